From an optimization exercise on the open Yosys and OpenROAD flow, aimed at small area, a short achievable clock period and few clock cycles per item; shortcuts taken in it are not production practice. Function was checked by simulation only, so behaviour that the tests miss may differ from the original. Order is by start time. A run may have started before the one above it ended, and the first run may already hold edits. Not every run is shown, and edits may drop behaviour that the tests do not exercise. Power is estimated from default activity; no workload was simulated.

===== flow/run.sh =====
#!/bin/bash
# synth_recipe.tcl (not shown) runs the flow's synth.tcl, then flattens the netlist and writes it again
# the make line also repeats each setting of config.mk as NAME=value (left out here)
make -C /OpenROAD-flow-scripts/flow DESIGN_CONFIG=/design/flow/config.mk WORK_HOME=/design/flow/orfs CLKGATE_MAP_FILE= SYNTH_SCRIPT=/design/flow/synth_recipe.tcl finish

===== flow/config.mk =====
export PLATFORM = sky130hd
export DESIGN_NAME = thread_slot_manager
export DESIGN_NICKNAME = thread_slot_manager
export VERILOG_FILES = /design/flow/design.v
export SDC_FILE = /design/flow/constraint.sdc
export NUM_CORES = 4
export LEC_CHECK = 0
export CAP_MARGIN = 20
export CORE_MARGIN = 2
export CORE_UTILIZATION = 40
export SLEW_MARGIN = 20

===== flow/constraint.sdc =====
create_clock -name core_clock -period 5.0 [get_ports {clk}]
set_input_delay 1.0000 -clock core_clock [delete_from_list [all_inputs] [get_ports {clk}]]
set_output_delay 1.0000 -clock core_clock [all_outputs]
set_load 0.01 [all_outputs]

===== flow/design.v =====
package tsm_pkg;
    localparam logic [1:0] OP_CREATE = 2'd0;
    localparam logic [1:0] OP_RESUME = 2'd1;
    localparam logic [1:0] OP_YIELD  = 2'd2;
    localparam logic [1:0] OP_DONE   = 2'd3;
    localparam logic [1:0] RC_OK            = 2'd0;
    localparam logic [1:0] RC_NO_ROUTINE    = 2'd1;
    localparam logic [1:0] RC_FULL          = 2'd2;
    localparam logic [1:0] RC_NOT_RESUMABLE = 2'd3;
    localparam logic [1:0] ST_RUNNING = 2'd0;
    localparam logic [1:0] ST_SUSPEND = 2'd1;
    localparam logic [1:0] ST_DONE    = 2'd2;
    typedef struct packed {
        logic [1:0] opcode;
        logic [5:0] slot_index;
        logic       has_routine;
    } tsm_req_t;
    typedef struct packed {
        logic [1:0] result_code;
        logic [5:0] slot_out;
        logic       current_valid;
        logic [5:0] current_slot;
        logic [6:0] unfinished_count;
        logic       all_done;
    } tsm_rsp_t;
    typedef struct packed {
        logic load;
        logic rd;
        logic exec;
        logic swap;
    } tsm_cmd_t;
    typedef struct packed {
        logic two_write;
    } tsm_sts_t;
endpackage
module tsm_ctrl (
    input  logic              clk,
    input  logic              rst_n,
    input  logic              start,
    output logic              busy,
    input  tsm_pkg::tsm_sts_t sts,
    output tsm_pkg::tsm_cmd_t cmd
);
    localparam logic [1:0] S_IDLE = 2'd0;
    localparam logic [1:0] S_READ = 2'd1;
    localparam logic [1:0] S_EXEC = 2'd2;
    localparam logic [1:0] S_SWAP = 2'd3;
    logic [1:0] state_reg;
    logic [1:0] state_next;
    always_comb
    begin
        state_next = state_reg;
        unique case (state_reg)
            S_IDLE:
            begin
                if (start)
                begin
                    state_next = S_READ;
                end
            end
            S_READ:
            begin
                state_next = S_EXEC;
            end
            S_EXEC:
            begin
                state_next = sts.two_write ? S_SWAP : S_IDLE;
            end
            S_SWAP:
            begin
                state_next = S_IDLE;
            end
            default:
            begin
                state_next = S_IDLE;
            end
        endcase
    end
    always_ff @(posedge clk or negedge rst_n)
    begin
        if (!rst_n)
        begin
            state_reg <= S_IDLE;
        end
        else
        begin
            state_reg <= state_next;
        end
    end
    assign busy     = (state_reg != S_IDLE);
    assign cmd.load = start && (state_reg == S_IDLE);
    assign cmd.rd   = (state_reg == S_READ);
    assign cmd.exec = (state_reg == S_EXEC);
    assign cmd.swap = (state_reg == S_SWAP);
endmodule
module tsm_datapath #(
    parameter int SLOTS = 64
) (
    input  logic              clk,
    input  logic              rst_n,
    input  tsm_pkg::tsm_req_t request,
    input  tsm_pkg::tsm_cmd_t cmd,
    output tsm_pkg::tsm_sts_t sts,
    output tsm_pkg::tsm_rsp_t result,
    output logic              result_valid
);
    localparam int IW = (SLOTS > 1) ? $clog2(SLOTS) : 1;
    localparam int CW = $clog2(SLOTS + 1);
    logic [1:0] op_reg;
    logic [5:0] idx_reg;
    logic       hr_reg;
    logic [1:0]  st_mem [SLOTS];
    logic [IW:0] ln_mem [SLOTS];
    logic [1:0]  st_rd_reg;
    logic [IW:0] ln_rd_reg;
    logic          fv_reg, fv_next;
    logic [IW-1:0] fh_reg, fh_next;
    logic          rv_reg, rv_next;
    logic [IW-1:0] rs_reg, rs_next;
    logic [IW-1:0] old_reg, old_next;
    logic [CW-1:0] used_reg, used_next;
    logic [CW-1:0] live_reg, live_next;
    tsm_pkg::tsm_rsp_t res_reg, res_next;
    logic     res_valid_reg, res_valid_next;
    logic [CW+5:0] idx_w;
    logic [IW-1:0] idx_addr;
    logic [IW-1:0] rd_addr;
    logic          idx_in_range;
    logic          st_we;
    logic [IW-1:0] st_wa;
    logic [1:0]    st_wd;
    logic          ln_we;
    logic [IW-1:0] ln_wa;
    logic [IW:0]   ln_wd;
    logic [1:0]    code;
    logic          alloc_ok;
    logic [IW-1:0] alloc_slot;
    logic          two_write;
    logic [IW+5:0] alloc_ext;
    logic [IW+5:0] run_ext;
    logic [CW+6:0] live_ext;
    assign idx_w        = {{CW{1'b0}}, idx_reg};
    assign idx_addr     = idx_w[IW-1:0];
    assign idx_in_range = (idx_w < {6'b0, used_reg});
    assign rd_addr      = (op_reg == tsm_pkg::OP_CREATE) ? fh_reg : idx_addr;
    always_ff @(posedge clk)
    begin
        if (cmd.load)
        begin
            op_reg  <= request.opcode;
            idx_reg <= request.slot_index;
            hr_reg  <= request.has_routine;
        end
    end
    always_ff @(posedge clk)
    begin
        if (st_we)
        begin
            st_mem[st_wa] <= st_wd;
        end
        if (ln_we)
        begin
            ln_mem[ln_wa] <= ln_wd;
        end
    end
    always_ff @(posedge clk)
    begin
        if (cmd.rd)
        begin
            st_rd_reg <= st_mem[rd_addr];
            ln_rd_reg <= ln_mem[rd_addr];
        end
    end
    always_comb
    begin
        fv_next    = fv_reg;
        fh_next    = fh_reg;
        rv_next    = rv_reg;
        rs_next    = rs_reg;
        old_next   = old_reg;
        used_next  = used_reg;
        live_next  = live_reg;
        code       = tsm_pkg::RC_OK;
        alloc_ok   = 1'b0;
        alloc_slot = fh_reg;
        two_write  = 1'b0;
        st_we      = 1'b0;
        st_wa      = rs_reg;
        st_wd      = tsm_pkg::ST_SUSPEND;
        ln_we      = 1'b0;
        ln_wa      = rs_reg;
        ln_wd      = {fv_reg, fh_reg};
        if (cmd.exec)
        begin
            unique case (op_reg)
                tsm_pkg::OP_CREATE:
                begin
                    if (!hr_reg)
                    begin
                        code = tsm_pkg::RC_NO_ROUTINE;
                    end
                    else if (fv_reg)
                    begin
                        alloc_ok   = 1'b1;
                        alloc_slot = fh_reg;
                        fv_next    = ln_rd_reg[IW];
                        fh_next    = ln_rd_reg[IW-1:0];
                    end
                    else if (used_reg < CW'(SLOTS))
                    begin
                        alloc_ok   = 1'b1;
                        alloc_slot = used_reg[IW-1:0];
                        used_next  = used_reg + CW'(1);
                    end
                    else
                    begin
                        code = tsm_pkg::RC_FULL;
                    end
                    if (alloc_ok)
                    begin
                        st_we     = 1'b1;
                        st_wa     = alloc_slot;
                        st_wd     = tsm_pkg::ST_SUSPEND;
                        ln_we     = 1'b1;
                        ln_wa     = alloc_slot;
                        ln_wd     = '0;
                        live_next = live_reg + CW'(1);
                    end
                end
                tsm_pkg::OP_RESUME:
                begin
                    if (!idx_in_range || (st_rd_reg != tsm_pkg::ST_SUSPEND))
                    begin
                        code = tsm_pkg::RC_NOT_RESUMABLE;
                    end
                    else
                    begin
                        st_we     = 1'b1;
                        st_wa     = idx_addr;
                        st_wd     = tsm_pkg::ST_RUNNING;
                        two_write = rv_reg;
                        old_next  = rs_reg;
                        rv_next   = 1'b1;
                        rs_next   = idx_addr;
                    end
                end
                tsm_pkg::OP_YIELD:
                begin
                    st_we   = rv_reg;
                    st_wa   = rs_reg;
                    st_wd   = tsm_pkg::ST_SUSPEND;
                    rv_next = 1'b0;
                    rs_next = '0;
                end
                tsm_pkg::OP_DONE:
                begin
                    if (rv_reg)
                    begin
                        st_we   = 1'b1;
                        st_wa   = rs_reg;
                        st_wd   = tsm_pkg::ST_DONE;
                        ln_we   = 1'b1;
                        ln_wa   = rs_reg;
                        ln_wd   = {fv_reg, fh_reg};
                        fv_next = 1'b1;
                        fh_next = rs_reg;
                        if (live_reg != '0)
                        begin
                            live_next = live_reg - CW'(1);
                        end
                        rv_next = 1'b0;
                        rs_next = '0;
                    end
                end
                default:
                begin
                end
            endcase
        end
        if (cmd.swap)
        begin
            st_we = 1'b1;
            st_wa = old_reg;
            st_wd = tsm_pkg::ST_SUSPEND;
        end
    end
    assign alloc_ext = {6'b0, alloc_slot};
    assign run_ext   = {6'b0, rs_next};
    assign live_ext  = {7'b0, live_next};
    always_comb
    begin
        res_next                  = res_reg;
        res_next.result_code      = code;
        res_next.slot_out         = alloc_ok ? alloc_ext[5:0] : 6'd0;
        res_next.current_valid    = rv_next;
        res_next.current_slot     = rv_next ? run_ext[5:0] : 6'd0;
        res_next.unfinished_count = live_ext[6:0];
        res_next.all_done         = (live_next == '0);
    end
    assign res_valid_next = (cmd.exec && !two_write) || cmd.swap;
    always_ff @(posedge clk)
    begin
        if (cmd.exec)
        begin
            res_reg <= res_next;
            old_reg <= old_next;
        end
    end
    always_ff @(posedge clk or negedge rst_n)
    begin
        if (!rst_n)
        begin
            fv_reg        <= 1'b0;
            fh_reg        <= '0;
            rv_reg        <= 1'b0;
            rs_reg        <= '0;
            used_reg      <= '0;
            live_reg      <= '0;
            res_valid_reg <= 1'b0;
        end
        else
        begin
            fv_reg        <= fv_next;
            fh_reg        <= fh_next;
            rv_reg        <= rv_next;
            rs_reg        <= rs_next;
            used_reg      <= used_next;
            live_reg      <= live_next;
            res_valid_reg <= res_valid_next;
        end
    end
    assign sts.two_write = two_write;
    assign result        = res_reg;
    assign result_valid  = res_valid_reg;
endmodule
module thread_slot_manager #(
    parameter int SLOTS = 64
) (
    input  logic              clk,
    input  logic              rst_n,
    input  logic              start,
    output logic              busy,
    input  logic [8:0]        request,
    output logic              result_valid,
    output logic [22:0]       result
);
    tsm_pkg::tsm_cmd_t cmd;
    tsm_pkg::tsm_sts_t sts;
    tsm_pkg::tsm_req_t request_s;
    tsm_pkg::tsm_rsp_t result_s;
    assign request_s = request;
    assign result    = result_s;
    tsm_ctrl u_ctrl (
        .clk   (clk),
        .rst_n (rst_n),
        .start (start),
        .busy  (busy),
        .sts   (sts),
        .cmd   (cmd)
    );
    tsm_datapath #(
        .SLOTS (SLOTS)
    ) u_datapath (
        .clk          (clk),
        .rst_n        (rst_n),
        .request      (request_s),
        .cmd          (cmd),
        .sts          (sts),
        .result       (result_s),
        .result_valid (result_valid)
    );
endmodule

==> impl_results.md, run 1 <==
* Clk sinks at 654
* Vias per inst at 5.74
* IO Count at 37
* Initial antenna violation count at 2
* Synth Cell Area at 27000 um2
* Total negative slack at 0 ns
* Worst slew margin at 28.3%
* Die area at 69700 um2
* CP startpoint kind: flip-flop
* TritonCTS clock tree: built
* EDFF count, synth at 623
* Final Skew at 0.0386 ns
* Yosys warning total at 2
* Share of cells above drive strength 1 at 13.3%
* Tightest Pin Transition at 1.07 ns
* Crit. End Element: flip-flop
* Cells after Synth at 1866
* Max Clk Rate at 0.229 GHz
* Max_cap viols at 0
* Peak supply drop at 0.000238 V
* Final core utilization at 46.1%
* Root buffer cell: clkbuf_16
* Starting DRC count in detailed routing at 1887
* DRT Pass-1 Iters at 6
* Detailed-placement wirelength estimate at 42600 um
* Crit path time final at 4.38 ns
* Top FF cell, synth: edfxtp_1
* Final WS setup at 0.624 ns
* Outcome: complete, no violations
* Sequential fraction of the synthesis area at 72.1%
* Critical path data arrival time at 4.63 ns
* Pwr per Cell Area at 457 nW/um2
* Final hold vios at 0
* DIE HEIGHT at 264 um
* First-pass GRT wire length at 103000 um
* Diodes inserted at 0
* Die W at 264 um
* Critical path fanouts, max at 34
* Mapped Nets at 1892
* Htree depth at 3
* PostCTS Resize Cnt at 0
* Clock Path Buffers at 3
* # Post-CTS Setup Buffers at 0
* Clk Latency, worst-skew pair at 0.64 ns
* Row count at 95
* GPL Wtd Cong at 0.868
* Clock slew at the register clock pins of the worst setup and hold paths at 0.06 ns
* Final WL at 68100 um
* DP Worst Slack at 0.757 ns
* Core Region at 67000 um2
* Leak at 0.0102 uW
* Worst endpoint required time at 5.26 ns
* Total grt overflow at 0
* Port Buffers at 36
* Area Overhead vs Synth at 14.2%
* Vias in the first global route at 16.3k
* Final ANT Viol Nets at 0
* Seq cells post-synth at 654
* RSZ-0062 raised after global routing: false
* NumNets Final at 1943
* Post-synth ARST share at 4.74%
* Hold Path Class: flip-flop to flip-flop
* Vias at 16.3k
* Wirelength per Cell at 24.0 um
* Unique cell type count in the Yosys netlist at 78
* Path type of the worst setup path: flip-flop to flip-flop
* Final setup fails at 0
* DRC viols at 0
* Total track usage at 19.6%
* Max reg flops at 448
* Power Total at 14100 uW
* Slew Viols, Final at 0
* CTS Hold Bufs at 0
* Tcrit/Tclk final at 87.5%
* TritonCTS Buffers at 68
* Pin count of the biggest net entering global routing at 82
* Mean Syn Cell Area at 14.5 um2
* Initial Util at 40.3%
* Setup slack, reg-to-reg at 0.62 ns
layout make-up:
cell class,instances,area (um2)
clock buffer,81,1780
sequential,654,19500
timing repair buffer,80,761
multi-input combinational,1089,7200
tap,873,1090
fill,5799,36200
clock inverter,40,467
inverter,24,90.1
logic make-up (layout without fill, tap and decap cells):
family / Yosys count / count (layout) / share of synthesized area (%)
adder cells (fa/ha/maj): 14 / 14 / 0.648
AO/OA/AOI/OAI: 189 / 189 / 5.24
AND/OR/NAND/NOR: 782 / 782 / 13.0
multiplexers: 98 / 98 / 6.98
buffers and inverters: 123 / 225 / 1.89
XOR/XNOR: 6 / 6 / 0.194
flip-flops: 654 / 654 / 72.1
stage by stage:
| stage | hold slack (ns) | instances | cell area, um2 |
|---|---|---|---|
| 4_1_cts | 0.509 | 2840 | 30900 |
| 3_3_place_gp | 0.500 | 2719 | 28600 |
| 3_5_place_dp | 0.498 | 2719 | 28600 |
| 6_report | 0.507 | 2841 | 30900 |
| 5_1_grt | 0.533 | 2841 | 30900 |
| 2_1_floorplan | 0.423 | 1866 | 27000 |
worst max-delay path, cell delays in order (launching register included):
cell	delay (ns)
edfxtp_1	0.44
inv_1	0.13
ha_2	0.66
nand2_1	0.27
or3_1	0.53
a21oi_1	0.68
nand3_1	0.61
nor2_1	0.67
placed cells by master (no fill, tap or decap), types with 7 or more instances in the layout:
| master | n |
|---|---|
| a21o_1 | 8 |
| a21oi_1 | 11 |
| a221oi_1 | 35 |
| a31oi_1 | 42 |
| and2_1 | 9 |
| and4_1 | 9 |
| buf_4 | 39 |
| bufinv_16 | 8 |
| clkbuf_1 | 11 |
| clkbuf_16 | 69 |
| clkdlybuf4s50_1 | 36 |
| clkinv_1 | 14 |
| clkinv_2 | 11 |
| dfrtp_1 | 31 |
| edfxtp_1 | 623 |
| ha_1 | 13 |
| inv_1 | 21 |
| mux2i_1 | 22 |
| mux4_2 | 72 |
| nand2_1 | 378 |
| nand2b_1 | 10 |
| nand3_1 | 115 |
| nand4_1 | 39 |
| nor2_1 | 130 |
| nor2_2 | 7 |
| nor2b_1 | 9 |
| nor3_1 | 25 |
| o21ai_0 | 21 |
| or3_1 | 9 |
Yosys cell counts (all sizes together) (24+ instances only):
master | n | area [um2]
nor2 | 140 | 543
dfrtp | 31 | 776
clkbuf | 71 | 267
nand4 | 39 | 244
mux2i | 24 | 244
edfxtp | 623 | 18700
nand3 | 115 | 576
buf | 28 | 155
nor3 | 27 | 145
nand2 | 379 | 1420
a221oi | 35 | 307
mux4 | 72 | 1620
a31oi | 43 | 275
metal layers:
layer / vias up / GRT usage [%] / part of all wire, %
met5: - / 0 / 0.019
met4: 2 / 7.16 / 2.8
met3: 112 / 3.82 / 7.9
met2: 733 / 31.0 / 47
met1: 8244 / 27.0 / 42
li1: 7216 / - / -
power breakdown:
| part | internal, uW | leakage [uW] | switching (uW) | total (uW) |
|---|---|---|---|---|
| combinational | 706 | 0.00285 | 1620 | 2330 |
| clock | 2990 | 0.00110 | 2140 | 5130 |
| sequential | 6500 | 0.00621 | 165 | 6660 |
path summary, 6_finish.rpt:
| check | to | startpoint | cells after the start |
|---|---|---|---|
| max | u_datapath.ln_mem[2][4]$_DFFE_PP_ | u_datapath.op_reg[1]$_DFFE_PP_ | 7 |
| max reg2reg | u_datapath.ln_mem[2][4]$_DFFE_PP_ | u_datapath.op_reg[1]$_DFFE_PP_ | 7 |
| min in group asynchronous | u_datapath.fh_reg[1]$_DFFE_PN0P_ | rst_n | 2 |
| min reg2reg | u_datapath.used_reg[5]$_DFFE_PN0P_ | u_datapath.used_reg[5]$_DFFE_PN0P_ | 1 |
| max in group asynchronous | u_datapath.live_reg[6]$_DFF_PN0_ | rst_n | 2 |
| min | u_datapath.used_reg[5]$_DFFE_PN0P_ | u_datapath.used_reg[5]$_DFFE_PN0P_ | 1 |
Testbench counts, summed over its fixed seeds: cycles 40,622, items 12,800.
==> run 2, diff against run 1 <==
==> flow/design.v (replaced) <==
package tsm_pkg;
    localparam logic [1:0] OP_CREATE = 2'd0;
    localparam logic [1:0] OP_RESUME = 2'd1;
    localparam logic [1:0] OP_YIELD  = 2'd2;
    localparam logic [1:0] OP_DONE   = 2'd3;
    localparam logic [1:0] RC_OK            = 2'd0;
    localparam logic [1:0] RC_NO_ROUTINE    = 2'd1;
    localparam logic [1:0] RC_FULL          = 2'd2;
    localparam logic [1:0] RC_NOT_RESUMABLE = 2'd3;
    typedef struct packed {
        logic [1:0] opcode;
        logic [5:0] slot_index;
        logic       has_routine;
    } tsm_req_t;
    typedef struct packed {
        logic [1:0] result_code;
        logic [5:0] slot_out;
        logic       current_valid;
        logic [5:0] current_slot;
        logic [6:0] unfinished_count;
        logic       all_done;
    } tsm_rsp_t;
    typedef struct packed {
        logic       valid;    
        logic       create;   
        logic       nort;     
        logic       resume;
        logic       yield;
        logic       done;
        logic [5:0] idx;
    } tsm_cmd_t;
endpackage
module tsm_ctrl (
    input  logic              clk,
    input  logic              rst_n,
    input  logic              start,
    output logic              busy,
    input  tsm_pkg::tsm_req_t request,
    output tsm_pkg::tsm_cmd_t cmd
);
    always_ff @(posedge clk or negedge rst_n)
    begin
        if (!rst_n)
        begin
            cmd.valid  <= 1'b0;
            cmd.create <= 1'b0;
            cmd.nort   <= 1'b0;
            cmd.resume <= 1'b0;
            cmd.yield  <= 1'b0;
            cmd.done   <= 1'b0;
        end
        else
        begin
            cmd.valid  <= start;
            cmd.create <= start && (request.opcode == tsm_pkg::OP_CREATE) && request.has_routine;
            cmd.nort   <= start && (request.opcode == tsm_pkg::OP_CREATE) && !request.has_routine;
            cmd.resume <= start && (request.opcode == tsm_pkg::OP_RESUME);
            cmd.yield  <= start && (request.opcode == tsm_pkg::OP_YIELD);
            cmd.done   <= start && (request.opcode == tsm_pkg::OP_DONE);
        end
    end
    always_ff @(posedge clk)
    begin
        cmd.idx <= request.slot_index;
    end
    assign busy = 1'b0;
endmodule
module tsm_datapath #(
    parameter int SLOTS = 64
) (
    input  logic              clk,
    input  logic              rst_n,
    input  tsm_pkg::tsm_cmd_t cmd,
    output tsm_pkg::tsm_rsp_t result,
    output logic              result_valid
);
    logic [5:0] ln_mem [SLOTS];
    logic [SLOTS-1:0] alive;
    logic       fv_reg;
    logic [5:0] fcm1_reg;
    logic [5:0] fh_reg;
    logic [6:0] used_reg;
    logic [6:0] live_reg;
    logic       rv_reg;
    logic [5:0] rs_reg;
    logic       ad_reg;
    logic [1:0] code_reg;
    logic [5:0] slot_reg;
    logic       vr_reg;
    logic       alloc_pop, alloc_new, alloc, push, rok;
    logic [5:0] aslot;
    logic       we;
    logic [5:0] wa, wd;
    genvar gi;
    generate
        for (gi = 0; gi < SLOTS; gi++)
        begin : g_alive
            assign alive[gi] = (ln_mem[gi] == 6'(gi));
        end
    endgenerate
    assign alloc_pop = cmd.create && fv_reg;
    assign alloc_new = cmd.create && !fv_reg && !used_reg[6];
    assign alloc     = alloc_pop || alloc_new;
    assign aslot     = fv_reg ? fh_reg : used_reg[5:0];
    assign push      = cmd.done && rv_reg;
    assign rok       = cmd.resume && ({1'b0, cmd.idx} < used_reg) && alive[cmd.idx]
                       && !(rv_reg && (rs_reg == cmd.idx));
    assign we = alloc || push;
    assign wa = cmd.create ? aslot : rs_reg;
    assign wd = cmd.create ? aslot : (fv_reg ? fh_reg : ~rs_reg);
    always_ff @(posedge clk)
    begin
        if (we)
        begin
            ln_mem[wa] <= wd;
        end
    end
    always_ff @(posedge clk or negedge rst_n)
    begin
        if (!rst_n)
        begin
            fv_reg   <= 1'b0;
            fcm1_reg <= '0;
            fh_reg   <= '0;
            used_reg <= '0;
            live_reg <= '0;
            rv_reg   <= 1'b0;
            rs_reg   <= '0;
            ad_reg   <= 1'b1;
            code_reg <= '0;
            slot_reg <= '0;
            vr_reg   <= 1'b0;
        end
        else
        begin
            vr_reg <= cmd.valid;
            if (push)
            begin
                fv_reg   <= 1'b1;
                fcm1_reg <= fv_reg ? fcm1_reg + 6'd1 : 6'd0;
                fh_reg   <= rs_reg;
            end
            else if (alloc_pop)
            begin
                fv_reg   <= (fcm1_reg != 6'd0);
                fcm1_reg <= fcm1_reg - 6'd1;
                fh_reg   <= ln_mem[fh_reg];
            end
            if (alloc_new)
            begin
                used_reg <= used_reg + 7'd1;
            end
            if (alloc)
            begin
                live_reg <= live_reg + 7'd1;
                ad_reg   <= 1'b0;
            end
            else if (push)
            begin
                live_reg <= live_reg - 7'd1;
                ad_reg   <= (live_reg == 7'd1);
            end
            if (rok)
            begin
                rv_reg <= 1'b1;
                rs_reg <= cmd.idx;
            end
            else if (cmd.yield || cmd.done)
            begin
                rv_reg <= 1'b0;
                rs_reg <= '0;
            end
            code_reg[1] <= (cmd.create && !alloc) || (cmd.resume && !rok);
            code_reg[0] <= cmd.nort || (cmd.resume && !rok);
            slot_reg    <= alloc ? aslot : 6'd0;
        end
    end
    assign result.result_code      = code_reg;
    assign result.slot_out         = slot_reg;
    assign result.current_valid    = rv_reg;
    assign result.current_slot     = rs_reg;
    assign result.unfinished_count = live_reg;
    assign result.all_done         = ad_reg;
    assign result_valid            = vr_reg;
endmodule
module thread_slot_manager #(
    parameter int SLOTS = 64
) (
    input  logic              clk,
    input  logic              rst_n,
    input  logic              start,
    output logic              busy,
    input  logic [8:0]        request,
    output logic              result_valid,
    output logic [22:0]       result
);
    tsm_pkg::tsm_cmd_t cmd;
    tsm_pkg::tsm_req_t request_s;
    tsm_pkg::tsm_rsp_t result_s;
    assign request_s = request;
    assign result    = result_s;
    tsm_ctrl u_ctrl (
        .clk     (clk),
        .rst_n   (rst_n),
        .start   (start),
        .busy    (busy),
        .request (request_s),
        .cmd     (cmd)
    );
    tsm_datapath #(
        .SLOTS (SLOTS)
    ) u_datapath (
        .clk          (clk),
        .rst_n        (rst_n),
        .cmd          (cmd),
        .result       (result_s),
        .result_valid (result_valid)
    );
endmodule
==> run 2 against run 1 <==
Compared with the run above:
- still clean on timing, DRC and antenna
- non-clock buffer count decreased by 24
- worst setup slack improved by 0.96 ns
- register-to-register slack better by 0.96 ns
- cell area shrank 30%
- utilization fell by 0.29 points
- total power decreased by 26%
- combinational power rose by 6%
- global-route usage grew 1.8 points
- first-iteration DRC count is 30% lower
- wire length is 23% lower
- synthesized cell count down 38%
- maximum frequency up 28%
- largest power group unchanged
==> impl_results.md, run 2 <==
* Outcome: complete, no violations
* CTS Hold Bufs at 0
* Max_cap viols at 0
* R2R cell count at 6
* Vias at 11.6k
* Cell with the most instances after synthesis: edfxtp_1
* Number of fill cells at 4025
* Starting DRC count in detailed routing at 1327
* Setup slack, reg-to-reg at 1.59 ns
* Tightest Pin Transition at 1.05 ns
* CP endpoint: u_datapath.ln_mem[3][5]$_DFFE_PP_
* Most frequent cells in the layout: edfxtp_1 (384), mux4_2 (125), nor2_1 (113)
* RSZ-0062 raised after global routing: false
* Crit. End Element: flip-flop
* Yosys warning total at 2
* Htree depth at 2
* Clk Latency, worst-skew pair at 0.59 ns
* Post-synth ARST share at 11.4%
* IO Count at 37
* Crit path time final at 3.41 ns
* PostCTS Resize Cnt at 0
* Total grt overflow at 0
* Final WL at 52700 um
* Clock slew at the register clock pins of the worst setup and hold paths at 0.06 ns
* Final setup fails at 0
* EDFF count, synth at 384
* Row count at 80
* Max reg flops at 384
* Top FF cell, synth: edfxtp_1
* Synth Cell Area at 19200 um2
* TritonCTS Buffers at 44
* Final core utilization at 45.8%
* Sequential fraction of the synthesis area at 67.3%
* Worst Setup SP: u_datapath.fh_reg[1]$_DFFE_PN0P_
* DRT Pass-1 Iters at 5
* Total track usage at 21.4%
* Cells after Synth at 1149
* Path type of the worst setup path: flip-flop to flip-flop
* Peak supply drop at 0.000280 V
* Die W at 223 um
* Hold Path Class: flip-flop to flip-flop
* Critical path fanouts, max at 50
* WHS Path Cells at 0
* CP max stage delay at 0.91 ns
* Power Total at 10500 uW
* Critical path's most frequent cell: nor2_1
* DRC viols at 0
* Detailed-placement wirelength estimate at 34900 um
* Synth area leaders: edfxtp_1 (60%), mux4_2 (15%), dfrtp_1 (6.4%)
* Root buffer cell: clkbuf_16
* Critical register-to-register path startpoint: u_datapath.fh_reg[1]$_DFFE_PN0P_
* # Post-CTS Setup Buffers at 0
* Initial Util at 40.3%
* Final ANT Viol Nets at 0
* TritonCTS clock tree: built
* Biggest register: u_datapath.ln_mem
* CP cell instances: nand2_1, a21boi_0, a21o_1, nor2_1, nand3_1, nor2_1
* Slew Viols, Final at 0
* Core Region at 47500 um2
* Area Overhead vs Synth at 13.5%
* Pwr per Cell Area at 482 nW/um2
* Post-synth top cells: edfxtp_1 (384), mux4_2 (125), nor2_1 (113)
* Leak at 0.00669 uW
* Most common cell after layout, fill and taps aside: edfxtp_1
* NumNets Final at 1217
* Die area at 49700 um2
* Max Clk Rate at 0.293 GHz
* Pin count of the biggest net entering global routing at 53
* Final Skew at 0.0212 ns
* DIE HEIGHT at 223 um
* Reg2reg end: u_datapath.ln_mem[3][5]$_DFFE_PP_
* Worst slew margin at 29.9%
* Mapped Nets at 1173
* Port Buffers at 35
* Area share of the largest cell type after synthesis at 60.2%
* Slowest-stage cell, CP: dfrtp_4
* Critical path data arrival time at 3.62 ns
* Largest area contributor in the netlist: edfxtp_1
* Wirelength per Cell at 28.6 um
* Tcrit/Tclk final at 68.3%
* Initial antenna violation count at 2
* Vias per inst at 6.27
* Unique cell type count in the Yosys netlist at 60
* GPL Wtd Cong at 0.873
* Clock Path Buffers at 3
* First-pass GRT wire length at 77600 um
* Final hold vios at 0
* Clk sinks at 440
* Share of cells above drive strength 1 at 18.3%
* CP startpoint kind: flip-flop
* Total negative slack at 0 ns
* Seq cells post-synth at 440
* Mean Syn Cell Area at 16.7 um2
* Worst endpoint required time at 5.21 ns
* Vias in the first global route at 11.6k
run 2: cell types whose count changed after synthesis, moves of 14 or more:
cell | before | now
edfxtp_1 | 623 | 384
mux2i_1 | 23 | 9
mux4_2 | 72 | 125
nor4b_1 | 0 | 20
nor4bb_1 | 2 | 23
nand3_1 | 115 | 32
dfrtp_1 | 31 | 49
a31oi_1 | 42 | 7
a221oi_1 | 35 | 1
nor2_1 | 133 | 113
clkbuf_1 | 71 | 32
nand2_1 | 379 | 54
nand4b_1 | 0 | 15
run 2: cell type report:
class                      count  area [um2]  area share (%)
clock inverter                25         238            1.09
tap                          615         769            3.54
timing repair buffer          56         566            2.60
clock buffer                  56        1200            5.51
antenna                        1        2.50          0.0115
multi-input combinational    630        6000            27.6
sequential                   440       12900            59.3
inverter                      21        78.8           0.362
run 2: worst min path at each step:
stage                             startpoint                     endpoint  slack (ns)
CTS                 u_ctrl.cmd[11]$_DFF_PN0_  u_datapath.vr_reg$_DFF_PN0_        0.35
finish              u_ctrl.cmd[11]$_DFF_PN0_  u_datapath.vr_reg$_DFF_PN0_        0.35
global route        u_ctrl.cmd[11]$_DFF_PN0_  u_datapath.vr_reg$_DFF_PN0_        0.37
detailed placement  u_ctrl.cmd[11]$_DFF_PN0_  u_datapath.vr_reg$_DFF_PN0_        0.34
floorplan           u_ctrl.cmd[11]$_DFF_PN0_  u_datapath.vr_reg$_DFF_PN0_        0.33
global placement    u_ctrl.cmd[11]$_DFF_PN0_  u_datapath.vr_reg$_DFF_PN0_        0.34
run 2: metrics by stage:
step | hold slack [ns] | instance area [um2] | worst slack [ns] | cells
6_report | 0.348 | 21800 | 1.59 | 1844
5_1_grt | 0.369 | 21800 | 1.52 | 1843
4_1_cts | 0.354 | 21800 | 1.62 | 1843
3_5_place_dp | 0.341 | 20300 | 1.64 | 1762
3_3_place_gp | 0.342 | 20300 | 1.69 | 1762
2_1_floorplan | 0.331 | 19200 | 0.215 | 1149
run 2: logic make-up after synthesis:
logic type,count (synthesis),share of synthesized area [%]
simple gates,357,10.4
compound gates,107,3.70
mux,134,15.2
flops,440,67.3
fa+ha+maj,12,0.783
xor+xnor,19,0.868
buf+inv,79,1.75
other cells,1,0.0196
run 2: critical path: cells and delay by family, from the launching register on:
family	cells	cell delay, ns
simple gates	4	1.60
flops	1	0.91
compound gates	2	0.50
run 2: power by group:
group	internal, uW	switching [uW]
Sequential	4470	268
Combinational	1040	1420
Clock	1910	1400
run 2: layer usage:
metal	vias to the layer above	share of wire, %	global-route usage (%)
li1	4790	-	-
met2	633	46	33.5
met4	2	5.3	10.3
met3	159	8.9	5.39
met5	-	0.025	0
met1	5983	39	28.0
Testbench counts for the RTL of run 2, summed over its fixed seeds: cycles 12,808, items 12,800.
==> run 3, diff against run 2 <==
--- a/flow/config.mk
+++ b/flow/config.mk
@@ -8,4 +8,5 @@
 export CAP_MARGIN = 20
 export CORE_MARGIN = 2
 export CORE_UTILIZATION = 40
+export SETUP_SLACK_MARGIN = 3.0
 export SLEW_MARGIN = 20
==> run 3 against run 2 <==
Compared with the run above:
- register-to-register slack better by 0.69 ns
- sequential power down 2%
- final cell count up 8.0%
- non-clock buffer count up 140
- sequential share of layout area down 7.4 points
- highest routed layer unchanged
- critical path depth up 1
- total power up 11%
- flip-flop and latch count unchanged
- still clean
- worst hold slack better by 0.014 ns
- critical endpoint is now u_datapath.fh_reg[0]$_DFFE_PN0P_
- combinational power up 47%
- first-iteration DRC count up 30%
- area after synthesis unchanged
==> impl_results.md, run 3 <==
* Area share of the largest cell type after synthesis at 60.2%
* Yosys warning total at 2
* Clock Path Buffers at 3
* Max reg flops at 384
* TritonCTS clock tree: built
* DRC viols at 0
* Tightest Pin Transition at 0.801 ns
* Crit. End Element: flip-flop
* Tcrit/Tclk final at 54.5%
* Switching power of the nets at 3610 uW
* Final core utilization at 52.4%
* Slew Viols, Final at 0
* Synth area leaders: edfxtp_1 (60%), mux4_2 (15%), dfrtp_1 (6.4%)
* Internal power at 8060 uW
* Wirelength per Cell at 30.6 um
* Most common cell after layout, fill and taps aside: edfxtp_1
* Most frequent cells in the layout: edfxtp_1 (384), mux4_2 (125), buf_4 (78)
* Cells after Synth at 1149
* Final Skew at 0.0217 ns
* Root buffer cell: clkbuf_16
* Vias at 12.7k
* Outcome: complete, no violations
* Synth Cell Area at 19200 um2
* Total negative slack at 0 ns
* Clk sinks at 440
* Mapped Nets at 1173
* Die area at 49700 um2
* Leak at 0.00789 uW
* Htree depth at 2
* Final hold vios at 0
* Crit path time final at 2.72 ns
* Final setup fails at 0
* Clk Latency, worst-skew pair at 0.59 ns
* Largest area contributor in the netlist: edfxtp_1
* Path type of the worst setup path: flip-flop to flip-flop
* Total grt overflow at 0
* Top FF cell, synth: edfxtp_1
* Peak supply drop at 0.000270 V
* Final ANT Viol Nets at 0
* Worst endpoint required time at 5.45 ns
* Sequential fraction of the synthesis area at 67.3%
* Pin count of the biggest net entering global routing at 65
* Vias in the first global route at 12.5k
* Biggest register: u_datapath.ln_mem
* GPL Wtd Cong at 0.851
* Critical path fanouts, max at 7
* Initial Util at 40.3%
* Comb pwr share at 31.0%
* Clk pwr share at 29.3%
* Max_cap viols at 0
* Share of cells above drive strength 1 at 40.9%
* Hold Path Class: flip-flop to flip-flop
* Cell with the most instances after synthesis: edfxtp_1
* Pwr per Cell Area at 469 nW/um2
* Sw frac at 30.9%
* WHS at 0.363 ns
* Clock slew at the register clock pins of the worst setup and hold paths at 0.06 ns
* Core Region at 47500 um2
* Row count at 80
* IO Count at 37
* Area Overhead vs Synth at 29.9%
* Worst slew margin at 46.6%
* Sequential power share at 39.7%
* Starting DRC count in detailed routing at 1726
* RSZ-0062 raised after global routing: true
* NumNets Final at 1362
* Detailed-placement wirelength estimate at 34300 um
* TritonCTS Buffers at 46
* Mean Syn Cell Area at 16.7 um2
* Post-synth top cells: edfxtp_1 (384), mux4_2 (125), nor2_1 (113)
* Max Clk Rate at 0.367 GHz
* Port Buffers at 35
* Setup slack, reg-to-reg at 2.28 ns
* Total track usage at 24.1%
* CTS Hold Bufs at 0
* DIE HEIGHT at 223 um
* First-pass GRT wire length at 86400 um
* Die W at 223 um
* Vias per inst at 6.37
* CP startpoint kind: flip-flop
* Critical path data arrival time at 3.17 ns
* Seq cells post-synth at 440
* Unique cell type count in the Yosys netlist at 60
* Initial antenna violation count at 6
* EDFF count, synth at 384
* Final WL at 61000 um
* DRT Pass-1 Iters at 5
* Post-synth ARST share at 11.4%
-- run 3: stage by stage --
stage / std cells / setup slack (ns) / total power [uW] / area, um2
floorplan: 1149 / 2.66 / 6420 / 20000
global placement: 1764 / 1.53 / 7290 / 20900
detailed placement: 1764 / 1.53 / 7310 / 20900
CTS: 1967 / 2.37 / 11400 / 24400
global route: 1989 / 2.27 / 12000 / 24900
finish: 1992 / 2.28 / 11700 / 24900
-- run 3: kinds of logic (layout without fill, tap and decap cells) --
logic type      after synthesis  in the layout  share of synthesized area (%)
mux                         134            134                           15.2
xor+xnor                     19             19                          0.868
flops                       440            440                           67.3
simple gates                357            357                           10.4
compound gates              107            109                           3.70
buf+inv                      79            302                           1.75
other cells                   1              4                         0.0196
fa+ha+maj                    12             12                          0.783
-- run 3: layer usage --
layer  vias up  global-route usage (%)  part of all wire [%]
met5         -                       0                 0.038
met4         4                    10.4                   4.5
met3       163                    5.76                    10
met2       845                    37.8                    46
met1      6557                    32.4                    39
li1       5113                       -                     -
-- run 3: worst paths after layout --
check	startpoint	to	depth (start not counted)
max	u_datapath.fh_reg[0]$_DFFE_PN0P_	u_datapath.fh_reg[0]$_DFFE_PN0P_	7
min	u_ctrl.cmd[11]$_DFF_PN0_	u_datapath.vr_reg$_DFF_PN0_	0
max reg2reg	u_datapath.fh_reg[0]$_DFFE_PN0P_	u_datapath.fh_reg[0]$_DFFE_PN0P_	7
min reg2reg	u_ctrl.cmd[11]$_DFF_PN0_	u_datapath.vr_reg$_DFF_PN0_	0
max in group asynchronous	rst_n	u_datapath.fh_reg[0]$_DFFE_PN0P_	2
min in group asynchronous	rst_n	u_datapath.live_reg[6]$_DFFE_PN0P_	2
-- run 3: worst max-delay path, stage by stage, from the launching register on --
cell and delay (ns):
dfrtp_4 0.46, buf_12 0.17, buf_16 0.17, mux4_2 0.54, mux4_2 0.58, mux4_2 0.49, nand4_1 0.10, nand2_1 0.08
-- run 3: timing repair --
| item | in CTS | in global routing |
|---|---|---|
| endpoints found under the setup margin | 783 | 701 |
| gates cloned | 10 | 4 |
| setup buffers | 109 | 18 |
| pin swaps | 94 | 55 |
| gates resized for setup | 288 | 56 |
-- run 3: power by group through the flow --
| stage | combinational [uW] | clock (uW) | sequential, uW |
|---|---|---|---|
| 2_1_floorplan | 1770 | 0 | 4650 |
| 3_5_place_dp | 2430 | 0 | 4880 |
| 6_report | 3620 | 3420 | 4640 |
| 4_1_cts | 3340 | 3460 | 4630 |
| 5_1_grt | 3740 | 3600 | 4650 |
| 3_3_place_gp | 2410 | 0 | 4880 |
-- run 3: final cells by class --
class                           count  area (um2)
Fill cell                        3678       22600
Sequential cell                   440       12900
Multi-Input combinational cell    632        7320
Timing Repair Buffer              196        2290
Clock buffer                       62        1250
Tap cell                          615         769
Clock inverter                     22         225
Inverter                           21        90.1
Timing Repair inverter              1        7.51
Antenna cell                        3        7.51
==> run 4, diff against run 3 <==
--- a/flow/config.mk
+++ b/flow/config.mk
@@ -5,6 +5,7 @@
 export SDC_FILE = /design/flow/constraint.sdc
 export NUM_CORES = 4
 export LEC_CHECK = 0
+export ABC_CLOCK_PERIOD_IN_PS = 1500
 export CAP_MARGIN = 20
 export CORE_MARGIN = 2
 export CORE_UTILIZATION = 40
==> run 4 against run 3 <==
Compared with the run above:
- still clean on timing, DRC and antenna
- final cell count is the same
- clock power is essentially flat
- area after synthesis is the same
- via count is the same
- clock-buffer cell count is the same
- clock skew is the same
- non-clock buffer count is the same
- cell area is the same
- critical path depth is the same
- worst setup slack is the same
- utilization is the same
- critical path type unchanged
- critical endpoint unchanged
==> impl_results.md, run 4 <==
* Outcome: complete, no violations
* Port Buffers at 35
* Cells after Synth at 1149
* Final hold vios at 0
* Max_cap viols at 0
* Pin count of the biggest net entering global routing at 65
* R2R cell count at 7
* Most common cell after layout, fill and taps aside: edfxtp_1
* Yosys warning total at 2
* Vias in the first global route at 12.5k
* Crit path time final at 2.72 ns
* Critical register-to-register path startpoint: u_datapath.fh_reg[0]$_DFFE_PN0P_
* RSZ-0062 raised after global routing: true
* NumNets Final at 1362
* WHS Path Cells at 0
* CP cell instances: buf_12, buf_16, mux4_2, mux4_2, mux4_2, nand4_1, nand2_1
* Tcrit/Tclk final at 54.5%
* Levels on crit path at 7
* Hold path endpoint: u_datapath.vr_reg$_DFF_PN0_
* Critical path data arrival time at 3.17 ns
* Area Overhead vs Synth at 29.9%
* Row count at 80
* Clock Path Buffers at 3
* CTS Hold Bufs at 0
* Worst slew margin at 46.6%
* TritonCTS clock tree: built
* Area share of the largest cell type after synthesis at 60.2%
* Clock slew at the register clock pins of the worst setup and hold paths at 0.06 ns
* First-pass GRT wire length at 86400 um
* Number of fill cells at 3678
* Tightest Pin Transition at 0.801 ns
* Starting DRC count in detailed routing at 1726
* Peak supply drop at 0.000270 V
* Mapped Nets at 1173
* Area share of fa/ha/maj cells after synthesis at 0.783%
* Delay-heaviest family, CP: multiplexers
* Initial antenna violation count at 6
* Mean Syn Cell Area at 16.7 um2
* Crit. End Element: flip-flop
* Final ANT Viol Nets at 0
* Final Skew at 0.0217 ns
* DRC viols at 0
* DRT Pass-1 Iters at 5
* TritonCTS Buffers at 46
* Post-synth ARST share at 11.4%
* Leak at 0.00789 uW
* Htree depth at 2
* Setup slack, reg-to-reg at 2.28 ns
* Area fraction in compound gates after synthesis at 3.70%
* Mux contribution to synthesized area at 15.2%
* Root buffer cell: clkbuf_16
* Critical path fanouts, max at 7
* Total negative slack at 0 ns
* Slowest-stage cell, CP: mux4_2
* Top FF cell, synth: edfxtp_1
* Unique cell type count in the Yosys netlist at 60
* Sequential fraction of the synthesis area at 67.3%
* Most frequent cells in the layout: edfxtp_1 (384), mux4_2 (125), buf_4 (78)
* Detailed-placement wirelength estimate at 34300 um
* DIE HEIGHT at 223 um
* Final WS setup at 2.28 ns
* Vias at 12.7k
* Cell with the most instances after synthesis: edfxtp_1
* Largest area contributor in the netlist: edfxtp_1
* Synth area leaders: edfxtp_1 (60%), mux4_2 (15%), dfrtp_1 (6.4%)
* Wirelength per Cell at 30.6 um
* Die W at 223 um
* EDFF count, synth at 384
* Clk Latency, worst-skew pair at 0.59 ns
* Slew Viols, Final at 0
* Final core utilization at 52.4%
* Total grt overflow at 0
* Reg2reg end: u_datapath.fh_reg[0]$_DFFE_PN0P_
* Worst endpoint required time at 5.45 ns
* Die area at 49700 um2
* Seq cells post-synth at 440
* GPL Wtd Cong at 0.851
* Largest family of logic cells by synthesized area: multiplexers
* Clk sinks at 440
* Path type of the worst setup path: flip-flop to flip-flop
* DP Worst Slack at 1.53 ns
* Post-synth top cells: edfxtp_1 (384), mux4_2 (125), nor2_1 (113)
* Max Clk Rate at 0.367 GHz
* Critical path's most frequent cell: mux4_2
* Vias per inst at 6.37
* Min-delay src: u_ctrl.cmd[11]$_DFF_PN0_
* Hold Path Class: flip-flop to flip-flop
* CP bufs+invs at 2
* Final setup fails at 0
* Max reg flops at 384
* Biggest register: u_datapath.ln_mem
* Final WL at 61000 um
* Core Region at 47500 um2
* Total track usage at 24.1%
* CP max stage delay at 0.58 ns
* Xor/xnor share of the synthesized area at 0.868%
* Worst Setup SP: u_datapath.fh_reg[0]$_DFFE_PN0P_
* Simple-gate share of the synthesized area at 10.4%
* Share of cells above drive strength 1 at 40.9%
* Initial Util at 40.3%
* IO Count at 37
* Synth Cell Area at 19200 um2
* CP startpoint kind: flip-flop
* Pwr per Cell Area at 469 nW/um2
[run 4: cell counts in the layout (fill, tap and decap cells not counted)]
Identical to the previous run, type by type.
[run 4: worst max-delay path by stage]
stage | endpoint | slack [ns]
2_1_floorplan | u_datapath.fh_reg[3]$_DFFE_PN0P_ | 2.66
3_3_place_gp | u_datapath.fh_reg[3]$_DFFE_PN0P_ | 1.53
3_5_place_dp | u_datapath.fh_reg[2]$_DFFE_PN0P_ | 1.53
4_1_cts | u_datapath.fh_reg[2]$_DFFE_PN0P_ | 2.37
5_1_grt | u_datapath.fh_reg[0]$_DFFE_PN0P_ | 2.27
6_report | u_datapath.fh_reg[0]$_DFFE_PN0P_ | 2.28
[run 4: repair_timing]
item	in CTS	in global routing
gates resized for setup	288	56
gates cloned	10	4
endpoints found under the setup margin	783	701
setup buffers	109	18
pin swaps	94	55
[run 4: final cells by class]
type	count	area [um2]	area share (%)
sequential	440	12900	52.0
multi-input combinational	632	7320	29.4
timing repair buffer	196	2290	9.21
clock buffer	62	1250	5.03
tap	615	769	3.09
clock inverter	22	225	0.904
inverter	21	90.1	0.362
timing repair inverter	1	7.51	0.0301
antenna	3	7.51	0.0301
[run 4: layer usage]
metal / GRT usage (%) / vias to the layer above / share of wire (%)
li1: - / 5113 / -
met3: 5.76 / 163 / 10
met1: 32.4 / 6557 / 39
met4: 10.4 / 4 / 4.5
met2: 37.8 / 845 / 46
met5: 0 / - / 0.038
[run 4: metrics by stage]
stage          hold WS (ns)  total power, uW  instance area, um2  std cells
2_1_floorplan         0.331             6420               20000       1149
3_3_place_gp          0.336             7290               20900       1764
3_5_place_dp          0.340             7310               20900       1764
4_1_cts               0.357            11400               24400       1967
5_1_grt               0.382            12000               24900       1989
6_report              0.363            11700               24900       1992
[run 4: report_power, final]
group	internal, uW	leakage (uW)	switching, uW	total, uW
Clock	1970	0.000718	1450	3420
Sequential	4470	0.00409	168	4640
Combinational	1620	0.00308	1990	3620
Total	8060	0.00789	3610	11700
[run 4: logic make-up (layout without fill, tap and decap cells)]
group | after synthesis | count (layout)
other | 1 | 4
AOI/OAI and AO/OA | 107 | 109
DFF | 440 | 440
adders and majority gates | 12 | 12
and+or+nand+nor | 357 | 357
xor gates and xnor gates | 19 | 19
muxes | 134 | 134
buffers and inverters | 79 | 302
[run 4: worst register-to-register path: cells and delay by family, from the launching register on]
| family | cells | cell delay [ns] |
|---|---|---|
| simple gates | 2 | 0.19 |
| flops | 1 | 0.46 |
| buf+inv | 2 | 0.35 |
| mux | 3 | 1.61 |
==> run 5, diff against run 4 <==
--- a/flow/design.v
+++ b/flow/design.v
@@ -28,6 +28,7 @@
         logic       yield;
         logic       done;
         logic [5:0] idx;
+        logic [63:0] idx_oh;   
     } tsm_cmd_t;
 endpackage
 module tsm_ctrl (
@@ -61,7 +62,8 @@
     end
     always_ff @(posedge clk)
     begin
-        cmd.idx <= request.slot_index;
+        cmd.idx    <= request.slot_index;
+        cmd.idx_oh <= 64'd1 << request.slot_index;
     end
     assign busy = 1'b0;
 endmodule
@@ -74,11 +76,10 @@
     output tsm_pkg::tsm_rsp_t result,
     output logic              result_valid
 );
-    logic [5:0] ln_mem [SLOTS];
+    logic [5:0]       stk [SLOTS];
     logic [SLOTS-1:0] alive;
     logic       fv_reg;
     logic [5:0] fcm1_reg;
-    logic [5:0] fh_reg;
     logic [6:0] used_reg;
     logic [6:0] live_reg;
     logic       rv_reg;
@@ -87,64 +88,82 @@
     logic [1:0] code_reg;
     logic [5:0] slot_reg;
     logic       vr_reg;
+    logic       pp_v_reg;
+    logic [5:0] pp_s_reg;
+    logic       lw_we_reg;
+    logic [5:0] lw_wa_reg;
+    logic       lw_wd_reg;
+    logic       alive_idx;
     logic       alloc_pop, alloc_new, alloc, push, rok;
     logic [5:0] aslot;
     logic       we;
-    logic [5:0] wa, wd;
-    genvar gi;
-    generate
-        for (gi = 0; gi < SLOTS; gi++)
-        begin : g_alive
-            assign alive[gi] = (ln_mem[gi] == 6'(gi));
-        end
-    endgenerate
     assign alloc_pop = cmd.create && fv_reg;
     assign alloc_new = cmd.create && !fv_reg && !used_reg[6];
     assign alloc     = alloc_pop || alloc_new;
-    assign aslot     = fv_reg ? fh_reg : used_reg[5:0];
+    assign aslot     = pp_v_reg ? pp_s_reg : (fv_reg ? stk[0] : used_reg[5:0]);
     assign push      = cmd.done && rv_reg;
-    assign rok       = cmd.resume && ({1'b0, cmd.idx} < used_reg) && alive[cmd.idx]
-                       && !(rv_reg && (rs_reg == cmd.idx));
     assign we = alloc || push;
-    assign wa = cmd.create ? aslot : rs_reg;
-    assign wd = cmd.create ? aslot : (fv_reg ? fh_reg : ~rs_reg);
-    always_ff @(posedge clk)
-    begin
-        if (we)
-        begin
-            ln_mem[wa] <= wd;
-        end
+    always_ff @(posedge clk)
+    begin
+        if (lw_we_reg)
+        begin
+            alive[lw_wa_reg] <= lw_wd_reg;
+        end
+    end
+    always_ff @(posedge clk)
+    begin
+        lw_wa_reg <= cmd.create ? aslot : rs_reg;
+        lw_wd_reg <= cmd.create;
+        pp_s_reg  <= rs_reg;
+    end
+    assign alive_idx = (lw_we_reg && (lw_wa_reg == cmd.idx)) ? lw_wd_reg : |(alive & cmd.idx_oh);
+    assign rok = cmd.resume && ({1'b0, cmd.idx} < used_reg) && alive_idx
+                 && !(rv_reg && (rs_reg == cmd.idx));
+    logic st_dn, st_up, st_hold;
+    assign st_dn   = pp_v_reg && !cmd.create;
+    assign st_up   = cmd.create && !pp_v_reg;
+    assign st_hold = !(st_dn || st_up);
+    always_ff @(posedge clk)
+    begin
+        stk[0] <= (st_hold ? stk[0] : 6'd0) | (st_dn ? pp_s_reg : 6'd0) | (st_up ? ~stk[1] : 6'd0);
+        for (int i = 1; i < SLOTS - 1; i++)
+        begin
+            stk[i] <= ~((st_hold ? ~stk[i] : 6'd0) | (st_dn ? stk[i-1] : 6'd0)
+                        | (st_up ? stk[i+1] : 6'd0));
+        end
+        stk[SLOTS-1] <= ~((st_hold ? ~stk[SLOTS-1] : 6'd0) | (st_dn ? stk[SLOTS-2] : 6'd0));
     end
     always_ff @(posedge clk or negedge rst_n)
     begin
         if (!rst_n)
         begin
-            fv_reg   <= 1'b0;
-            fcm1_reg <= '0;
-            fh_reg   <= '0;
-            used_reg <= '0;
-            live_reg <= '0;
-            rv_reg   <= 1'b0;
-            rs_reg   <= '0;
-            ad_reg   <= 1'b1;
-            code_reg <= '0;
-            slot_reg <= '0;
-            vr_reg   <= 1'b0;
+            fv_reg    <= 1'b0;
+            fcm1_reg  <= '0;
+            used_reg  <= '0;
+            live_reg  <= '0;
+            rv_reg    <= 1'b0;
+            rs_reg    <= '0;
+            ad_reg    <= 1'b1;
+            code_reg  <= '0;
+            slot_reg  <= '0;
+            vr_reg    <= 1'b0;
+            pp_v_reg  <= 1'b0;
+            lw_we_reg <= 1'b0;
         end
         else
         begin
-            vr_reg <= cmd.valid;
+            vr_reg    <= cmd.valid;
+            pp_v_reg  <= push;
+            lw_we_reg <= we;
             if (push)
             begin
                 fv_reg   <= 1'b1;
                 fcm1_reg <= fv_reg ? fcm1_reg + 6'd1 : 6'd0;
-                fh_reg   <= rs_reg;
             end
             else if (alloc_pop)
             begin
                 fv_reg   <= (fcm1_reg != 6'd0);
                 fcm1_reg <= fcm1_reg - 6'd1;
-                fh_reg   <= ln_mem[fh_reg];
             end
             if (alloc_new)
             begin
--- a/flow/config.mk
+++ b/flow/config.mk
@@ -5,9 +5,10 @@
 export SDC_FILE = /design/flow/constraint.sdc
 export NUM_CORES = 4
 export LEC_CHECK = 0
-export ABC_CLOCK_PERIOD_IN_PS = 1500
 export CAP_MARGIN = 20
 export CORE_MARGIN = 2
-export CORE_UTILIZATION = 40
+export CORE_UTILIZATION = 65
+export CTS_CLUSTER_DIAMETER = 60
+export CTS_CLUSTER_SIZE = 20
 export SETUP_SLACK_MARGIN = 3.0
 export SLEW_MARGIN = 20
==> run 5 against run 4 <==
Compared with the run above:
- maximum frequency increased by 24%
- worst setup slack better by 0.53 ns
- clock-buffer cell count down 12
- via count up 29%
- critical path depth down 1
- clock power is 6.1% lower
- global-route usage is 2.9 points higher
- flip-flop and latch count rose by 137
- final cell count up 25%
- critical endpoint is now u_datapath.rs_reg[2]$_DFFE_PN0P_
- largest cell class unchanged
- highest routed layer is now met4
==> impl_results.md, run 5 <==
* Area Overhead vs Synth at 14.9%
* Vias in the first global route at 14.7k
* Critical register-to-register path startpoint: u_datapath.alive[44]$_DFFE_PP_
* Slew Viols, Final at 0
* Pwr per Cell Area at 545 nW/um2
* Root buffer cell: clkbuf_16
* Crit path time final at 2.20 ns
* Final core utilization at 75.8%
* Most frequent cells in the layout: dfxtp_1 (456), inv_1 (392), a222oi_1 (372)
* Total negative slack at 0 ns
* Hold Path Class: flip-flop to flip-flop
* TritonCTS Buffers at 38
* GPL Wtd Cong at 0.910
* Detailed-placement wirelength estimate at 26600 um
* Initial antenna violation count at 0
* Biggest register: u_datapath.stk
* DRT Pass-1 Iters at 17
* Tcrit/Tclk final at 43.9%
* Max reg flops at 384
* CP cell instances: a22oi_1, nand4_1, or4_4, o41ai_4, buf_4, a22o_1
* Cells after Synth at 2020
* DIE HEIGHT at 185 um
* Tightest Pin Transition at 0.710 ns
* Peak supply drop at 0.000417 V
* Share of cells above drive strength 1 at 15.0%
* Worst slew margin at 52.5%
* Final hold vios at 0
* Synth area leaders: dfxtp_1 (44%), a222oi_1 (17%), edfxtp_1 (9.0%)
* Mapped Nets at 2050
* Yosys warning total at 3
* CP max stage delay at 0.60 ns
* Vias per inst at 6.56
* Critical path fanouts, max at 6
* Total grt overflow at 0
* Final setup fails at 0
* Total track usage at 27.1%
* Multi-input combinational cell area at 7420 um2
* Clk Latency, worst-skew pair at 0.56 ns
* Leak at 0.0116 uW
* NumNets Final at 2059
* Final Skew at 0.0212 ns
* Max Clk Rate at 0.455 GHz
* DRC viols at 0
* Slowest-stage cell, CP: or4_4
* Row count at 66
* Die W at 185 um
* Min-delay src: u_ctrl.cmd[75]$_DFF_PN0_
* Cell with the most instances after synthesis: dfxtp_1
* Final ANT Viol Nets at 0
* Starting DRC count in detailed routing at 2746
* IO Count at 37
* Diodes inserted at 0
* Mean Syn Cell Area at 10.6 um2
* Vias at 16.3k
* Max_cap viols at 0
* Wirelength per Cell at 19.9 um
* Core Region at 32500 um2
* Die area at 34400 um2
* Clk sinks at 577
* Delay-heaviest family, CP: simple AND/OR/NAND/NOR gates
* EDFF count, synth at 64
* Unique cell type count in the Yosys netlist at 62
* Area share of the largest cell type after synthesis at 43.7%
* TritonCTS clock tree: built
* Seq cells post-synth at 577
* CP startpoint kind: flip-flop
* Port Buffers at 35
* Worst endpoint required time at 5.48 ns
* Clock slew at the register clock pins of the worst setup and hold paths at 0.08 ns
* Crit. End Element: flip-flop
* Outcome: complete, no violations
* Critical path data arrival time at 2.67 ns
* Sequential fraction of the synthesis area at 58.0%
* Path type of the worst setup path: flip-flop to flip-flop
* Post-synth ARST share at 7.97%
* Clock Path Buffers at 3
* Htree depth at 2
* Pin count of the biggest net entering global routing at 108
* Flip-flop and latch area at 12500 um2
* RSZ-0062 raised after global routing: true
* Synth Cell Area at 21400 um2
* Largest area contributor in the netlist: dfxtp_1
* Post-synth top cells: dfxtp_1 (467), inv_1 (397), a222oi_1 (372)
* Top FF cell, synth: dfxtp_1
* Final WL at 49500 um
* Most common cell after layout, fill and taps aside: dfxtp_1
* Initial Util at 66.0%
* Worst Setup SP: u_datapath.alive[44]$_DFFE_PP_
* First-pass GRT wire length at 76200 um
* CP bufs+invs at 1
* Number of fill cells at 2158
-- run 5: changes by cell type in the layout (fill, tap and decap cells not counted), moves of 41 or more --
cell      before  now
edfxtp_1     384   64
o21ai_1        4   51
mux4_2       125    0
dfxtp_1        2  456
inv_1         17  392
nor2_4        71   13
a222oi_1       0  372
o21ai_0       13   54
-- run 5: path summary, 6_finish.rpt --
kind	to	slack, ns	cells past startpoint
max	u_datapath.rs_reg[2]$_DFFE_PN0P_	2.80	6
max in group asynchronous	u_datapath.lw_we_reg$_DFF_PN0_	4.11	1
min in group asynchronous	u_datapath.slot_reg[3]$_DFF_PN0_	0.46	1
min	u_datapath.vr_reg$_DFF_PN0_	0.37	0
min reg2reg	u_datapath.vr_reg$_DFF_PN0_	0.37	0
max reg2reg	u_datapath.rs_reg[2]$_DFFE_PN0P_	2.80	6
-- run 5: area by class of cell --
| class | instances | area share [%] |
|---|---|---|
| multi-input combinational | 887 | 30.2 |
| clock buffer | 50 | 4.48 |
| timing repair buffer | 128 | 5.86 |
| tap | 442 | 2.25 |
| inverter | 397 | 6.11 |
| sequential | 577 | 50.7 |
| clock inverter | 9 | 0.468 |
-- run 5: layer usage --
layer | part of all wire, % | global-route usage (%)
met5 | 0 | 0
met3 | 6.3 | 3.83
met2 | 48 | 44.4
met4 | 2.6 | 8.22
met1 | 43 | 37.4
-- run 5: metrics by stage --
step	setup WS [ns]	cells	power, uW	area, um2	hold WS, ns
2_1_floorplan	3.01	2020	8820	21400	0.331
3_3_place_gp	2.47	2349	9390	21900	0.344
3_5_place_dp	2.42	2349	9610	21900	0.343
4_1_cts	2.81	2464	13100	23900	0.368
5_1_grt	2.78	2490	14100	24600	0.380
6_report	2.80	2490	13400	24600	0.367
-- run 5: timing repair --
action | CTS | global route
setup endpoints to repair | 495 | 360
setup buffers | 51 | 23
hold buffers | 0 | 0
pin swaps | 15 | 31
gates resized for setup | 190 | 164
gates cloned | 5 | 3
-- run 5: report_power, final --
part	switching, uW	internal, uW
Sequential	1200	6170
Combinational	1440	1370
Clock	1580	1630
-- run 5: worst register-to-register path: stages, from the launching register on --
cell and delay, ns:
edfxtp_1 0.43, a22oi_1 0.27, nand4_1 0.22, or4_4 0.60, o41ai_4 0.31, buf_4 0.19, a22o_1 0.13
-- run 5: cells by family after synthesis --
kind of cell | share of synthesized area (%)
buf+inv | 9.86
xor+xnor | 1.23
fa+ha+maj | 1.05
other cells | 0.0175
mux | 1.44
flops | 58.0
simple gates | 5.22
compound gates | 23.1
Testbench counts for the RTL of run 5, summed over its fixed seeds: cycles 12,808, items 12,800.
==> run 6, diff against run 5 <==
--- a/flow/design.v
+++ b/flow/design.v
@@ -100,7 +100,7 @@
     assign alloc_pop = cmd.create && fv_reg;
     assign alloc_new = cmd.create && !fv_reg && !used_reg[6];
     assign alloc     = alloc_pop || alloc_new;
-    assign aslot     = pp_v_reg ? pp_s_reg : (fv_reg ? stk[0] : used_reg[5:0]);
+    assign aslot     = pp_v_reg ? pp_s_reg : (fv_reg ? stk_top : used_reg[5:0]);
     assign push      = cmd.done && rv_reg;
     assign we = alloc || push;
     always_ff @(posedge clk)
@@ -119,19 +119,25 @@
     assign alive_idx = (lw_we_reg && (lw_wa_reg == cmd.idx)) ? lw_wd_reg : |(alive & cmd.idx_oh);
     assign rok = cmd.resume && ({1'b0, cmd.idx} < used_reg) && alive_idx
                  && !(rv_reg && (rs_reg == cmd.idx));
-    logic st_dn, st_up, st_hold;
+    logic       st_dn, st_up, st_hold;
+    logic       stk_inv_reg;
+    logic [5:0] stk_top;
+    logic [5:0] stk_in;
     assign st_dn   = pp_v_reg && !cmd.create;
     assign st_up   = cmd.create && !pp_v_reg;
     assign st_hold = !(st_dn || st_up);
-    always_ff @(posedge clk)
-    begin
-        stk[0] <= (st_hold ? stk[0] : 6'd0) | (st_dn ? pp_s_reg : 6'd0) | (st_up ? ~stk[1] : 6'd0);
+    assign stk_top = stk[0] ^ {6{stk_inv_reg}};
+    assign stk_in  = pp_s_reg ^ {6{stk_inv_reg}};
+    always_ff @(posedge clk)
+    begin
+        stk[0] <= ~((st_hold ? stk[0] : 6'd0) | (st_dn ? stk_in : 6'd0)
+                    | (st_up ? stk[1] : 6'd0));
         for (int i = 1; i < SLOTS - 1; i++)
         begin
-            stk[i] <= ~((st_hold ? ~stk[i] : 6'd0) | (st_dn ? stk[i-1] : 6'd0)
+            stk[i] <= ~((st_hold ? stk[i] : 6'd0) | (st_dn ? stk[i-1] : 6'd0)
                         | (st_up ? stk[i+1] : 6'd0));
         end
-        stk[SLOTS-1] <= ~((st_hold ? ~stk[SLOTS-1] : 6'd0) | (st_dn ? stk[SLOTS-2] : 6'd0));
+        stk[SLOTS-1] <= ~((st_hold ? stk[SLOTS-1] : 6'd0) | (st_dn ? stk[SLOTS-2] : 6'd0));
     end
     always_ff @(posedge clk or negedge rst_n)
     begin
@@ -149,12 +155,14 @@
             vr_reg    <= 1'b0;
             pp_v_reg  <= 1'b0;
             lw_we_reg <= 1'b0;
+            stk_inv_reg <= 1'b0;
         end
         else
         begin
             vr_reg    <= cmd.valid;
             pp_v_reg  <= push;
             lw_we_reg <= we;
+            stk_inv_reg <= !stk_inv_reg;
             if (push)
             begin
                 fv_reg   <= 1'b1;
==> run 6 against run 5 <==
Compared with the run above:
- largest power group unchanged
- worst setup slack got worse by 0.046 ns
- sequential power is essentially flat
- total power decreased by 1.7%
- flip-flop and latch count grew 1
- worst hold slack better by 0.0017 ns
- register-to-register slack worse by 0.05 ns
- critical path type unchanged
- clock-buffer cell count down 1
- global-route usage shrank 0.33 points
- non-clock buffer count shrank 3
- sequential share of layout area up 3.1 points
- final cell count is 17% lower
- utilization rose by 0.34 points
==> impl_results.md, run 6 <==
* DRC viols at 0
* Starting DRC count in detailed routing at 3412
* Sw frac at 28.8%
* Total negative slack at 0 ns
* Cells after Synth at 1654
* Detailed-placement wirelength estimate at 23300 um
* Peak supply drop at 0.000326 V
* Internal power at 9370 uW
* Synth Cell Area at 20100 um2
* Max Clk Rate at 0.446 GHz
* TritonCTS clock tree: built
* Final WS setup at 2.76 ns
* GPL Wtd Cong at 0.846
* Tcrit/Tclk final at 44.8%
* DIE HEIGHT at 180 um
* Yosys warning total at 3
* Clk Latency, worst-skew pair at 0.54 ns
* Final WL at 47700 um
* Wirelength per Cell at 23.0 um
* Critical path's most frequent cell: nor2_4
* Area Overhead vs Synth at 15.6%
* Largest area contributor in the netlist: dfxtp_1
* Most common cell after layout, fill and taps aside: dfxtp_1
* EDFF count, synth at 64
* Top FF cell, synth: dfxtp_1
* Path type of the worst setup path: flip-flop to flip-flop
* Row count at 64
* Share of cells above drive strength 1 at 19.5%
* Clk pwr share at 24.5%
* CP max stage delay at 0.38 ns
* Max reg flops at 384
* Tightest Pin Transition at 0.633 ns
* Crit path time final at 2.24 ns
* Die W at 180 um
* Post-synth ARST share at 8.13%
* Area share of the largest cell type after synthesis at 46.5%
* Hold Path Class: flip-flop to flip-flop
* Clk sinks at 578
* DP Worst Slack at 2.38 ns
* Critical path data arrival time at 2.54 ns
* Most frequent cells in the layout: dfxtp_1 (462), a222oi_1 (378), nor2_1 (77)
* Final setup fails at 0
* Worst slew margin at 57.7%
* Mapped Nets at 1684
* Total track usage at 26.7%
* DRT Pass-1 Iters at 17
* Crit. End Element: flip-flop
* Initial Util at 65.9%
* NumNets Final at 1682
* Non-Filler Instances at 2070
* Htree depth at 2
* CP bufs+invs at 2
* Clock slew at the register clock pins of the worst setup and hold paths at 0.08 ns
* Slowest-stage cell, CP: dfxtp_4
* Power Total at 13200 uW
* Vias at 15.4k
* CP cell instances: inv_4, ha_4, nor3b_4, xnor2_2, buf_4, nor2_4, nand2_4, nor2_4, mux2_4
* Post-synth top cells: dfxtp_1 (467), a222oi_1 (378), clkbuf_1 (142)
* Root buffer cell: clkbuf_16
* Max_cap viols at 0
* Final hold vios at 0
* Switching power of the nets at 3800 uW
* First-pass GRT wire length at 72400 um
* Slew Viols, Final at 0
* Synth area leaders: dfxtp_1 (47%), a222oi_1 (19%), edfxtp_1 (9.6%)
* RSZ-0062 raised after global routing: true
* Comb pwr share at 19.5%
* Biggest register: u_datapath.stk
* Final Skew at 0.0164 ns
* Diodes inserted at 0
* Clock Path Buffers at 3
* Pwr per Cell Area at 567 nW/um2
* Worst endpoint required time at 5.29 ns
* Seq cells post-synth at 578
* Final ANT Viol Nets at 0
* Sequential power share at 56.0%
* Delay-heaviest family, CP: simple AND/OR/NAND/NOR gates
* Outcome: complete, no violations
* Critical path fanouts, max at 4
* Unique cell type count in the Yosys netlist at 63
* Pin count of the biggest net entering global routing at 101
* Sequential fraction of the synthesis area at 61.9%
* Vias in the first global route at 13.5k
* Vias per inst at 7.43
* CTS Hold Bufs at 0
* Total grt overflow at 0
* Mean Syn Cell Area at 12.1 um2
* Core Region at 30500 um2
* Port Buffers at 35
* Placed Instances at 1926
* Die area at 32300 um2
* Leak at 0.00835 uW
* CP startpoint kind: flip-flop
* IO Count at 37
* Cell with the most instances after synthesis: dfxtp_1
* Initial antenna violation count at 0
* TritonCTS Buffers at 38
-- run 6: cell families after synthesis --
| family | Yosys count | synth area share, % |
|---|---|---|
| AOI/OAI and AO/OA | 582 | 25.1 |
| xor gates and xnor gates | 41 | 1.82 |
| adders and majority gates | 18 | 1.12 |
| buffers and inverters | 185 | 3.63 |
| DFF | 578 | 61.9 |
| muxes | 16 | 0.897 |
| other | 1 | 0.0187 |
| and+or+nand+nor | 233 | 5.45 |
-- run 6: final cells by class --
type	count	area (um2)
Tap cell	396	495
Fill cell	1959	7280
Inverter	18	77.6
Clock buffer	49	1080
Clock inverter	13	156
Timing Repair Buffer	125	1450
Sequential cell	578	12500
Multi-Input combinational cell	891	7480
-- run 6: layer usage --
| layer | share of wire (%) | global-route usage [%] | vias up |
|---|---|---|---|
| li1 | - | - | 6879 |
| met1 | 43 | 39.7 | 7634 |
| met2 | 46 | 41.5 | 760 |
| met3 | 7.8 | 3.44 | 105 |
| met4 | 2.6 | 7.41 | 0 |
| met5 | 0 | 0 | - |
-- run 6: per-stage QoR --
stage	area [um2]	util, %	hold slack, ns
4_1_cts	22600	74.0	0.373
3_5_place_dp	20500	67.0	0.347
3_3_place_gp	20500	67.0	0.345
6_report	23200	76.1	0.368
5_1_grt	23200	76.1	0.375
2_1_floorplan	20100	-	0.331
-- run 6: timing repair --
action,CTS,global route
gates resized for setup,217,149
endpoints found under the setup margin,498,496
pin swaps,20,24
cloned,8,4
setup buffers,44,26
-- run 6: worst paths after layout --
check / slack (ns) / to / start / depth (start not counted)
max: 2.76 / u_datapath.alive[52]$_DFFE_PP_ / u_datapath.lw_wa_reg[0]$_DFF_P_ / 9
min: 0.37 / u_datapath.vr_reg$_DFF_PN0_ / u_ctrl.cmd[75]$_DFF_PN0_ / 0
max reg2reg: 2.76 / u_datapath.alive[52]$_DFFE_PP_ / u_datapath.lw_wa_reg[0]$_DFF_P_ / 9
min reg2reg: 0.37 / u_datapath.vr_reg$_DFF_PN0_ / u_ctrl.cmd[75]$_DFF_PN0_ / 0
max in group asynchronous: 4.08 / u_datapath.lw_we_reg$_DFF_PN0_ / rst_n / 1
min in group asynchronous: 0.46 / u_ctrl.cmd[73]$_DFF_PN0_ / rst_n / 1
-- run 6: power by group through the flow --
| stage | combinational, uW | sequential (uW) | clock, uW |
|---|---|---|---|
| after floorplan | 1730 | 7100 | 0 |
| after global placement | 1940 | 7390 | 0 |
| after detailed placement | 2020 | 7450 | 0 |
| after CTS | 2340 | 7330 | 3270 |
| after global routing | 2770 | 7560 | 3450 |
| final | 2570 | 7370 | 3220 |
Testbench counts for the RTL of run 6, summed over its fixed seeds: cycles 12,808, items 12,800.
==> run 7, diff against run 6 <==
--- a/flow/design.v
+++ b/flow/design.v
@@ -28,7 +28,8 @@
         logic       yield;
         logic       done;
         logic [5:0] idx;
-        logic [63:0] idx_oh;   
+        logic [7:0] idx_lo;    
+        logic [7:0] idx_hi;    
     } tsm_cmd_t;
 endpackage
 module tsm_ctrl (
@@ -63,7 +64,8 @@
     always_ff @(posedge clk)
     begin
         cmd.idx    <= request.slot_index;
-        cmd.idx_oh <= 64'd1 << request.slot_index;
+        cmd.idx_lo <= 8'd1 << request.slot_index[2:0];
+        cmd.idx_hi <= 8'd1 << request.slot_index[5:3];
     end
     assign busy = 1'b0;
 endmodule
@@ -116,7 +118,15 @@
         lw_wd_reg <= cmd.create;
         pp_s_reg  <= rs_reg;
     end
-    assign alive_idx = (lw_we_reg && (lw_wa_reg == cmd.idx)) ? lw_wd_reg : |(alive & cmd.idx_oh);
+    logic [7:0] alive_grp;
+    always_comb
+    begin
+        for (int a = 0; a < 8; a++)
+        begin
+            alive_grp[a] = |(alive[8*a +: 8] & cmd.idx_lo);
+        end
+    end
+    assign alive_idx = (lw_we_reg && (lw_wa_reg == cmd.idx)) ? lw_wd_reg : |(alive_grp & cmd.idx_hi);
     assign rok = cmd.resume && ({1'b0, cmd.idx} < used_reg) && alive_idx
                  && !(rv_reg && (rs_reg == cmd.idx));
     logic       st_dn, st_up, st_hold;
@@ -150,8 +160,6 @@
             rv_reg    <= 1'b0;
             rs_reg    <= '0;
             ad_reg    <= 1'b1;
-            code_reg  <= '0;
-            slot_reg  <= '0;
             vr_reg    <= 1'b0;
             pp_v_reg  <= 1'b0;
             lw_we_reg <= 1'b0;
@@ -197,10 +205,13 @@
                 rv_reg <= 1'b0;
                 rs_reg <= '0;
             end
-            code_reg[1] <= (cmd.create && !alloc) || (cmd.resume && !rok);
-            code_reg[0] <= cmd.nort || (cmd.resume && !rok);
-            slot_reg    <= alloc ? aslot : 6'd0;
-        end
+        end
+    end
+    always_ff @(posedge clk)
+    begin
+        code_reg[1] <= (cmd.create && !alloc) || (cmd.resume && !rok);
+        code_reg[0] <= cmd.nort || (cmd.resume && !rok);
+        slot_reg    <= alloc ? aslot : 6'd0;
     end
     assign result.result_code      = code_reg;
     assign result.slot_out         = slot_reg;
==> run 7 against run 6 <==
Compared with the run above:
- global-route usage shrank 0.98 points
- clock-buffer cell count is 8 lower
- critical path depth down 8
- worst setup slack better by 0.074 ns
- worst hold slack got worse by 0.018 ns
- total power shrank 8.3%
- first-iteration DRC count shrank 0.47%
- synthesized cell count down 5.9%
==> impl_results.md, run 7 <==
* Outcome: complete, no violations
* Slowest-stage cell, CP: dfstp_2
* GPL Wtd Cong at 0.839
* Clock Path Buffers at 3
* Wirelength per Cell at 21.6 um
* Crit. End Element: primary output
* Final ANT Viol Nets at 0
* Area Overhead vs Synth at 16.1%
* RSZ-0062 raised after global routing: true
* Htree depth at 2
* Reg2reg end: u_datapath.rv_reg$_DFFE_PN0P_
* Pin count of the biggest net entering global routing at 128
* Mean Syn Cell Area at 12.2 um2
* Switching power of the nets at 3420 uW
* Critical path fanouts, max at 2
* Initial Util at 65.9%
* Vias at 14.4k
* Seq cells post-synth at 530
* Post-synth top cells: dfxtp_1 (427), a222oi_1 (378), clkbuf_1 (140)
* Row count at 62
* Worst slew margin at 39.7%
* Critical register-to-register path startpoint: u_datapath.alive[53]$_DFFE_PP_
* Path type of the worst setup path: flip-flop to primary output
* DIE HEIGHT at 175 um
* Total grt overflow at 0
* Cells after Synth at 1556
* Pwr per Cell Area at 549 nW/um2
* Biggest register: u_datapath.stk
* Xor/xnor share of the synthesized area at 1.98%
* Top FF cell, synth: dfxtp_1
* WHS Path Cells at 0
* NumNets Final at 1581
* Max Clk Rate at 0.461 GHz
* Vias per inst at 7.39
* Mux contribution to synthesized area at 1.27%
* Area fraction in compound gates after synthesis at 26.5%
* Clk pwr share at 24.8%
* Largest family of logic cells by synthesized area: compound AO/OA/AOI/OAI gates
* WHS at 0.351 ns
* Largest area contributor in the netlist: dfxtp_1
* First-pass GRT wire length at 66300 um
* Peak supply drop at 0.000387 V
* Critical path data arrival time at 1.17 ns
* Hold Path Class: flip-flop to flip-flop
* Total track usage at 25.8%
* Post-synth ARST share at 7.36%
* Most common cell after layout, fill and taps aside: dfxtp_1
* Synth Cell Area at 18900 um2
* Simple-gate share of the synthesized area at 4.43%
* Slew Viols, Final at 0
* Core Region at 28700 um2
* CP max stage delay at 0.54 ns
* EDFF count, synth at 64
* Cell with the most instances after synthesis: dfxtp_1
* Tcrit/Tclk final at 43.4%
* Root buffer cell: clkbuf_16
* Number of fill cells at 1835
* Hold path endpoint: u_datapath.vr_reg$_DFF_PN0_
* Total negative slack at 0 ns
* Area share of fa/ha/maj cells after synthesis at 1.19%
* Clock slew at the register clock pins of the worst setup and hold paths at 0.07 ns
* IO Count at 37
* TritonCTS Buffers at 37
* Final hold vios at 0
* Max reg flops at 384
* Vias in the first global route at 12.9k
* Unique cell type count in the Yosys netlist at 63
* CP cell instances: buf_6
* Crit path time final at 2.17 ns
* CP bufs+invs at 1
* R2R cell count at 8
* Setup slack, reg-to-reg at 2.93 ns
* Synth area leaders: dfxtp_1 (45%), a222oi_1 (20%), edfxtp_1 (10%)
* Share of cells above drive strength 1 at 21.3%
* Delay-heaviest family, CP: flip-flops
* Port Buffers at 35
* DRT Pass-1 Iters at 13
* Initial antenna violation count at 0
* Min-delay src: u_ctrl.cmd[27]$_DFF_PN0_
* Sw frac at 28.3%
* Detailed-placement wirelength estimate at 20800 um
* Internal power at 8650 uW
* Most frequent cells in the layout: dfxtp_1 (405), a222oi_1 (378), edfxtp_1 (64)
* Sequential fraction of the synthesis area at 60.5%
* Final setup fails at 0
* Die area at 30500 um2
* Clk Latency, worst-skew pair at 0.54 ns
* Clk sinks at 530
* TritonCTS clock tree: built
* DRC viols at 0
* Starting DRC count in detailed routing at 3396
* CP startpoint kind: flip-flop
* Tightest Pin Transition at 0.905 ns
* Final Skew at 0.0193 ns
* Area share of the largest cell type after synthesis at 45.2%
* Sequential power share at 57.0%
* Diodes inserted at 0
* Yosys warning total at 3
* Die W at 175 um
* Comb pwr share at 18.2%
* Leak at 0.00783 uW
* Mapped Nets at 1586
* Final WL at 42100 um
* Worst endpoint required time at 4.00 ns
* Max_cap viols at 0
[run 7: how the worst max path moves through the flow]
| stage | slack [ns] | to | from | cells after the start |
|---|---|---|---|---|
| 6_report | 2.83 | result[0] | u_datapath.ad_reg$_DFFE_PN1P_ | 1 |
| 5_1_grt | 2.79 | result[0] | u_datapath.ad_reg$_DFFE_PN1P_ | 1 |
| 4_1_cts | 2.82 | result[0] | u_datapath.ad_reg$_DFFE_PN1P_ | 1 |
| 3_5_place_dp | 1.97 | u_datapath.stk[40][5]$_DFF_P_ | u_ctrl.cmd[26]$_DFF_PN0_ | 4 |
| 3_3_place_gp | 2.07 | u_datapath.stk[61][1]$_DFF_P_ | u_ctrl.cmd[26]$_DFF_PN0_ | 4 |
| 2_1_floorplan | 2.98 | u_datapath.rs_reg[0]$_DFFE_PN0P_ | u_datapath.lw_we_reg$_DFF_PN0_ | 5 |
[run 7: repair_timing]
action                     in CTS  in global routing
gates resized for setup       217                190
setup endpoints to repair     496                471
pin swaps                      19                 32
hold buffers                    0                  0
setup buffers                  51                 21
cloned                          7                  3
[run 7: area by class of cell]
class / count / area (um2) / share of cell area [%]
Clock buffer: 41 / 972 / 4.43
Clock inverter: 13 / 180 / 0.820
Sequential cell: 530 / 11500 / 52.5
Inverter: 26 / 109 / 0.496
Tap cell: 384 / 480 / 2.19
Timing Repair Buffer: 125 / 1380 / 6.29
Multi-Input combinational cell: 831 / 7310 / 33.3
[run 7: layer usage]
layer	up-vias	global-route usage, %	routed length, um
met5	-	0	0
met4	0	7.64	965
met3	78	2.92	2680
met2	591	41.0	20000
met1	7173	37.5	18400
li1	6570	-	-
[run 7: power by group through the flow]
stage	Clock, uW	Sequential, uW	Combinational, uW
final	2990	6880	2200
after global routing	3200	7070	2400
after CTS	3050	6840	2030
after detailed placement	0	6950	1830
after global placement	0	6890	1750
after floorplan	0	6590	1600
[run 7: cells by family (layout without fill, tap and decap cells)]
family	after synthesis	after routing
adder cells (fa/ha/maj)	18	18
multiplexers	22	22
flip-flops	530	530
buffers and inverters	195	205
AND/OR/NAND/NOR	166	166
XOR/XNOR	41	41
AO/OA/AOI/OAI	583	583
other	1	1
[run 7: metrics by stage]
step / std cells / cell area (um2) / setup WS, ns / total power [uW] / utilization, %
final: 1950 / 22000 / 2.83 / 12100 / 76.5
after global routing: 1950 / 22000 / 2.79 / 12700 / 76.5
after CTS: 1926 / 21300 / 2.82 / 11900 / 74.3
after detailed placement: 1814 / 19200 / 1.97 / 8780 / 67.1
after global placement: 1814 / 19200 / 2.07 / 8650 / 67.1
after floorplan: 1556 / 18900 / 2.98 / 8200 / -
Testbench counts for the RTL of run 7, summed over its fixed seeds: cycles 12,808, items 12,800.
==> run 8, diff against run 7 <==
--- a/flow/design.v
+++ b/flow/design.v
@@ -86,7 +86,7 @@
     logic [6:0] live_reg;
     logic       rv_reg;
     logic [5:0] rs_reg;
-    logic       ad_reg;
+    logic       nad_reg;    
     logic [1:0] code_reg;
     logic [5:0] slot_reg;
     logic       vr_reg;
@@ -159,7 +159,7 @@
             live_reg  <= '0;
             rv_reg    <= 1'b0;
             rs_reg    <= '0;
-            ad_reg    <= 1'b1;
+            nad_reg   <= 1'b0;
             vr_reg    <= 1'b0;
             pp_v_reg  <= 1'b0;
             lw_we_reg <= 1'b0;
@@ -188,12 +188,12 @@
             if (alloc)
             begin
                 live_reg <= live_reg + 7'd1;
-                ad_reg   <= 1'b0;
+                nad_reg  <= 1'b1;
             end
             else if (push)
             begin
                 live_reg <= live_reg - 7'd1;
-                ad_reg   <= (live_reg == 7'd1);
+                nad_reg  <= (live_reg != 7'd1);
             end
             if (rok)
             begin
@@ -218,7 +218,7 @@
     assign result.current_valid    = rv_reg;
     assign result.current_slot     = rs_reg;
     assign result.unfinished_count = live_reg;
-    assign result.all_done         = ad_reg;
+    assign result.all_done         = !nad_reg;
     assign result_valid            = vr_reg;
 endmodule
 module thread_slot_manager #(
==> run 8 against run 7 <==
Compared with the run above:
- still clean on timing, DRC and antenna
- clock power is 2% lower
- clock-buffer cell count is 6 higher
- flip-flop and latch count stayed put
- non-clock buffer count is 2 lower
- area after synthesis is 0.22% lower
- critical path depth is 8 higher
- worst setup slack better by 0.044 ns
- worst hold slack better by 0.0018 ns
- wire length is 0.19% lower
- die area is 0.21% lower
- largest power group unchanged
==> impl_results.md, run 8 <==
* IO Count at 37
* Critical path data arrival time at 2.40 ns
* Share of cells above drive strength 1 at 19.4%
* Power Total at 12000 uW
* Outcome: complete, no violations
* Met2 GRT Util at 42.1%
* Seq cells post-synth at 530
* Critical path fanouts, max at 6
* Pin count of the biggest net entering global routing at 129
* Final WL at 42000 um
* Slew Viols, Final at 0
* Total track usage at 25.8%
* Largest area contributor in the netlist: dfxtp_1
* Total grt overflow at 0
* Tightest Pin Transition at 0.913 ns
* Hold Path Class: flip-flop to flip-flop
* Cells after Synth at 1552
* DRC viols at 0
* Tcrit/Tclk final at 42.5%
* Core Region at 28600 um2
* GRT met1 Usage at 36.6%
* Max Clk Rate at 0.471 GHz
* CP cell instances: inv_4, ha_4, nor3b_4, buf_6, xor2_4, nor2_4, nand2_4, nor2_2, mux2_2
* GRT busiest layer: met2
* Clock Path Buffers at 3
* Post-synth ARST share at 7.36%
* Final Skew at 0.0173 ns
* CP startpoint kind: flip-flop
* Sw frac at 27.9%
* Area share of the largest cell type after synthesis at 45.3%
* Most frequent cells in the layout: dfxtp_1 (405), a222oi_1 (378), o21ai_0 (64), edfxtp_1 (64), buf_4 (47)
* Pwr per Cell Area at 550 nW/um2
* EDFF count, synth at 64
* Min-delay src: u_ctrl.cmd[27]$_DFF_PN0_
* Cell with the most instances after synthesis: dfxtp_1
* DIE HEIGHT at 174 um
* CP max stage delay at 0.39 ns
* Vias at 14.3k
* Max_cap viols at 0
* Vias in the first global route at 13.0k
* Post-synth top cells: dfxtp_1 (427), a222oi_1 (378), clkbuf_1 (140)
* Clk sinks at 530
* Synth area leaders: dfxtp_1 (45%), a222oi_1 (20%), edfxtp_1 (10%)
* Most common cell after layout, fill and taps aside: dfxtp_1
* Worst endpoint required time at 5.28 ns
* Htree depth at 2
* Slowest-stage cell, CP: dfxtp_4
* Die area at 30400 um2
* Die W at 174 um
* Worst Setup SP: u_datapath.lw_wa_reg[1]$_DFF_P_
* Row count at 62
* Biggest register: u_datapath.stk
* Starting DRC count in detailed routing at 3092
* Switching power of the nets at 3340 uW
* Clock slew at the register clock pins of the worst setup and hold paths at 0.07 ns
* Mapped Nets at 1582
* First-pass GRT wire length at 66300 um
* Detailed-placement wirelength estimate at 20900 um
* CP bufs+invs at 2
* Initial Util at 65.9%
* TritonCTS clock tree: built
* GPL Wtd Cong at 0.844
* Clk Latency, worst-skew pair at 0.53 ns
* Delay-heaviest family, CP: simple AND/OR/NAND/NOR gates
* DRT Pass-1 Iters at 14
* Wirelength per Cell at 21.6 um
* Diodes inserted at 0
* Root buffer cell: clkbuf_16
* Internal power at 8620 uW
* Crit. End Element: flip-flop
* Yosys warning total at 3
* Peak supply drop at 0.000387 V
* Total negative slack at 0 ns
* Path type of the worst setup path: flip-flop to flip-flop
* Sequential fraction of the synthesis area at 60.6%
* Comb pwr share at 18.1%
* Mean Syn Cell Area at 12.2 um2
* NumNets Final at 1580
* TritonCTS Buffers at 37
* Crit path time final at 2.12 ns
* Initial antenna violation count at 0
* Sequential power share at 57.4%
* Critical register-to-register path startpoint: u_datapath.lw_wa_reg[1]$_DFF_P_
* Worst slew margin at 39.1%
* RSZ-0062 raised after global routing: true
* Leak at 0.00780 uW
* CTS Hold Bufs at 0
* Final hold vios at 0
* GR Util met3 at 3.87%
* Area Overhead vs Synth at 15.2%
* Number of fill cells at 1842
* Top FF cell, synth: dfxtp_1
* Clk pwr share at 24.5%
* Port Buffers at 35
* Vias per inst at 7.34
* Final setup fails at 0
* Max reg flops at 384
* Final ANT Viol Nets at 0
* Synth Cell Area at 18900 um2
* Unique cell type count in the Yosys netlist at 58
-- run 8: cell types whose count changed after synthesis, sizes merged, moves of 2 or more --
cell / previous run / this run
buf: 28 / 26
a21oi: 23 / 25
nand4: 13 / 11
xor2: 16 / 14
nand2: 47 / 45
nor3b: 11 / 9
and3: 5 / 7
nor3: 12 / 14
xnor2: 25 / 27
-- run 8: timing repair --
| action | CTS | global route |
|---|---|---|
| gates cloned | 5 | 3 |
| setup buffers | 45 | 28 |
| setup endpoints to repair | 492 | 451 |
| gates resized for setup | 197 | 130 |
| pin swaps | 15 | 23 |
-- run 8: area by class of cell --
type / count / area (um2) / share of cell area, %
Clock buffer: 47 / 1070 / 4.91
Timing Repair Buffer: 123 / 1340 / 6.16
Multi-Input combinational cell: 832 / 7180 / 33.0
Tap cell: 384 / 480 / 2.21
Clock inverter: 8 / 63.8 / 0.293
Inverter: 26 / 106 / 0.489
Sequential cell: 530 / 11500 / 52.9
-- run 8: path summary, 6_finish.rpt --
path / cells past startpoint / slack, ns / to
setup / recovery: 9 / 2.88 / u_datapath.alive[8]$_DFFE_PP_
hold / removal: 0 / 0.35 / u_datapath.vr_reg$_DFF_PN0_
setup reg to reg: 9 / 2.88 / u_datapath.alive[8]$_DFFE_PP_
hold reg to reg: 0 / 0.35 / u_datapath.vr_reg$_DFF_PN0_
max in group asynchronous: 1 / 3.71 / u_datapath.fv_reg$_DFFE_PN0P_
min in group asynchronous: 1 / 0.62 / u_datapath.live_reg[2]$_DFFE_PN0P_
-- run 8: cells by family after synthesis --
group | count (synthesis) | synth area share (%)
buffers and inverters | 192 | 3.97
adder cells (fa/ha/maj) | 18 | 1.19
AND/OR/NAND/NOR | 166 | 4.43
flip-flops | 530 | 60.6
XOR/XNOR | 41 | 1.94
other | 1 | 0.0199
AO/OA/AOI/OAI | 582 | 26.5
multiplexers | 22 | 1.27
-- run 8: per-layer routing --
| layer | vias to the layer above | routed length (um) |
|---|---|---|
| li1 | 6559 | - |
| met1 | 7164 | 18200 |
| met2 | 521 | 20300 |
| met3 | 72 | 2600 |
| met4 | 0 | 926 |
| met5 | - | 0 |
-- run 8: power by group through the flow --
stage                     combinational, uW  sequential [uW]  clock, uW
after floorplan                        1580             6590          0
after global placement                 1750             6880          0
after detailed placement               1830             6930          0
after CTS                              2030             6830       2990
after global routing                   2370             7050       3150
final                                  2160             6870       2930
-- run 8: worst register-to-register path, stage by stage, from the launching register on --
cell and delay (ns):
dfxtp_4 0.39, inv_4 0.05, ha_4 0.16, nor3b_4 0.16, buf_6 0.13, xor2_4 0.16
nor2_4 0.22, nand2_4 0.13, nor2_2 0.13, mux2_2 0.35
-- run 8: through the flow --
stage / utilization [%] / area, um2 / hold slack [ns] / worst slack, ns / cells
floorplan: - / 18900 / 0.331 / 2.98 / 1552
global placement: 67.2 / 19200 / 0.332 / 2.20 / 1814
detailed placement: 67.2 / 19200 / 0.341 / 2.12 / 1814
CTS: 73.7 / 21100 / 0.357 / 2.91 / 1919
global route: 76.0 / 21700 / 0.362 / 2.78 / 1950
finish: 76.0 / 21700 / 0.353 / 2.88 / 1950
Testbench counts for the RTL of run 8, summed over its fixed seeds: cycles 12,808, items 12,800.
==> run 9, diff against run 8 <==
--- a/flow/config.mk
+++ b/flow/config.mk
@@ -10,5 +10,6 @@
 export CORE_UTILIZATION = 65
 export CTS_CLUSTER_DIAMETER = 60
 export CTS_CLUSTER_SIZE = 20
+export GPL_TIMING_DRIVEN = 0
 export SETUP_SLACK_MARGIN = 3.0
 export SLEW_MARGIN = 20
==> run 9 against run 8 <==
Compared with the run above:
- sequential share of layout area fell by 0.29 points
- maximum frequency fell by 1.7%
- total power fell by 0.75%
- critical path type unchanged
- largest power group unchanged
==> impl_results.md, run 9 <==
* DIE HEIGHT at 174 um
* Vias at 14.6k
* Area Overhead vs Synth at 15.6%
* RSZ-0062 raised after global routing: true
* Final setup fails at 0
* Die area at 30400 um2
* DP Area at 19700 um2
* Clock slew at the register clock pins of the worst setup and hold paths at 0.07 ns
* Most common cell after layout, fill and taps aside: dfxtp_1
* Met2 Wirelength at 19900 um
* Synth Cell Area at 18900 um2
* Max Clk Rate at 0.463 GHz
* Delay-heaviest family, CP: simple AND/OR/NAND/NOR gates
* Number of fill cells at 1910
* GPL Wtd Cong at 0.853
* Total negative slack at 0 ns
* Top FF cell, synth: dfxtp_1
* Post-synth top cells: dfxtp_1 (427), a222oi_1 (378), clkbuf_1 (140)
* Wire length on met1 at 18400 um
* Path type of the worst setup path: flip-flop to flip-flop
* Final Instance Area at 21800 um2
* DRT Pass-1 Iters at 12
* Mean Syn Cell Area at 12.2 um2
* Leak at 0.00802 uW
* Worst slew margin at 65.5%
* Final Skew at 0.0157 ns
* Synth area leaders: dfxtp_1 (45%), a222oi_1 (20%), edfxtp_1 (10%)
* Share of cells above drive strength 1 at 21.5%
* Clock Path Buffers at 3
* IO Count at 37
* WHS at 0.356 ns
* Outcome: complete, no violations
* Crit. End Element: flip-flop
* Pwr per Cell Area at 544 nW/um2
* Final core utilization at 76.2%
* Initial antenna violation count at 0
* Yosys warning total at 3
* Pin count of the biggest net entering global routing at 33
* CP bufs+invs at 1
* Hold Path Class: flip-flop to flip-flop
* Levels on crit path at 8
* Diodes inserted at 0
* WHS Path Cells at 0
* Worst endpoint required time at 5.27 ns
* TritonCTS Buffers at 37
* Most frequent cells in the layout: dfxtp_1 (414), a222oi_1 (378), clkbuf_2 (70)
* Post-synth ARST share at 7.36%
* Mapped Nets at 1582
* Final ANT Viol Nets at 0
* Initial Util at 65.9%
* Unique cell type count in the Yosys netlist at 58
* Peak supply drop at 0.000382 V
* Detailed-placement wirelength estimate at 26400 um
* EDFF count, synth at 64
* Critical path fanouts, max at 6
* Core Region at 28600 um2
* Root buffer cell: clkbuf_16
* Die W at 174 um
* Wirelength per Cell at 20.2 um
* Port Buffers at 35
* Row count at 62
* Htree depth at 2
* Clk sinks at 530
* DRC viols at 0
* Vias in the first global route at 13.4k
* First-pass GRT wire length at 67100 um
* Total grt overflow at 0
* Slew Viols, Final at 0
* Tcrit/Tclk final at 43.2%
* TritonCTS clock tree: built
* Largest area contributor in the netlist: dfxtp_1
* CTS Hold Bufs at 0
* Vias per inst at 7.04
* Starting DRC count in detailed routing at 2658
* Final WL at 41900 um
* Biggest register: u_datapath.stk
* Clk Latency, worst-skew pair at 0.53 ns
* Final hold vios at 0
* Top Metal Used: met4
* NumNets Final at 1699
* Area share of the largest cell type after synthesis at 45.3%
* CP max stage delay at 0.37 ns
* Total track usage at 26.2%
* Total length of routed met3 wires at 2570 um
* Cells after Synth at 1552
* Tightest Pin Transition at 0.517 ns
* Seq cells post-synth at 530
* CP cell instances: inv_4, ha_4, nor3b_4, xnor2_2, nor2_2, nand2_2, nor2_1, mux2_2
* Sequential fraction of the synthesis area at 60.6%
* Critical path data arrival time at 2.43 ns
* Max reg flops at 384
* R2R cell count at 8
* CP startpoint kind: flip-flop
* Slowest-stage cell, CP: dfxtp_4
* Crit path time final at 2.16 ns
* Max_cap viols at 0
* Cell with the most instances after synthesis: dfxtp_1
-- run 9: power by group --
part	internal, uW	switching [uW]
registers	5720	1140
logic	1350	790
clock network	1490	1380
total	8560	3310
-- run 9: cell type report --
class / count / area (um2) / area share, %
sequential: 530 / 11500 / 52.6
multi-input combinational: 830 / 7010 / 32.1
clock buffer: 48 / 1060 / 4.86
buffer: 166 / 982 / 4.50
timing repair buffer: 78 / 656 / 3.00
tap: 384 / 480 / 2.20
inverter: 26 / 106 / 0.487
clock inverter: 6 / 36.3 / 0.166
-- run 9: worst paths after layout --
path | start | end | slack [ns]
hold / removal | u_ctrl.cmd[27]$_DFF_PN0_ | u_datapath.vr_reg$_DFF_PN0_ | 0.36
setup reg to reg | u_datapath.lw_wa_reg[0]$_DFF_P_ | u_datapath.alive[24]$_DFFE_PP_ | 2.84
hold reg to reg | u_ctrl.cmd[27]$_DFF_PN0_ | u_datapath.vr_reg$_DFF_PN0_ | 0.36
min in group asynchronous | rst_n | u_datapath.live_reg[2]$_DFFE_PN0P_ | 0.45
max in group asynchronous | rst_n | u_datapath.lw_we_reg$_DFF_PN0_ | 4.05
setup / recovery | u_datapath.lw_wa_reg[0]$_DFF_P_ | u_datapath.alive[24]$_DFFE_PP_ | 2.84
-- run 9: routing by layer --
metal  GRT usage [%]  vias to the layer above
met4            7.91                        0
met5               0                        -
li1                -                     6774
met1            36.5                     7112
met2            42.8                      573
met3            3.54                       98
-- run 9: cell families after synthesis --
family,Yosys count,synth area share (%)
buf+inv,192,3.97
simple gates,166,4.43
xor+xnor,41,1.94
compound gates,582,26.5
fa+ha+maj,18,1.19
other cells,1,0.0199
mux,22,1.27
flops,530,60.6
-- run 9: stage by stage --
step	instances	worst slack [ns]	total power, uW
after floorplan	1552	2.98	8170
after global placement	1971	1.74	8680
after detailed placement	1972	2.33	8820
after CTS	2051	2.84	11800
after global routing	2068	2.70	12500
final	2068	2.84	11900
-- run 9: what timing repair did --
action / CTS / global route
hold endpoints to repair: 0 / 0
gates cloned: 1 / 4
setup endpoints to repair: 488 / 448
pin swaps: 12 / 34
gates resized for setup: 256 / 287
setup buffers: 24 / 13
==> run 10, diff against run 9 <==
--- a/flow/design.v
+++ b/flow/design.v
@@ -93,28 +93,35 @@
     logic       pp_v_reg;
     logic [5:0] pp_s_reg;
     logic       lw_we_reg;
-    logic [5:0] lw_wa_reg;
+    logic [7:0] lw_lo_reg;   
+    logic [7:0] lw_hi_reg;   
     logic       lw_wd_reg;
     logic       alive_idx;
     logic       alloc_pop, alloc_new, alloc, push, rok;
     logic [5:0] aslot;
     logic       we;
+    logic [5:0] wa;
     assign alloc_pop = cmd.create && fv_reg;
     assign alloc_new = cmd.create && !fv_reg && !used_reg[6];
     assign alloc     = alloc_pop || alloc_new;
     assign aslot     = pp_v_reg ? pp_s_reg : (fv_reg ? stk_top : used_reg[5:0]);
     assign push      = cmd.done && rv_reg;
     assign we = alloc || push;
-    always_ff @(posedge clk)
-    begin
-        if (lw_we_reg)
-        begin
-            alive[lw_wa_reg] <= lw_wd_reg;
-        end
-    end
-    always_ff @(posedge clk)
-    begin
-        lw_wa_reg <= cmd.create ? aslot : rs_reg;
+    assign wa = cmd.create ? aslot : rs_reg;
+    always_ff @(posedge clk)
+    begin
+        for (int i = 0; i < SLOTS; i++)
+        begin
+            if (lw_we_reg && lw_hi_reg[i / 8] && lw_lo_reg[i % 8])
+            begin
+                alive[i] <= lw_wd_reg;
+            end
+        end
+    end
+    always_ff @(posedge clk)
+    begin
+        lw_lo_reg <= 8'd1 << wa[2:0];
+        lw_hi_reg <= 8'd1 << wa[5:3];
         lw_wd_reg <= cmd.create;
         pp_s_reg  <= rs_reg;
     end
@@ -126,7 +133,7 @@
             alive_grp[a] = |(alive[8*a +: 8] & cmd.idx_lo);
         end
     end
-    assign alive_idx = (lw_we_reg && (lw_wa_reg == cmd.idx)) ? lw_wd_reg : |(alive_grp & cmd.idx_hi);
+    assign alive_idx = (lw_we_reg && |(lw_lo_reg & cmd.idx_lo) && |(lw_hi_reg & cmd.idx_hi)) ? lw_wd_reg : |(alive_grp & cmd.idx_hi);
     assign rok = cmd.resume && ({1'b0, cmd.idx} < used_reg) && alive_idx
                  && !(rv_reg && (rs_reg == cmd.idx));
     logic       st_dn, st_up, st_hold;
--- a/flow/config.mk
+++ b/flow/config.mk
@@ -10,6 +10,5 @@
 export CORE_UTILIZATION = 65
 export CTS_CLUSTER_DIAMETER = 60
 export CTS_CLUSTER_SIZE = 20
-export GPL_TIMING_DRIVEN = 0
 export SETUP_SLACK_MARGIN = 3.0
 export SLEW_MARGIN = 20
==> run 10 against run 9 <==
Compared with the run above:
- still clean
- critical path depth unchanged
- clock skew up 0.0029 ns
- cell area shrank 4.0%
- worst setup slack got worse by 0.043 ns
- via count decreased by 6.9%
- critical endpoint is now u_datapath.rs_reg[1]$_DFFE_PN0P_
- largest cell class unchanged
==> impl_results.md, run 10 <==
* Outcome: complete, no violations
* Critical path fanouts, max at 8
* Area fraction in compound gates after synthesis at 24.7%
* Biggest register: u_datapath.stk
* Wire length on met1 at 16600 um
* Crit. End Element: flip-flop
* WHS Path Cells at 0
* Final Skew at 0.0186 ns
* Reg2reg end: u_datapath.rs_reg[1]$_DFFE_PN0P_
* Number of fill cells at 1939
* Final core utilization at 73.4%
* Max Clk Rate at 0.454 GHz
* Final setup fails at 0
* Max reg flops at 384
* Yosys warning total at 3
* CP cell instances: inv_2, ha_4, and4b_1, o21ai_2, o211ai_4, nor4b_1, mux2_4, a221o_1
* Top Metal Used: met4
* Total length of routed met3 wires at 2480 um
* Final WL at 38200 um
* Total grt overflow at 0
* DRC viols at 0
* Initial antenna violation count at 0
* Vias per inst at 7.28
* Htree depth at 2
* Final Instance Area at 21000 um2
* Simple-gate share of the synthesized area at 6.60%
* Worst slew margin at 40.8%
* Delay-heaviest family, CP: compound AO/OA/AOI/OAI gates
* Tcrit/Tclk final at 44.1%
* Diodes inserted at 0
* Setup slack, reg-to-reg at 2.80 ns
* Hold path endpoint: u_datapath.vr_reg$_DFF_PN0_
* IO Count at 37
* Unique cell type count in the Yosys netlist at 56
* Top FF cell, synth: dfxtp_1
* Leak at 0.00794 uW
* EDFF count, synth at 64
* Synth Cell Area at 18800 um2
* Cell with the most instances after synthesis: dfxtp_1
* Detailed-placement wirelength estimate at 19500 um
* Xor/xnor share of the synthesized area at 1.35%
* CP bufs+invs at 1
* Cells after Synth at 1483
* Wirelength per Cell at 20.5 um
* CP startpoint kind: flip-flop
* Tightest Pin Transition at 0.888 ns
* Slew Viols, Final at 0
* Crit path time final at 2.20 ns
* Area Overhead vs Synth at 11.7%
* Mux contribution to synthesized area at 0.360%
* Slowest-stage cell, CP: o211ai_4
* Largest family of logic cells by synthesized area: compound AO/OA/AOI/OAI gates
* DIE HEIGHT at 174 um
* Peak supply drop at 0.000426 V
* Critical path data arrival time at 2.61 ns
* Path type of the worst setup path: flip-flop to flip-flop
* Clock slew at the register clock pins of the worst setup and hold paths at 0.08 ns
* Post-synth ARST share at 7.22%
* Core Region at 28500 um2
* TritonCTS Buffers at 35
* DP Area at 19100 um2
* Largest area contributor in the netlist: dfxtp_1
* Total negative slack at 0 ns
* Vias at 13.5k
* CP max stage delay at 0.41 ns
* DRT Pass-1 Iters at 15
* NumNets Final at 1483
* Pwr per Cell Area at 571 nW/um2
* Post-synth top cells: dfxtp_1 (437), a222oi_1 (378), clkbuf_1 (135)
* Area share of fa/ha/maj cells after synthesis at 0.934%
* Met2 Wirelength at 18500 um
* Mapped Nets at 1509
* Die area at 30200 um2
* Final hold vios at 0
* Sequential fraction of the synthesis area at 62.1%
* Min-delay src: u_ctrl.cmd[27]$_DFF_PN0_
* Clk sinks at 540
* Max_cap viols at 0
* Clk Latency, worst-skew pair at 0.53 ns
* Most frequent cells in the layout: dfxtp_1 (422), a222oi_1 (378), and3_1 (71)
* Row count at 62
* Power Total at 12000 uW
* Levels on crit path at 8
* Synth area leaders: dfxtp_1 (47%), a222oi_1 (20%), edfxtp_1 (10%)
* Mean Syn Cell Area at 12.7 um2
* Area share of the largest cell type after synthesis at 46.6%
* Most common cell after layout, fill and taps aside: dfxtp_1
* Die W at 174 um
* Worst endpoint required time at 5.40 ns
* Critical register-to-register path startpoint: u_datapath.used_reg[4]$_DFFE_PN0P_
* Vias in the first global route at 12.2k
* Final ANT Viol Nets at 0
* Hold Path Class: flip-flop to flip-flop
* Clock Path Buffers at 3
* First-pass GRT wire length at 62200 um
* Seq cells post-synth at 540
* Initial Util at 65.7%
* TritonCTS clock tree: built
* Total track usage at 24.2%
* Starting DRC count in detailed routing at 2717
* Share of cells above drive strength 1 at 13.8%
* RSZ-0062 raised after global routing: true
* GPL Wtd Cong at 0.797
* Port Buffers at 35
* Root buffer cell: clkbuf_16
* Pin count of the biggest net entering global routing at 116
* R2R cell count at 8
==> run 10: power breakdown <==
part | switching [uW] | internal (uW)
logic | 736 | 1140
clock network | 1400 | 1530
registers | 1280 | 5870
total | 3410 | 8550
==> run 10: through the flow <==
step | hold WS (ns) | cells | worst slack (ns)
after global placement | 0.332 | 1753 | 2.14
final | 0.354 | 1861 | 2.80
after global routing | 0.385 | 1861 | 2.75
after floorplan | 0.331 | 1483 | 3.01
after CTS | 0.354 | 1847 | 2.86
after detailed placement | 0.336 | 1753 | 2.02
==> run 10: cell families (layout without fill, tap and decap cells) <==
group	after synthesis	in the layout
xor+xnor	29	29
fa+ha+maj	14	14
mux	6	6
buf+inv	176	170
simple gates	220	220
flops	540	540
compound gates	497	497
other cells	1	1
==> run 10: worst max path at each step <==
stage / start / end / slack (ns)
floorplan: u_datapath.used_reg[4]$_DFFE_PN0P_ / u_datapath.rs_reg[0]$_DFFE_PN0P_ / 3.01
global placement: u_ctrl.cmd[26]$_DFF_PN0_ / u_datapath.stk[58][0]$_DFF_P_ / 2.14
detailed placement: u_ctrl.cmd[26]$_DFF_PN0_ / u_datapath.stk[59][1]$_DFF_P_ / 2.02
CTS: u_datapath.live_reg[4]$_DFFE_PN0P_ / result[5] / 2.86
global route: u_datapath.used_reg[4]$_DFFE_PN0P_ / u_datapath.rs_reg[1]$_DFFE_PN0P_ / 2.75
finish: u_datapath.used_reg[4]$_DFFE_PN0P_ / u_datapath.rs_reg[1]$_DFFE_PN0P_ / 2.80
==> run 10: cell type report <==
class                   count  area, um2  area share (%)
flip-flops and latches    540      11700            55.8
clock buffers              46        978            4.67
inverters                  17       67.6           0.322
clock inverters            11        150           0.716
well taps                 384        480            2.29
multi-input cells         767       6550            31.3
repair buffers             96       1050            4.99
==> run 10: repair_timing <==
| item | in CTS | in global routing |
|---|---|---|
| hold buffers | 0 | 0 |
| setup endpoints to repair | 436 | 249 |
| setup buffers | 34 | 14 |
| pin swaps | 16 | 7 |
| cloned | 3 | 0 |
| gates resized for setup | 167 | 17 |
==> run 10: layer usage <==
layer  global-route usage, %  up-vias
met5                       0        -
met4                    5.74        0
met3                    3.26       43
met2                    39.0      522
met1                    35.1     6718
li1                        -     6266
==> run 10: worst reg2reg max path, delay by kind of cell (launching register included) <==
family,cells,cell delay [ns]
AO/OA/AOI/OAI,3,0.75
flip-flops,1,0.38
AND/OR/NAND/NOR,2,0.35
multiplexers,1,0.28
adder cells (fa/ha/maj),1,0.26
buffers and inverters,1,0.07
Testbench counts for the RTL of run 10, summed over its fixed seeds: cycles 12,808, items 12,800.
==> run 11, diff against run 10 <==
--- a/flow/design.v
+++ b/flow/design.v
@@ -75,6 +75,7 @@
     input  logic              clk,
     input  logic              rst_n,
     input  tsm_pkg::tsm_cmd_t cmd,
+    input  logic [5:0]        nxt_idx,
     output tsm_pkg::tsm_rsp_t result,
     output logic              result_valid
 );
@@ -134,8 +135,21 @@
         end
     end
     assign alive_idx = (lw_we_reg && |(lw_lo_reg & cmd.idx_lo) && |(lw_hi_reg & cmd.idx_hi)) ? lw_wd_reg : |(alive_grp & cmd.idx_hi);
-    assign rok = cmd.resume && ({1'b0, cmd.idx} < used_reg) && alive_idx
-                 && !(rv_reg && (rs_reg == cmd.idx));
+    logic lt_used_reg, le_used_reg, inc_used_reg;
+    logic eq_rs_reg, eq_pidx_reg, rok_prev_reg;
+    logic in_range, run_hit;
+    always_ff @(posedge clk)
+    begin
+        lt_used_reg  <= {1'b0, nxt_idx} < used_reg;
+        le_used_reg  <= {1'b0, nxt_idx} <= used_reg;
+        inc_used_reg <= alloc_new;
+        eq_rs_reg    <= (nxt_idx == rs_reg);
+        eq_pidx_reg  <= (nxt_idx == cmd.idx);
+        rok_prev_reg <= rok;
+    end
+    assign in_range = inc_used_reg ? le_used_reg : lt_used_reg;
+    assign run_hit  = rv_reg && (rok_prev_reg ? eq_pidx_reg : eq_rs_reg);
+    assign rok = cmd.resume && in_range && alive_idx && !run_hit;
     logic       st_dn, st_up, st_hold;
     logic       stk_inv_reg;
     logic [5:0] stk_top;
@@ -258,6 +272,7 @@
         .clk          (clk),
         .rst_n        (rst_n),
         .cmd          (cmd),
+        .nxt_idx      (request_s.slot_index),
         .result       (result_s),
         .result_valid (result_valid)
     );
==> run 11 against run 10 <==
Compared with the run above:
- combinational power decreased by 5%
- clock skew is 0.0047 ns lower
- final cell count increased by 0.16%
- worst setup slack improved by 0.077 ns
- wire length increased by 4.5%
- synthesized cell count rose by 0.81%
- clock power is 4% lower
- largest power group unchanged
==> impl_results.md, run 11 <==
* Outcome: complete, no violations
* Mean Syn Cell Area at 12.6 um2
* Total grt overflow at 0
* EDFF count, synth at 64
* Pwr per Cell Area at 558 nW/um2
* Unique cell type count in the Yosys netlist at 61
* Mapped Nets at 1522
* Diodes inserted at 0
* R2R cell count at 7
* Clk sinks at 546
* Critical path data arrival time at 2.57 ns
* Final ANT Viol Nets at 0
* Area Overhead vs Synth at 11.3%
* Synth area leaders: dfxtp_1 (47%), a222oi_1 (20%), edfxtp_1 (10%)
* Clk Latency, worst-skew pair at 0.53 ns
* Final core utilization at 73.4%
* Slew Viols, Final at 0
* Post-synth top cells: dfxtp_1 (443), a222oi_1 (378), clkbuf_1 (139)
* Path type of the worst setup path: flip-flop to flip-flop
* Final WL at 39900 um
* Pin count of the biggest net entering global routing at 190
* Final Skew at 0.0139 ns
* Starting DRC count in detailed routing at 3091
* Initial antenna violation count at 0
* DIE HEIGHT at 174 um
* Die area at 30400 um2
* Post-synth ARST share at 7.14%
* Area share of the largest cell type after synthesis at 47.0%
* Critical register-to-register path startpoint: u_ctrl.cmd[9]$_SDFF_PP0_
* Peak supply drop at 0.000411 V
* Number of fill cells at 1958
* Worst endpoint required time at 5.44 ns
* IO Count at 37
* Clock slew at the register clock pins of the worst setup and hold paths at 0.08 ns
* Max reg flops at 384
* Setup slack, reg-to-reg at 2.87 ns
* DRT Pass-1 Iters at 17
* Root buffer cell: clkbuf_16
* TritonCTS clock tree: built
* Largest area contributor in the netlist: dfxtp_1
* Total negative slack at 0 ns
* Hold path endpoint: u_datapath.vr_reg$_DFF_PN0_
* Cell with the most instances after synthesis: dfxtp_1
* Seq cells post-synth at 546
* Cells after Synth at 1495
* Htree depth at 2
* Power Total at 11700 uW
* RSZ-0062 raised after global routing: true
* Most frequent cells in the layout: dfxtp_1 (419), a222oi_1 (378), and3_1 (71)
* Core Region at 28600 um2
* Yosys warning total at 3
* Most common cell after layout, fill and taps aside: dfxtp_1
* Tcrit/Tclk final at 42.5%
* Port Buffers at 35
* Row count at 62
* CTS Hold Bufs at 0
* Critical path fanouts, max at 6
* Min-delay src: u_ctrl.cmd[27]$_DFF_PN0_
* DRC viols at 0
* First-pass GRT wire length at 64000 um
* Max Clk Rate at 0.470 GHz
* Reg2reg end: u_datapath.rs_reg[3]$_DFFE_PN0P_
* Max_cap viols at 0
* Clock Path Buffers at 3
* Wirelength per Cell at 21.4 um
* Sequential fraction of the synthesis area at 62.3%
* WHS Path Cells at 0
* WHS at 0.353 ns
* Leak at 0.00793 uW
* Biggest register: u_datapath.stk
* GPL Wtd Cong at 0.805
* Top FF cell, synth: dfxtp_1
* Total track usage at 25.2%
* CP startpoint kind: flip-flop
* TritonCTS Buffers at 35
* Crit. End Element: flip-flop
* Detailed-placement wirelength estimate at 19600 um
* Vias at 13.8k
* Vias per inst at 7.38
* NumNets Final at 1490
* Share of cells above drive strength 1 at 14.3%
* Hold Path Class: flip-flop to flip-flop
* Worst slew margin at 38.5%
* Vias in the first global route at 12.4k
* Synth Cell Area at 18900 um2
* Final hold vios at 0
* Initial Util at 65.9%
* Final setup fails at 0
* Die W at 174 um
* Crit path time final at 2.13 ns
* Tightest Pin Transition at 0.923 ns
==> run 11: cell types whose count changed in the layout (fill, tap and decap cells not counted), moves of 12 or more <==
| cell | delta |
|---|---|
| inv_1 | +13 |
| a22oi_2 | +12 |
| nor2_1 | -13 |
| a22oi_1 | -17 |
==> run 11: worst max-delay path by stage <==
stage / start / end / slack, ns
2_1_floorplan: request[1] / u_datapath.le_used_reg$_DFF_P_ / 2.97
3_3_place_gp: u_ctrl.cmd[26]$_DFF_PN0_ / u_datapath.stk[55][4]$_DFF_P_ / 1.99
3_5_place_dp: u_ctrl.cmd[26]$_DFF_PN0_ / u_datapath.stk[34][5]$_DFF_P_ / 1.87
4_1_cts: u_ctrl.cmd[9]$_SDFF_PP0_ / u_datapath.rs_reg[0]$_DFFE_PN0P_ / 2.89
5_1_grt: u_ctrl.cmd[9]$_SDFF_PP0_ / u_datapath.rs_reg[0]$_DFFE_PN0P_ / 2.83
6_report: u_ctrl.cmd[9]$_SDFF_PP0_ / u_datapath.rs_reg[3]$_DFFE_PN0P_ / 2.87
==> run 11: critical path, stage by stage, from the launching register on <==
cell      delay [ns]
dfxtp_4         0.40
buf_6           0.15
a22oi_2         0.18
a41oi_2         0.14
a2111o_1        0.46
buf_6           0.16
or4_4           0.47
o221ai_2        0.07
==> run 11: report_power, final <==
group          switching (uW)  leakage, uW  total, uW  internal [uW]
clock network            1410     0.000510       2800           1390
registers                1230      0.00480       7110           5890
logic                     708      0.00261       1790           1090
==> run 11: stage by stage <==
step / worst slack (ns) / area [um2] / cells
2_1_floorplan: 2.97 / 18900 / 1495
3_3_place_gp: 1.99 / 19200 / 1765
3_5_place_dp: 1.87 / 19200 / 1765
4_1_cts: 2.89 / 20800 / 1853
5_1_grt: 2.83 / 21000 / 1864
6_report: 2.87 / 21000 / 1864
==> run 11: layout make-up <==
type | count | area, um2 | area share (%)
Clock buffer | 46 | 973 | 4.63
Clock inverter | 8 | 67.6 | 0.322
Inverter | 29 | 111 | 0.530
Multi-Input combinational cell | 759 | 6540 | 31.1
Sequential cell | 546 | 11800 | 56.4
Tap cell | 384 | 480 | 2.29
Timing Repair Buffer | 92 | 992 | 4.72
==> run 11: repair_timing <==
action	CTS	global route
setup endpoints to repair	458	391
cloned	2	0
setup buffers	32	11
pin swaps	14	9
resized for setup	194	31
==> run 11: cells by family after synthesis <==
family | share of synthesized area (%)
compound gates | 24.7
xor+xnor | 1.62
fa+ha+maj | 0.994
buf+inv | 4.10
flops | 62.3
mux | 0.166
other cells | 0.0199
simple gates | 6.02
==> run 11: metal layers <==
metal	vias to the layer above	part of all wire, %	track usage [%]
li1	6272	-	-
met1	6894	45	37.0
met2	541	47	39.5
met3	48	6.7	3.61
met4	0	1.5	6.37
met5	-	0	0
Testbench counts for the RTL of run 11, summed over its fixed seeds: cycles 12,808, items 12,800.
==> run 12, diff against run 11 <==
--- a/flow/design.v
+++ b/flow/design.v
@@ -126,15 +126,18 @@
         lw_wd_reg <= cmd.create;
         pp_s_reg  <= rs_reg;
     end
-    logic [7:0] alive_grp;
-    always_comb
+    logic [7:0] nxt_lo;
+    logic [7:0] grp_reg;
+    assign nxt_lo = 8'd1 << nxt_idx[2:0];
+    always_ff @(posedge clk)
     begin
         for (int a = 0; a < 8; a++)
         begin
-            alive_grp[a] = |(alive[8*a +: 8] & cmd.idx_lo);
-        end
-    end
-    assign alive_idx = (lw_we_reg && |(lw_lo_reg & cmd.idx_lo) && |(lw_hi_reg & cmd.idx_hi)) ? lw_wd_reg : |(alive_grp & cmd.idx_hi);
+            grp_reg[a] <= (lw_we_reg && lw_hi_reg[a] && |(lw_lo_reg & nxt_lo)) ? lw_wd_reg
+                                                                               : |(alive[8*a +: 8] & nxt_lo);
+        end
+    end
+    assign alive_idx = (lw_we_reg && |(lw_lo_reg & cmd.idx_lo) && |(lw_hi_reg & cmd.idx_hi)) ? lw_wd_reg : |(grp_reg & cmd.idx_hi);
     logic lt_used_reg, le_used_reg, inc_used_reg;
     logic eq_rs_reg, eq_pidx_reg, rok_prev_reg;
     logic in_range, run_hit;
==> run 12 against run 11 <==
Compared with the run above:
- utilization decreased by 0.53 points
- highest routed layer unchanged
- register-to-register slack improved by 0.23 ns
- synthesized cell count rose by 3.5%
- critical path type is now flip-flop to primary output
==> impl_results.md, run 12 <==
* Cell with the most instances after synthesis: dfxtp_1
* CP max stage delay at 0.43 ns
* Crit path time final at 2.08 ns
* Sequential fraction of the synthesis area at 61.5%
* Vias at 14.1k
* Final ANT Viol Nets at 0
* Clk Latency, worst-skew pair at 0.54 ns
* Mean Syn Cell Area at 12.5 um2
* Clk sinks at 554
* Core Region at 29500 um2
* Row count at 63
* R2R cell count at 5
* Tcrit/Tclk final at 41.5%
* Initial antenna violation count at 0
* Vias per inst at 7.33
* Slew Viols, Final at 0
* Wirelength per Cell at 20.9 um
* Area share of the largest cell type after synthesis at 46.5%
* CP bufs+invs at 1
* DRT Pass-1 Iters at 13
* Clock Path Buffers at 3
* Post-synth ARST share at 7.04%
* Most common cell after layout, fill and taps aside: dfxtp_1
* DRC viols at 0
* WHS Path Cells at 0
* Final hold vios at 0
* Levels on crit path at 1
* Detailed-placement wirelength estimate at 20800 um
* Die area at 31200 um2
* Biggest register: u_datapath.stk
* Total negative slack at 0 ns
* Share of cells above drive strength 1 at 12.6%
* Peak supply drop at 0.000500 V
* Largest area contributor in the netlist: dfxtp_1
* Port Buffers at 35
* EDFF count, synth at 64
* Mapped Nets at 1574
* Worst endpoint required time at 4.00 ns
* Power Total at 11700 uW
* Hold Path Class: flip-flop to flip-flop
* Leak at 0.00813 uW
* Root buffer cell: clkbuf_16
* Sw frac at 27.7%
* RSZ-0062 raised after global routing: true
* Seq cells post-synth at 554
* Max Clk Rate at 0.482 GHz
* Max_cap viols at 0
* Pin count of the biggest net entering global routing at 121
* Final Skew at 0.0304 ns
* Worst slew margin at 41.7%
* Unique cell type count in the Yosys netlist at 72
* Top FF cell, synth: dfxtp_1
* Die W at 177 um
* Area Overhead vs Synth at 10.7%
* Crit. End Element: primary output
* Critical path fanouts, max at 2
* Critical path data arrival time at 1.08 ns
* Most frequent cells in the layout: dfxtp_1 (438), a222oi_1 (378), and3_1 (72)
* Sequential power share at 60.2%
* Total grt overflow at 0
* Post-synth top cells: dfxtp_1 (451), a222oi_1 (378), clkbuf_1 (139)
* Initial Util at 65.8%
* Outcome: complete, no violations
* Total track usage at 24.5%
* NumNets Final at 1537
* Internal power at 8440 uW
* Yosys warning total at 3
* Final setup fails at 0
* Diodes inserted at 0
* CP startpoint kind: flip-flop
* DIE HEIGHT at 177 um
* Clk pwr share at 25.9%
* TritonCTS clock tree: built
* Htree depth at 2
* Final WL at 40000 um
* IO Count at 37
* Switching power of the nets at 3240 uW
* Synth Cell Area at 19400 um2
* Pwr per Cell Area at 544 nW/um2
* Path type of the worst setup path: flip-flop to primary output
* First-pass GRT wire length at 64100 um
* Tightest Pin Transition at 0.875 ns
* Max reg flops at 384
* GPL Wtd Cong at 0.830
* Final core utilization at 72.8%
* Starting DRC count in detailed routing at 2509
* Synth area leaders: dfxtp_1 (47%), a222oi_1 (20%), edfxtp_1 (9.9%)
* CP cell instances: buf_6
* Cells after Synth at 1547
* Slowest-stage cell, CP: dfrtp_2
* Comb pwr share at 13.9%
* TritonCTS Buffers at 37
* Clock slew at the register clock pins of the worst setup and hold paths at 0.07 ns
* Vias in the first global route at 12.7k
* Delay-heaviest family, CP: flip-flops
[run 12: cell count changes after synthesis, sizes merged, moves of 7 or more]
cell | before | now
a211o | 10 | 1
o21ai | 13 | 22
mux2i | 2 | 17
a21oi | 13 | 20
mux4 | 0 | 8
a22oi | 46 | 23
dfxtp | 443 | 451
nand2 | 30 | 55
nor2 | 36 | 46
[run 12: logic make-up after synthesis]
group	after synthesis	synth area share, %
AO/OA/AOI/OAI	495	23.7
XOR/XNOR	35	1.58
adder cells (fa/ha/maj)	15	0.968
buffers and inverters	190	3.99
flip-flops	554	61.5
multiplexers	29	2.12
other	1	0.0193
AND/OR/NAND/NOR	228	6.13
[run 12: what timing repair did]
action | in CTS | in global routing
gates cloned | 3 | 1
gates resized for setup | 171 | 22
endpoints found under the setup margin | 446 | 280
pin swaps | 2 | 3
setup buffers | 25 | 8
hold buffers | 0 | 0
[run 12: through the flow]
| step | hold WS, ns | instance area [um2] | cells | setup WS (ns) |
|---|---|---|---|---|
| after detailed placement | 0.337 | 19800 | 1824 | 1.38 |
| after CTS | 0.354 | 21300 | 1909 | 2.91 |
| after floorplan | 0.331 | 19400 | 1547 | 2.74 |
| after global placement | 0.334 | 19800 | 1824 | 1.45 |
| after global routing | 0.359 | 21500 | 1918 | 2.89 |
| final | 0.353 | 21500 | 1918 | 2.92 |
[run 12: power by group through the flow]
stage	Combinational (uW)	Sequential, uW	Clock, uW
floorplan	1260	6790	0
global placement	1430	7060	0
detailed placement	1520	7100	0
CTS	1620	7000	3100
global route	1820	7220	3270
finish	1620	7040	3030
[run 12: layer usage]
metal  global-route usage (%)  vias to the layer above  routed length (um)  part of all wire (%)
li1                         -                     6453                   -                     -
met1                     34.4                     7050               17500                    44
met2                     40.2                      475               19300                    48
met3                     3.26                       77                2300                   5.7
met4                     6.47                        0                 862                   2.2
met5                        0                        -                   0                     0
[run 12: cell type report]
type | instances | area, um2
Timing Repair Buffer | 88 | 993
Tap cell | 390 | 488
Clock inverter | 11 | 135
Multi-Input combinational cell | 803 | 6760
Fill cell | 2053 | 8010
Inverter | 26 | 110
Sequential cell | 554 | 12000
Clock buffer | 46 | 1020
[run 12: final timing paths]
path,startpoint,end,slack [ns]
worst max-delay path,u_datapath.live_reg[2]$_DFFE_PN0P_,result[3],2.92
worst min register to register,u_ctrl.cmd[27]$_DFF_PN0_,u_datapath.vr_reg$_DFF_PN0_,0.35
max in group asynchronous,rst_n,u_datapath.fv_reg$_DFFE_PN0P_,3.76
worst min-delay path,u_ctrl.cmd[27]$_DFF_PN0_,u_datapath.vr_reg$_DFF_PN0_,0.35
worst max register to register,u_datapath.lw_lo_reg[3]$_SDFF_PP0_,u_datapath.rs_reg[0]$_DFFE_PN0P_,3.10
min in group asynchronous,rst_n,u_datapath.rs_reg[2]$_DFFE_PN0P_,0.58
Testbench counts for the RTL of run 12, summed over its fixed seeds: cycles 12,808, items 12,800.

## port drivers added, routing unchanged
The flow's constraints put no driver on any port. The routed layouts listed below were extracted and timed again, unchanged, in two steps.
Step 1 sets driving cells, clkbuf_16 on the clock port and buf_2 on the other inputs (assumed; they add their load-dependent delay and slew).
Step 2 moves the port delays by t, midway between the first and last clock arrival at a register: inputs arrive t later, outputs are due t later. That takes back most of the time a late clock gives input paths.
Three values: ideal ports, drivers, drivers and shift; two values: the first two.
| run | t, ns | setup WS [ns] | hold slack, ns | worst setup path after step 2 | latest minus earliest clock arrival (ns) |
|---|---|---|---|---|---|
| run 1 | 0.677 | 0.624 / 0.624 / 0.624 | 0.507 / 0.507 / 0.507 | register to register | 0.039 / 0.039 |
| run 2 | 0.630 | 1.587 / 1.587 / 1.587 | 0.348 / 0.348 / 0.348 | register to register | 0.022 / 0.022 |
| run 3 | 0.639 | 2.276 / 2.276 / 2.276 | 0.363 / 0.363 / 0.363 | register to register | 0.022 / 0.022 |
| run 4 | 0.639 | 2.276 / 2.276 / 2.276 | 0.363 / 0.363 / 0.363 | register to register | 0.022 / 0.022 |
| run 5 | 0.593 | 2.804 / 2.771 / 2.445 | 0.367 / 0.367 / 0.367 | input to register | 0.031 / 0.031 |
| run 6 | 0.589 | 2.758 / 2.758 / 2.445 | 0.368 / 0.368 / 0.368 | input to register | 0.019 / 0.019 |
| run 7 | 0.577 | 2.832 / 2.781 / 2.839 | 0.351 / 0.351 / 0.351 | input to register | 0.024 / 0.024 |
| run 8 | 0.570 | 2.877 / 2.877 / 2.877 | 0.353 / 0.353 / 0.353 | register to register | 0.022 / 0.022 |
| run 9 | 0.570 | 2.840 / 2.799 / 2.840 | 0.356 / 0.356 / 0.356 | register to register | 0.017 / 0.016 |
| run 10 | 0.570 | 2.797 / 2.797 / 2.797 | 0.354 / 0.354 / 0.354 | register to register | 0.020 / 0.020 |
| run 11 | 0.575 | 2.874 / 2.855 / 2.514 | 0.353 / 0.353 / 0.353 | input to register | 0.016 / 0.017 |
| run 12 | 0.579 | 2.924 / 2.873 / 2.471 | 0.353 / 0.353 / 0.353 | input to register | 0.030 / 0.031 |
After both steps setup and hold are still met in every run listed. The setup slack of run 12, which loses most, moves by -0.051 ns with the drivers and by -0.453 ns with both steps.
